Background: an optimization exercise with open tools, aiming at small area. Do not read the settings as production practice.
The RTL was checked by simulation tests, not by an equivalence proof against the original design.
Runs are listed by start time; runs that overlapped did not see each other's results, and the first one shown may already differ from the original design.
Not every run is shown, and edits may drop behaviour that the tests do not exercise.
Power and IR drop assume default switching activity. No driver is modelled on the clock port, so clocking that relies on it looks cheaper here than on a real chip.

File: design/flow/design.v
package ctrl_types_pkg;
  localparam int KV_CMD_IDX_W = 16;
  typedef enum logic [0:0] {
    KV_IDLE  = 1'b0,
    KV_FLUSH = 1'b1
  } kv_mem_state_e;
  typedef struct packed {
    logic                    sel;    
    logic                    wr;     
    logic                    del;    
    logic [KV_CMD_IDX_W-1:0] idx;    
  } kv_mem_cmd_t;
endpackage
module kv_prio_onehot #(
  parameter int WIDTH = 16
) (
  input  logic [WIDTH-1:0] req_in,
  output logic [WIDTH-1:0] gnt_out
);
  assign gnt_out = req_in & (~req_in + WIDTH'(1));
endmodule
module kv_mem_block #(
  parameter int NUM_ENTRIES = 16,
  parameter int KEY_WIDTH   = 32,
  parameter int VALUE_WIDTH = 64
) (
  input  logic                               clk,
  input  logic                               rst_n,
  input  logic [KEY_WIDTH-1:0]               key_in,
  input  logic [VALUE_WIDTH-1:0]             value_in,
  input  logic                               select_in,
  input  logic                               write_in,
  input  logic                               delete_in,
  input  logic [NUM_ENTRIES-1:0]             idx_in,
  input  logic                               flush_in,
  output logic                               hit,
  output logic [NUM_ENTRIES-1:0]             hit_idx,
  output logic [VALUE_WIDTH-1:0]             value_out,
  output logic                               free_valid,
  output logic [NUM_ENTRIES-1:0]             free_idx,
  output logic [$clog2(NUM_ENTRIES+1)-1:0]   count,
  output logic                               busy,
  output logic                               err,
  output ctrl_types_pkg::kv_mem_state_e      dbg_state
);
  localparam int CW = $clog2(NUM_ENTRIES + 1);
  localparam int PW = $clog2(NUM_ENTRIES);
  ctrl_types_pkg::kv_mem_state_e          state_q, state_d;
  logic [PW-1:0]          ptr_q, ptr_d;
  logic [NUM_ENTRIES-1:0] valid_q, valid_d;
  logic [KEY_WIDTH-1:0]   key_q [NUM_ENTRIES];
  logic [KEY_WIDTH-1:0]   key_d [NUM_ENTRIES];
  logic [VALUE_WIDTH-1:0] val_q [NUM_ENTRIES];
  logic [VALUE_WIDTH-1:0] val_d [NUM_ENTRIES];
  logic [CW-1:0]          count_q, count_d;
  logic [NUM_ENTRIES-1:0] match;
  logic [NUM_ENTRIES-1:0] key_hit_idx;
  logic [NUM_ENTRIES-1:0] free_vec;
  logic [NUM_ENTRIES-1:0] idx_valid;
  logic [NUM_ENTRIES-1:0] acc_idx;
  logic                   key_hit;
  logic                   idx_ok;
  logic                   in_flush;
  always_comb begin
    match = '0;
    for (int i = 0; i < NUM_ENTRIES; i++) begin
      match[i] = valid_q[i] && (key_q[i] == key_in);
    end
  end
  kv_prio_onehot #(.WIDTH(NUM_ENTRIES)) u_hit_sel (
    .req_in  (match),
    .gnt_out (key_hit_idx)
  );
  kv_prio_onehot #(.WIDTH(NUM_ENTRIES)) u_free_sel (
    .req_in  (~valid_q),
    .gnt_out (free_vec)
  );
  assign key_hit   = |key_hit_idx;
  assign idx_ok    = $onehot(idx_in);
  assign idx_valid = idx_in & valid_q;
  assign in_flush  = (state_q == ctrl_types_pkg::KV_FLUSH);
  always_comb begin
    acc_idx = '0;
    if (!in_flush) begin
      if (select_in) begin
        acc_idx = idx_ok ? idx_valid : '0;
      end else begin
        acc_idx = key_hit_idx;
      end
    end
  end
  always_comb begin
    value_out = '0;
    for (int i = 0; i < NUM_ENTRIES; i++) begin
      if (acc_idx[i]) begin
        value_out = value_out | val_q[i];
      end
    end
  end
  assign hit        = |acc_idx;
  assign hit_idx    = acc_idx;
  assign free_idx   = free_vec;
  assign free_valid = |free_vec;
  assign count      = count_q;
  logic                   flush_start;
  logic                   idle_cmd;
  logic                   do_del;
  logic                   wr_req;
  logic                   do_idx_wr;
  logic                   do_key_upd;
  logic                   do_key_ins;
  logic [NUM_ENTRIES-1:0] wr_vec;
  logic [NUM_ENTRIES-1:0] clr_vec;
  logic                   cnt_inc;
  logic                   cnt_dec;
  assign flush_start = (state_q == ctrl_types_pkg::KV_IDLE) && flush_in;
  assign idle_cmd    = (state_q == ctrl_types_pkg::KV_IDLE) && !flush_in;
  assign do_del     = idle_cmd && delete_in && idx_ok;
  assign wr_req     = idle_cmd && write_in && !delete_in;
  assign do_idx_wr  = wr_req && select_in && idx_ok;
  assign do_key_upd = wr_req && !select_in && key_hit;
  assign do_key_ins = wr_req && !select_in && !key_hit && (|free_vec);
  always_comb begin
    wr_vec = '0;
    if (do_idx_wr) begin
      wr_vec = idx_in;
    end else if (do_key_upd) begin
      wr_vec = key_hit_idx;
    end else if (do_key_ins) begin
      wr_vec = free_vec;
    end
  end
  always_comb begin
    clr_vec = '0;
    if (do_del) begin
      clr_vec = idx_in;
    end
    if (in_flush) begin
      clr_vec = NUM_ENTRIES'(1) << ptr_q;
    end
  end
  assign cnt_inc = (do_idx_wr && !(|idx_valid)) || do_key_ins;
  assign cnt_dec = (do_del && (|idx_valid)) || (in_flush && valid_q[ptr_q]);
  always_comb begin
    valid_d = valid_q;
    for (int i = 0; i < NUM_ENTRIES; i++) begin
      key_d[i] = key_q[i];
      val_d[i] = val_q[i];
      if (clr_vec[i]) begin
        valid_d[i] = 1'b0;
        key_d[i]   = '0;
        val_d[i]   = '0;
      end else if (wr_vec[i]) begin
        valid_d[i] = 1'b1;
        key_d[i]   = key_in;
        val_d[i]   = value_in;
      end
    end
  end
  assign count_d = count_q + CW'(cnt_inc) - CW'(cnt_dec);
  always_ff @(posedge clk or negedge rst_n) begin
    if (!rst_n) begin
      valid_q <= '0;
      count_q <= '0;
      for (int i = 0; i < NUM_ENTRIES; i++) begin
        key_q[i] <= '0;
        val_q[i] <= '0;
      end
    end else begin
      valid_q <= valid_d;
      count_q <= count_d;
      for (int i = 0; i < NUM_ENTRIES; i++) begin
        key_q[i] <= key_d[i];
        val_q[i] <= val_d[i];
      end
    end
  end
  always_ff @(posedge clk or negedge rst_n) begin
    if (!rst_n) begin
      state_q <= ctrl_types_pkg::KV_IDLE;
      ptr_q   <= '0;
    end else begin
      state_q <= state_d;
      ptr_q   <= ptr_d;
    end
  end
  always_comb begin
    state_d = state_q;
    ptr_d   = ptr_q;
    case (state_q)
      ctrl_types_pkg::KV_IDLE: begin
        if (flush_in) begin
          state_d = ctrl_types_pkg::KV_FLUSH;
          ptr_d   = '0;
        end
      end
      ctrl_types_pkg::KV_FLUSH: begin
        if (ptr_q == PW'(NUM_ENTRIES - 1)) begin
          state_d = ctrl_types_pkg::KV_IDLE;
          ptr_d   = '0;
        end else begin
          ptr_d = ptr_q + PW'(1);
        end
      end
      default: begin
        state_d = ctrl_types_pkg::KV_IDLE;
        ptr_d   = '0;
      end
    endcase
  end
  always_comb begin
    busy      = (state_q == ctrl_types_pkg::KV_FLUSH);
    dbg_state = state_q;
  end
  logic illegal;
  logic err_q, err_d;
  always_comb begin
    illegal = idle_cmd && (
                (delete_in && !idx_ok) ||
                (delete_in && write_in) ||
                (wr_req && select_in && !idx_ok) ||
                (wr_req && !select_in && !key_hit && !(|free_vec)));
  end
  always_comb begin
    err_d = err_q;
    if (flush_start) begin
      err_d = 1'b0;
    end else if (illegal) begin
      err_d = 1'b1;
    end
  end
  always_ff @(posedge clk or negedge rst_n) begin
    if (!rst_n) begin
      err_q <= 1'b0;
    end else begin
      err_q <= err_d;
    end
  end
  assign err = err_q;
endmodule
File: design/flow/run.sh
#!/bin/bash
# synth_recipe.tcl (not shown) runs the flow's synth.tcl, then flattens the netlist and writes it again
# the make line also repeats each setting of config.mk as NAME=value (left out here)
make -C /OpenROAD-flow-scripts/flow DESIGN_CONFIG=/design/flow/config.mk WORK_HOME=/design/flow/orfs CLKGATE_MAP_FILE= SYNTH_SCRIPT=/design/flow/synth_recipe.tcl finish
File: design/flow/config.mk
export PLATFORM = sky130hd
export DESIGN_NAME = kv_mem_block
export DESIGN_NICKNAME = kv_mem_block
export VERILOG_FILES = /design/flow/design.v
export SDC_FILE = /design/flow/constraint.sdc
export NUM_CORES = 4
export LEC_CHECK = 0
export CAP_MARGIN = 20
export CORE_MARGIN = 2
export CORE_UTILIZATION = 30
export PLACE_DENSITY = 0.45
export SETUP_SLACK_MARGIN = 0.2
export SLEW_MARGIN = 20
File: design/flow/constraint.sdc
create_clock -name core_clock -period 14.0 [get_ports {clk}]
set_input_delay 2.8000 -clock core_clock [delete_from_list [all_inputs] [get_ports {clk}]]
set_output_delay 2.8000 -clock core_clock [all_outputs]
set_load 0.01 [all_outputs]
==> results of run 1 <==
## worst min-delay path by stage
stage,start,endpoint,slack (ps),cells past startpoint
after floorplan,val_q[12][47],val_q[12][47],440,2
after global placement,val_q[12][61],val_q[12][61],450,2
after detailed placement,val_q[12][61],val_q[12][61],460,2
after CTS,val_q[12][61],val_q[12][61],470,2
after global routing,val_q[12][48],val_q[12][48],490,2
final,val_q[12][61],val_q[12][61],470,2
## through the flow
step / hold slack (ps) / util / cell area (sq um)
floorplan: 438 / - / 81700
global placement: 449 / 0.321 / 86900
global route: 488 / 0.346 / 93600
detailed placement: 456 / 0.321 / 87000
finish: 470 / 0.346 / 93700
CTS: 469 / 0.346 / 93600
## sequential cells by signal (all words and copies together), names as in the netlist
name     cells
val_q     1024
err_q        1
state_q      1
ptr_q        4
key_q      512
count_q      5
valid_q     16
## routing by layer
metal,vias to the layer above,global-route usage,wire (um)
met5,-,0,88
met4,14,0.186,31400
met3,1399,0.0801,45600
met2,5311,0.463,189000
met1,38900,0.393,172000
li1,32100,-,-
## placed cells by master (no fill, tap or decap), drive strengths merged, types with 18 or more instances in the layout
master,instances
nor4,140
a22oi,311
clkbuf,274
a32oi,25
xnor2,206
a22o,407
buf,311
nand4,141
bufinv,22
a21oi,165
a221o,28
inv,265
clkdlybuf4s50,187
o31ai,26
xor2,301
clkinv,37
a211oi,18
a222oi,99
and3,61
nand3,715
a221oi,171
diode,24
nor2,78
and2,25
nand2b,23
a31oi,29
o21ai,921
nor3,61
nor4b,21
dfrtp,1563
nand2,2316
## cells by family (layout without fill, tap and decap cells)
family | after synthesis | in the layout | synth area share
adder cells (fa/ha/maj) | 27 | 27 | 0.00515
flip-flops | 1563 | 1563 | 0.479
AND/OR/NAND/NOR | 3687 | 3687 | 0.202
multiplexers | 5 | 5 | 0.00124
buffers and inverters | 1230 | 1097 | 0.0668
AO/OA/AOI/OAI | 2294 | 2294 | 0.192
other | 0 | 24 | 0
XOR/XNOR | 507 | 507 | 0.0543
## power by group through the flow
| stage | combinational, W | clock, W | sequential (W) |
|---|---|---|---|
| 5_1_grt | 0.00384 | 0.00562 | 0.00637 |
| 3_5_place_dp | 0.00349 | 0 | 0.00632 |
| 4_1_cts | 0.00350 | 0.00543 | 0.00625 |
| 6_report | 0.00361 | 0.00538 | 0.00628 |
| 3_3_place_gp | 0.00343 | 0 | 0.00631 |
| 2_1_floorplan | 0.00211 | 0 | 0.00602 |
## layout make-up
| class | count | area share |
|---|---|---|
| antenna | 24 | 0.000641 |
| inverter | 259 | 0.0104 |
| clock buffer | 274 | 0.0603 |
| multi-input combinational | 6520 | 0.404 |
| timing repair buffer | 498 | 0.0499 |
| tap | 3570 | 0.0477 |
| sequential | 1563 | 0.418 |
| clock inverter | 66 | 0.00995 |
## critical path, stage by stage
cell             delay [ps]
clkdlybuf4s50_1         920
inv_1                   130
fa_1                    510
inv_1                    60
fa_1                    470
fa_1                    490
inv_1                    50
fa_1                    480
inv_1                    50
ha_1                    220
fa_1                    500
nor4b_1                 670
o211ai_1                180
buf_4                   230
o21ai_0                 270
and4b_2                 830
buf_12                  320
a22oi_1                 110
nand3_1                 120
a221oi_1                 50
nand4_1                 360
clkdlybuf4s50_1         620
==> results.json, run 1 <==
{
  "initial_core_util": 0.302,
  "slew_headroom": 0.130,
  "ant_nets": 0,
  "fillers": 27300,
  "netlist_instances": 9313,
  "fin_total_pwr_w": 0.0153,
  "critPathCaptureType": "primary output",
  "clk_latency_ps": 920,
  "synth_most_common_cell": "nand2_1",
  "path_clk_slew_ps": 60,
  "cts_tree": "done",
  "synth_edf_count": 0,
  "tns_ps": 0,
  "cts_root_buffer": "clkbuf_16",
  "synth_area_sq_um": 81700,
  "synth.distinct_cells": 92,
  "p_per_area_nw_per_um2": 163,
  "grt_overflow": 0,
  "io_pins": 224,
  "period_minus_slack_ps": 13320,
  "via_count": 77800,
  "endpoint": "value_out[16]",
  "area_growth_pct": 14.7,
  "hold_class": "flip-flop to flip-flop",
  "cp.arrival_ps": 10520,
  "grt_pass1_vias": 74600,
  "gp_congestion": 0.938,
  "wl_per_cell_um": 34.3,
  "p_int_w": 0.00966,
  "drc": 0,
  "status": "timing/DRC/antenna clean",
  "layout_setup_ws_ps": 681,
  "timing.reg2reg.worst_path_depth": 12,
  "async_flop_share": 1.00,
  "antenna_found_initial": 40,
  "rows": 191,
  "cts_buffers": 195,
  "grt_setup_unrepaired": "false",
  "ctsHoldBuffers": 0,
  "finalCritPeriodShare": 0.951,
  "drt_wl_total_mm": 438,
  "synth.top_cell.area_share": 0.479,
  "nNetsFinal": 9182,
  "worst_pin_slew_ps": 1300,
  "multi_input_area_sq_um": 37800,
  "yosys.area.top_type": "dfrtp_1",
  "regArea_sq_um": 39100,
  "dieWidth_um": 526,
  "ir_drop_mv": 0.146,
  "grt_max_degree": 194,
  "grt_pass1_wl_mm": 609,
  "setup_viol": 0,
  "dpl.cell_count": 12400,
  "port-buffer-count": 223,
  "drv_slew": 0,
  "p_leak_nw": 40.7,
  "clock_power_share": 0.352,
  "cp-startpoint": "idx_in[9]",
  "clockBufferDepth": 4,
  "hpwl_mm": 249,
  "firstDrtPassIters": 10,
  "timing.rr.end": "val_q[1][55]",
  "ys_seq_area_frac": 0.479,
  "vias_per_cell": 6.09,
  "cts-htree-levels": 4,
  "required_ps": 11200,
  "cts_setup_buffers": 0,
  "synth_seq_cells": 1563,
  "reg2reg_slack_ps": 8180,
  "cts_repair_resize_count": 0,
  "r2r_start": "key_q[9][17]",
  "syn-num-nets": 9458,
  "fmaxAchievable_ghz": 0.0751,
  "crit_fanout": 17,
  "path_class": "primary input to primary output",
  "die_y_um": 526,
  "grt_usage": 0.307,
  "seqPwrFrac": 0.411,
  "synth_flop_cell": "dfrtp_1",
  "yosys_warnings": 5,
  "cap_viol_max_count": 0,
  "final_cells": 12800,
  "hold_viol_final": 0,
  "place_worst_setup_slack_ps": 930,
  "combPwrFrac": 0.236,
  "clock-sinks": 1563,
  "avgSynthCellArea_sq_um": 8.77,
  "core_area_sq_um": 271000,
  "synthTopCellsByArea": "dfrtp_1, nand2_1, o21ai_0, nand3_1, a22o_1",
  "p_sw_w": 0.00561,
  "drive_gt1_frac": 0.0829,
  "drtIter0Drc": 12800,
  "skew_ps": 94.6,
  "critPathLaunchType": "primary input",
  "ys_top_cells_by_count": "nand2_1, dfrtp_1, o21ai_0, nand3_1, clkbuf_1",
  "swShare": 0.368,
  "die-area_sq_um": 277000
}
==> run 2: changes to the inputs <==
==> design/flow/design.v (replaced) <==
package ctrl_types_pkg;
  localparam int KV_CMD_IDX_W = 16;
  typedef enum logic [0:0] {
    KV_IDLE  = 1'b0,
    KV_FLUSH = 1'b1
  } kv_mem_state_e;
  typedef struct packed {
    logic                    sel;    
    logic                    wr;     
    logic                    del;    
    logic [KV_CMD_IDX_W-1:0] idx;    
  } kv_mem_cmd_t;
endpackage
module kv_prio_onehot #(
  parameter int WIDTH = 16
) (
  input  logic [WIDTH-1:0] req_in,
  output logic [WIDTH-1:0] gnt_out
);
  logic [WIDTH-1:0] below;
  always_comb begin
    below[0] = 1'b0;
    for (int i = 1; i < WIDTH; i++) begin
      below[i] = below[i-1] | req_in[i-1];
    end
  end
  assign gnt_out = req_in & ~below;
endmodule
module kv_read_mux #(
  parameter int N = 16,
  parameter int W = 64
) (
  input  logic [N-1:0]        sel_in,
  input  logic [N-1:0][W-1:0] data_in,
  output logic [W-1:0]        data_out
);
  always_comb begin
    data_out = '0;
    for (int i = 0; i < N; i++) begin
      data_out = data_out | (data_in[i] & {W{sel_in[i]}});
    end
  end
endmodule
module kv_key_match #(
  parameter int N = 16,
  parameter int W = 32
) (
  input  logic [W-1:0]        key_in,
  input  logic [N-1:0]        valid_in,
  input  logic [N-1:0][W-1:0] keys_in,
  output logic [N-1:0]        match_out
);
  always_comb begin
    for (int i = 0; i < N; i++) begin
      match_out[i] = valid_in[i] && (keys_in[i] == key_in);
    end
  end
endmodule
module kv_cell_next #(
  parameter int N = 16,
  parameter int W = 96
) (
  input  logic [N-1:0]        wr_in,
  input  logic [N-1:0]        hold_in,
  input  logic [W-1:0]        din_in,
  input  logic [N-1:0][W-1:0] q_in,
  output logic [N-1:0][W-1:0] d_out
);
  always_comb begin
    for (int i = 0; i < N; i++) begin
      d_out[i] = (din_in & {W{wr_in[i]}}) | (q_in[i] & {W{hold_in[i]}});
    end
  end
endmodule
module kv_mem_block #(
  parameter int NUM_ENTRIES = 16,
  parameter int KEY_WIDTH   = 32,
  parameter int VALUE_WIDTH = 64
) (
  input  logic                               clk,
  input  logic                               rst_n,
  input  logic [KEY_WIDTH-1:0]               key_in,
  input  logic [VALUE_WIDTH-1:0]             value_in,
  input  logic                               select_in,
  input  logic                               write_in,
  input  logic                               delete_in,
  input  logic [NUM_ENTRIES-1:0]             idx_in,
  input  logic                               flush_in,
  output logic                               hit,
  output logic [NUM_ENTRIES-1:0]             hit_idx,
  output logic [VALUE_WIDTH-1:0]             value_out,
  output logic                               free_valid,
  output logic [NUM_ENTRIES-1:0]             free_idx,
  output logic [$clog2(NUM_ENTRIES+1)-1:0]   count,
  output logic                               busy,
  output logic                               err,
  output ctrl_types_pkg::kv_mem_state_e      dbg_state
);
  localparam int N  = NUM_ENTRIES;
  localparam int CW = $clog2(NUM_ENTRIES + 1);
  localparam int PW = $clog2(NUM_ENTRIES);
  localparam int SW = KEY_WIDTH + VALUE_WIDTH;    
  logic                         busy_q;
  logic [PW-1:0]                ptr_q;
  logic [N-1:0]                 valid_q;
  logic [N-1:0][SW-1:0]         cell_q, cell_d;
  logic [N-1:0][KEY_WIDTH-1:0]  key_q;
  logic [N-1:0][VALUE_WIDTH-1:0] val_q;
  logic [CW-1:0]                count_q;
  logic                         err_q;
  for (genvar i = 0; i < N; i++) begin : g_cell
    assign key_q[i] = cell_q[i][SW-1:VALUE_WIDTH];
    assign val_q[i] = cell_q[i][VALUE_WIDTH-1:0];
  end
  logic [N-1:0] match, key_hit_idx, free_vec, idx_low, idx_valid, acc_idx;
  logic         key_hit, idx_ok, any_free, idx_hit;
  kv_key_match #(.N(N), .W(KEY_WIDTH)) u_match (
    .key_in    (key_in),
    .valid_in  (valid_q),
    .keys_in   (key_q),
    .match_out (match)
  );
  kv_prio_onehot #(.WIDTH(N)) u_hit_sel (
    .req_in  (match),
    .gnt_out (key_hit_idx)
  );
  kv_prio_onehot #(.WIDTH(N)) u_free_sel (
    .req_in  (~valid_q),
    .gnt_out (free_vec)
  );
  kv_prio_onehot #(.WIDTH(N)) u_idx_low (
    .req_in  (idx_in),
    .gnt_out (idx_low)
  );
  assign key_hit   = |match;
  assign any_free  = ~&valid_q;
  assign idx_ok    = (|idx_in) && (idx_low == idx_in);
  assign idx_valid = idx_in & valid_q;
  assign idx_hit   = |idx_valid;
  always_comb begin
    acc_idx = '0;
    if (!busy_q) begin
      if (select_in) acc_idx = idx_ok ? idx_valid : '0;
      else           acc_idx = key_hit_idx;
    end
  end
  kv_read_mux #(.N(N), .W(VALUE_WIDTH)) u_read (
    .sel_in   (acc_idx),
    .data_in  (val_q),
    .data_out (value_out)
  );
  assign hit        = |acc_idx;
  assign hit_idx    = acc_idx;
  assign free_idx   = free_vec;
  assign free_valid = any_free;
  assign count      = count_q;
  assign busy       = busy_q;
  assign dbg_state  = busy_q ? ctrl_types_pkg::KV_FLUSH : ctrl_types_pkg::KV_IDLE;
  logic         idle_cmd, do_del, wr_req, do_idx_wr, do_key_wr;
  logic [N-1:0] wr_vec, hold_vec, clr_vec;
  logic         cnt_inc, cnt_dec;
  assign idle_cmd  = !busy_q && !flush_in;
  assign do_del    = idle_cmd && delete_in && idx_ok;
  assign wr_req    = idle_cmd && write_in && !delete_in;
  assign do_idx_wr = wr_req && select_in && idx_ok;
  assign do_key_wr = wr_req && !select_in;
  always_comb begin
    wr_vec = '0;
    if (do_idx_wr)      wr_vec = idx_in;
    else if (do_key_wr) wr_vec = key_hit ? key_hit_idx : free_vec;
  end
  always_comb begin
    clr_vec = '0;
    if (do_del) clr_vec = idx_in;
    if (busy_q) clr_vec = N'(1) << ptr_q;
  end
  assign cnt_inc = (do_idx_wr && !idx_hit) || (do_key_wr && !key_hit && any_free);
  assign cnt_dec = (do_del && idx_hit) || (busy_q && valid_q[ptr_q]);
  assign hold_vec = ~wr_vec;
  kv_cell_next #(.N(N), .W(SW)) u_next (
    .wr_in   (wr_vec),
    .hold_in (hold_vec),
    .din_in  ({key_in, value_in}),
    .q_in    (cell_q),
    .d_out   (cell_d)
  );
  always_ff @(posedge clk) begin
    cell_q <= cell_d;
  end
  always_ff @(posedge clk or negedge rst_n) begin
    if (!rst_n) begin
      valid_q <= '0;
      count_q <= '0;
    end else begin
      valid_q <= (valid_q | wr_vec) & ~clr_vec;
      if (cnt_inc)      count_q <= count_q + CW'(1);
      else if (cnt_dec) count_q <= count_q - CW'(1);
    end
  end
  always_ff @(posedge clk or negedge rst_n) begin
    if (!rst_n) begin
      busy_q <= 1'b0;
    end else if (busy_q) begin
      busy_q <= (ptr_q != PW'(N - 1));
    end else begin
      busy_q <= flush_in;
    end
  end
  always_ff @(posedge clk) begin
    ptr_q <= busy_q ? ptr_q + PW'(1) : '0;
  end
  logic illegal;
  assign illegal = idle_cmd && (
                     (delete_in && !idx_ok) ||
                     (delete_in && write_in) ||
                     (wr_req && select_in && !idx_ok) ||
                     (do_key_wr && !key_hit && !any_free));
  always_ff @(posedge clk or negedge rst_n) begin
    if (!rst_n) begin
      err_q <= 1'b0;
    end else if (!busy_q && flush_in) begin
      err_q <= 1'b0;
    end else if (illegal) begin
      err_q <= 1'b1;
    end
  end
  assign err = err_q;
endmodule
--- a/design/flow/config.mk
+++ b/design/flow/config.mk
@@ -11,3 +11,4 @@
 export PLACE_DENSITY = 0.45
 export SETUP_SLACK_MARGIN = 0.2
 export SLEW_MARGIN = 20
+export SYNTH_HIERARCHICAL = 1
==> results.json, run 2 <==
{
  "status": "timing/DRC/antenna clean",
  "via_count": 47200,
  "cts_tree": "done",
  "core_area_sq_um": 209000,
  "synth.top_cell.area_share": 0.489,
  "firstDrtPassIters": 6,
  "cts_repair_resize_count": 0,
  "finalCritPeriodShare": 0.815,
  "cts_buffers": 174,
  "initial_core_util": 0.301,
  "cp.arrival_ps": 8610,
  "netlist_instances": 5484,
  "async_flop_share": 0.0147,
  "yosys_warnings": 11,
  "timing.reg2reg.worst_path_depth": 14,
  "clock-sinks": 1563,
  "grt_max_degree": 99,
  "cts_setup_buffers": 0,
  "drive_gt1_frac": 0.0971,
  "largestRegisters": "cell_q: 1536 flops, valid_q: 16 flops, count_q: 5 flops",
  "ctsHoldBuffers": 0,
  "vias_per_cell": 5.73,
  "crit_chain": "clkdlybuf4s50_1, nor4_4, nand2_2, nor3b_1, xnor2_1, nand4_1, nor4_4, nand4b_1, buf_4, o21ai_4, buf_4, a22o_1, a221oi_1, nand4_1, clkdlybuf4s50_1",
  "synth_most_common_cell": "a22o_1",
  "port-buffer-count": 223,
  "synthTopCellsByArea": "dfxtp_1, a22o_1, xor2_1, buf_6, a221oi_1",
  "tns_ps": 0,
  "ir_drop_mv": 0.0977,
  "synth_area_sq_um": 63100,
  "holdPathStages": 1,
  "area_growth_pct": 12.4,
  "layout_commonest_cell": "a22o_1",
  "place_worst_setup_slack_ps": 2700,
  "wl_per_cell_um": 29.2,
  "syn-num-nets": 5612,
  "cap_viol_max_count": 0,
  "cp_slowest_cell": "o21ai_4",
  "top_register": "cell_q",
  "die-area_sq_um": 214000,
  "synth_seq_cells": 1563,
  "clk_latency_ps": 830,
  "skew_ps": 51.0,
  "fmaxAchievable_ghz": 0.0876,
  "rows": 168,
  "grt_pass1_wl_mm": 346,
  "avgSynthCellArea_sq_um": 11.5,
  "dieWidth_um": 463,
  "hold_viol_final": 0,
  "largest_reg_flops": 1536,
  "hold_class": "flip-flop to flip-flop",
  "drtIter0Drc": 4316,
  "ys_top_cells_by_count": "a22o_1, dfxtp_1, xor2_1, a221oi_1, buf_2",
  "synth_edf_count": 0,
  "nNetsFinal": 5417,
  "grt_overflow": 0,
  "cp_num_buf_inv": 4,
  "utilization": 0.339,
  "p_leak_nw": 27.3,
  "drc": 0,
  "yosys.area.top_type": "dfxtp_1",
  "antenna_found_initial": 24,
  "p_per_area_nw_per_um2": 144,
  "grt_usage": 0.217,
  "synth_flop_cell": "dfxtp_1",
  "layout_setup_ws_ps": 2590,
  "die_y_um": 463,
  "setup_viol": 0,
  "path_clk_slew_ps": 60,
  "worst_pin_slew_ps": 1190,
  "period_minus_slack_ps": 11410,
  "path_class": "primary input to primary output",
  "cts_root_buffer": "clkbuf_16",
  "critPathCaptureType": "primary output",
  "drv_slew": 0,
  "cp_num_cells": 15,
  "slew_headroom": 0.193,
  "clockBufferDepth": 3,
  "fillers": 20800,
  "required_ps": 11200,
  "grt_setup_unrepaired": "false",
  "drt_wl_total_mm": 240,
  "path_delay_family": "buffers and inverters",
  "hpwl_mm": 137,
  "max_stage_delay_ps": 890,
  "crit_fanout": 27,
  "ant_nets": 0,
  "critPathLaunchType": "primary input",
  "final_cell_mix": "a22o_1, dfxtp_1, xor2_1",
  "grt_pass1_vias": 46100,
  "cts-htree-levels": 4,
  "io_pins": 224,
  "synth.distinct_cells": 54,
  "ys_seq_area_frac": 0.498,
  "gp_congestion": 0.804
}
## run 2: changes by cell type in the layout (fill, tap and decap cells not counted), moves of 229 or more
| cell | delta |
|---|---|
| nand3_1 | -679 |
| nand2_1 | -2266 |
| a22o_1 | +1396 |
| dfxtp_1 | +1540 |
| o21ai_0 | -750 |
| dfrtp_1 | -1540 |
| a22oi_1 | -307 |
| inv_1 | -229 |
## run 2: metal layers
layer	GRT usage	wire length [um]	vias to the layer above
met5	0	60	-
met4	0.0613	6260	10
li1	-	-	20700
met1	0.314	114000	24100
met2	0.328	104000	1963
met3	0.0359	16200	349
## run 2: area by class of cell
type	count	area, sq um	share of cell area
clock buffer	265	5190	0.0731
clock inverter	48	652	0.00919
tap	2805	3510	0.0495
inverter	46	253	0.00356
sequential	1563	31400	0.443
timing repair buffer	365	3250	0.0458
multi-input combinational	3139	26700	0.376
antenna	9	22.5	0.000318
## run 2: stage by stage
stage | hold WS (ps) | total power (W) | cell area [sq um] | instances
2_1_floorplan | 440 | 0.00534 | 63100 | 5484
3_3_place_gp | 453 | 0.00558 | 65000 | 7917
3_5_place_dp | 453 | 0.00559 | 65000 | 7917
4_1_cts | 473 | 0.0103 | 70900 | 8230
5_1_grt | 482 | 0.0105 | 70900 | 8235
6_report | 469 | 0.0102 | 70900 | 8240
## run 2: path summary, 6_finish.rpt
| path | endpoint | start | slack (ps) |
|---|---|---|---|
| max | value_out[0] | idx_in[0] | 2590 |
| min | cell_q[1448] | cell_q[1448] | 470 |
| max reg2reg | cell_q[1190] | cell_q[278] | 8330 |
| min reg2reg | cell_q[1448] | cell_q[1448] | 470 |
| max in group asynchronous | valid_q[3] | rst_n | 11330 |
| min in group asynchronous | valid_q[5] | rst_n | 2370 |
## run 2: power by group
part	switching, W	internal, W
logic	0.000384	0.000320
registers	0.000170	0.00463
clock network	0.00197	0.00271
total	0.00252	0.00766
## run 2: kinds of logic (layout without fill, tap and decap cells)
logic type	count (synthesis)	count (layout)	synth area share
AOI/OAI and AO/OA	2132	2132	0.294
xor gates and xnor gates	531	531	0.0738
adders and majority gates	10	10	0.00210
buffers and inverters	782	724	0.0853
DFF	1563	1563	0.498
muxes	25	25	0.00500
other	0	9	0
and+or+nand+nor	441	441	0.0418
==> run 3: changes to the inputs <==
==> design/flow/flow/run.sh (new file) <==
#!/bin/bash
# Standard ORFS layout with two changes: port buffers use the smallest
# buffer cell (the resizer still upsizes any that need it), and clock tree
# synthesis uses larger sink clusters without dummy loads.
set -euo pipefail
export BUFFER_PORTS_ARGS="-buffer_cell sky130_fd_sc_hd__buf_1"
export CTS_ARGS="-sink_clustering_enable -repair_clock_nets -sink_clustering_size 25 -sink_clustering_max_diameter 60 -dont_use_dummy_load"
bash standard.sh > standard_flow.log 2>&1
==> design/flow/standard.sh (new file) <==
#!/bin/bash
# synth_recipe.tcl (not shown) runs the flow's synth.tcl, then flattens the netlist and writes it again
# the make line also repeats each setting of config.mk as NAME=value (left out here)
make -C /OpenROAD-flow-scripts/flow DESIGN_CONFIG=/design/flow/config.mk WORK_HOME=/design/flow/orfs CLKGATE_MAP_FILE= SYNTH_SCRIPT=/design/flow/synth_recipe.tcl "${@:-finish}"
--- a/design/flow/config.mk
+++ b/design/flow/config.mk
@@ -7,8 +7,8 @@
 export LEC_CHECK = 0
 export CAP_MARGIN = 20
 export CORE_MARGIN = 2
-export CORE_UTILIZATION = 30
-export PLACE_DENSITY = 0.45
+export CORE_UTILIZATION = 60
+export PLACE_DENSITY = 0.7
 export SETUP_SLACK_MARGIN = 0.2
 export SLEW_MARGIN = 20
 export SYNTH_HIERARCHICAL = 1
removed: design/flow/run.sh
==> results.json, run 3 <==
{
  "core_area_sq_um": 104000,
  "finalCritPeriodShare": 0.771,
  "grt_usage": 0.362,
  "async_flop_share": 0.0147,
  "synth.top_cell.area_share": 0.489,
  "cts_repair_resize_count": 0,
  "layout_setup_ws_ps": 3210,
  "p_leak_nw": 25.2,
  "initial_core_util": 0.607,
  "drt_wl_total_mm": 202,
  "die_y_um": 328,
  "ys_top_cells_by_count": "a22o_1, dfxtp_1, xor2_1, a221oi_1, buf_2",
  "drv_slew": 0,
  "drtIter0Drc": 5761,
  "largestRegisters": "cell_q: 1536 flops, valid_q: 16 flops, count_q: 5 flops",
  "seqPwrFrac": 0.574,
  "timing.reg2reg.worst_path_depth": 14,
  "crit_chain": "clkbuf_2, xor2_1, nor4_1, nand4_1, nor3_1, nor4_4, nand2_2, and4bb_1, nand2_1, o21ai_4, buf_4, buf_4, a22o_1, a221oi_1, nand4_1, buf_1",
  "grt_pass1_wl_mm": 299,
  "rows": 118,
  "cp_slowest_cell": "nor3_1",
  "cp_num_cells": 16,
  "nNetsFinal": 5322,
  "hold_viol_final": 0,
  "cap_viol_max_count": 0,
  "via_count": 47700,
  "p_sw_w": 0.00204,
  "yosys_warnings": 11,
  "synth_seq_cells": 1563,
  "p_int_w": 0.00631,
  "clock_power_share": 0.347,
  "ant_nets": 0,
  "cts-htree-levels": 3,
  "tns_ps": 0,
  "period_minus_slack_ps": 10790,
  "place_worst_setup_slack_ps": 3370,
  "place_area_sq_um": 61700,
  "cts_root_buffer": "clkbuf_16",
  "met1_usage": 0.518,
  "netlist_instances": 5484,
  "clockBufferDepth": 3,
  "largest_reg_flops": 1536,
  "hold_start": "count_q[4]",
  "max_stage_delay_ps": 870,
  "grt_use_met2": 0.539,
  "top_register": "cell_q",
  "hold_class": "flip-flop to flip-flop",
  "status": "timing/DRC/antenna clean",
  "ys_seq_area_frac": 0.498,
  "cp_num_buf_inv": 4,
  "setup_viol": 0,
  "cts_buffers": 112,
  "swShare": 0.244,
  "path_class": "primary input to primary output",
  "path_delay_family": "simple AND/OR/NAND/NOR gates",
  "critPathLaunchType": "primary input",
  "cts_tree": "done",
  "syn-num-nets": 5612,
  "r2r_start": "cell_q[367]",
  "skew_ps": 83.0,
  "clk_latency_ps": 730,
  "port-buffer-count": 223,
  "drive_gt1_frac": 0.0649,
  "p_per_area_nw_per_um2": 129,
  "grt_busiest_layer": "met2",
  "layout_commonest_cell": "a22o_1",
  "clock-sinks": 1563,
  "holdPathStages": 1,
  "cts_setup_buffers": 0,
  "synth.distinct_cells": 54,
  "ir_drop_mv": 0.128,
  "synth_edf_count": 0,
  "hold-worst-slack_ps": 470,
  "die-area_sq_um": 108000,
  "reg2reg_slack_ps": 8360,
  "synth_most_common_cell": "a22o_1",
  "yosys.area.top_type": "dfxtp_1",
  "cp-startpoint": "key_in[15]",
  "grt_pass1_vias": 45900,
  "io_pins": 224,
  "drc": 0,
  "grt_setup_unrepaired": "false",
  "hold_path_end": "count_q[4]",
  "vias_per_cell": 7.25,
  "hpwl_mm": 111,
  "ctsHoldBuffers": 0,
  "fillers": 8398,
  "required_ps": 11200,
  "path_clk_slew_ps": 50,
  "fmaxAchievable_ghz": 0.0927,
  "synth_area_sq_um": 63100,
  "avgSynthCellArea_sq_um": 11.5,
  "grt_overflow": 0,
  "dieWidth_um": 328,
  "grt_max_degree": 98,
  "slew_headroom": 0.185,
  "combPwrFrac": 0.078,
  "synthTopCellsByArea": "dfxtp_1, a22o_1, xor2_1, buf_6, a221oi_1",
  "final_cell_mix": "a22o_1, dfxtp_1, xor2_1",
  "gp_congestion": 0.870,
  "final_area_sq_um": 64600,
  "wl_per_cell_um": 30.6,
  "critPathCaptureType": "primary output",
  "firstDrtPassIters": 6,
  "synth_flop_cell": "dfxtp_1",
  "use_met3": 0.0862,
  "timing.rr.end": "cell_q[294]",
  "crit_fanout": 38,
  "area_growth_pct": 2.34,
  "worst_pin_slew_ps": 1220,
  "antenna_found_initial": 16,
  "cp.arrival_ps": 7990
}
-- run 3: area by class of cell --
class / instances / area [sq um] / share of cell area
Sequential cell: 1563 / 31400 / 0.486
Multi-Input combinational cell: 3139 / 26700 / 0.413
Clock buffer: 112 / 2800 / 0.0434
Tap cell: 1380 / 1730 / 0.0267
Timing Repair Buffer: 332 / 1720 / 0.0267
Inverter: 46 / 213 / 0.00329
Antenna cell: 9 / 22.5 / 0.000349
-- run 3: worst max-delay path by stage --
| stage | end | slack [ps] |
|---|---|---|
| finish | value_out[2] | 3210 |
| detailed placement | value_out[2] | 3370 |
| floorplan | value_out[62] | 5370 |
| global placement | value_out[2] | 3430 |
| CTS | value_out[2] | 3370 |
| global route | value_out[2] | 3070 |
-- run 3: cell families (layout without fill, tap and decap cells) --
family,Yosys count,count (layout),synth area share
AOI/OAI and AO/OA,2132,2132,0.294
xor gates and xnor gates,531,531,0.0738
adders and majority gates,10,10,0.00210
buffers and inverters,782,490,0.0853
DFF,1563,1563,0.498
muxes,25,25,0.00500
other,0,9,0
and+or+nand+nor,441,441,0.0418
-- run 3: power by group through the flow --
| stage | combinational, W | clock [W] | sequential, W |
|---|---|---|---|
| after CTS | 0.000646 | 0.00292 | 0.00479 |
| after global routing | 0.000708 | 0.00307 | 0.00481 |
| after global placement | 0.000632 | 0 | 0.00488 |
| after floorplan | 0.000516 | 0 | 0.00483 |
| after detailed placement | 0.000642 | 0 | 0.00489 |
| final | 0.000656 | 0.00290 | 0.00480 |
-- run 3: metrics by stage --
| stage | cells | util | total power (W) |
|---|---|---|---|
| after floorplan | 5484 | - | 0.00534 |
| after global placement | 6460 | 0.594 | 0.00552 |
| after detailed placement | 6460 | 0.594 | 0.00553 |
| after CTS | 6572 | 0.621 | 0.00835 |
| after global routing | 6575 | 0.621 | 0.00860 |
| final | 6581 | 0.621 | 0.00836 |
-- run 3: routing by layer --
layer  part of all wire  wire (um)
met3               0.12      23600
met5            0.00064        129
met1               0.42      85100
met4              0.032       6520
met2               0.43      86200
-- run 3: worst reg2reg max path: stages, from the launching register on --
cell and delay, ps:
dfxtp_1 330, xor2_1 140, nor4_1 790, nand4_1 200
nor3_1 870, nor4_1 160, nand4_1 150, buf_4 340
mux2i_1 230, nor2_1 80, a21oi_4 170, buf_4 560
inv_4 430, buf_4 570, a22o_1 500
==> run 4: changes to the inputs <==
==> design/flow/run.sh (new file) <==
#!/bin/bash
# synth_recipe.tcl (not shown) runs the flow's synth.tcl, then flattens the netlist and writes it again
# the make line also repeats each setting of config.mk as NAME=value (left out here)
make -C /OpenROAD-flow-scripts/flow DESIGN_CONFIG=/design/flow/config.mk WORK_HOME=/design/flow/orfs CLKGATE_MAP_FILE= SYNTH_SCRIPT=/design/flow/synth_recipe.tcl finish
--- a/design/flow/config.mk
+++ b/design/flow/config.mk
@@ -7,8 +7,10 @@
 export LEC_CHECK = 0
 export CAP_MARGIN = 20
 export CORE_MARGIN = 2
-export CORE_UTILIZATION = 60
-export PLACE_DENSITY = 0.7
+export CORE_UTILIZATION = 50
+export CTS_CLUSTER_DIAMETER = 60
+export CTS_CLUSTER_SIZE = 25
+export PLACE_DENSITY = 0.6
 export SETUP_SLACK_MARGIN = 0.2
 export SLEW_MARGIN = 20
 export SYNTH_HIERARCHICAL = 1
removed: design/flow/flow/run.sh
removed: design/flow/standard.sh
==> results.json, run 4 <==
{
  "setup_viol": 0,
  "synth_most_common_cell": "a22o_1",
  "grt_busiest_layer": "met2",
  "slew_headroom": 0.201,
  "ir_drop_mv": 0.118,
  "critPathLaunchType": "primary input",
  "synth_seq_cells": 1563,
  "yosys.area.top_type": "dfxtp_1",
  "critPathCaptureType": "primary output",
  "grt_pass1_vias": 45600,
  "ctsHoldBuffers": 0,
  "swShare": 0.268,
  "largest_reg_flops": 1536,
  "period_minus_slack_ps": 11340,
  "layout_commonest_cell": "a22o_1",
  "cp.arrival_ps": 8540,
  "cp-startpoint": "idx_in[1]",
  "r2r_start": "cell_q[1054]",
  "async_flop_share": 0.0147,
  "drtIter0Drc": 4953,
  "synth_area_sq_um": 63100,
  "port-buffer-count": 223,
  "netlist_instances": 5484,
  "grt_usage": 0.312,
  "worst_pin_slew_ps": 1190,
  "place_worst_setup_slack_ps": 2780,
  "via_count": 47000,
  "ant_nets": 0,
  "crit_fanout": 41,
  "multi_input_area_sq_um": 26700,
  "cts_repair_resize_count": 0,
  "p_per_area_nw_per_um2": 137,
  "die-area_sq_um": 129000,
  "drc": 0,
  "drv_slew": 0,
  "tns_ps": 0,
  "firstDrtPassIters": 6,
  "p_sw_w": 0.00248,
  "grt_overflow": 0,
  "cts-htree-levels": 3,
  "avgSynthCellArea_sq_um": 11.5,
  "cts_root_buffer": "clkbuf_16",
  "hold_viol_final": 0,
  "die_y_um": 359,
  "rows": 130,
  "hold_class": "flip-flop to flip-flop",
  "top_register": "cell_q",
  "cap_viol_max_count": 0,
  "path_class": "primary input to primary output",
  "hpwl_mm": 119,
  "utilization": 0.541,
  "initial_core_util": 0.503,
  "clock-sinks": 1563,
  "p_int_w": 0.00679,
  "yosys_warnings": 11,
  "antenna_found_initial": 11,
  "fmaxAchievable_ghz": 0.0882,
  "hold-worst-slack_ps": 473,
  "synth_flop_cell": "dfxtp_1",
  "dieWidth_um": 359,
  "grt_pass1_wl_mm": 310,
  "fin_total_pwr_w": 0.00928,
  "gp_congestion": 0.904,
  "clk_latency_ps": 790,
  "drive_gt1_frac": 0.0877,
  "ys_seq_area_frac": 0.498,
  "wl_per_cell_um": 29.8,
  "synth_edf_count": 0,
  "cts_buffers": 121,
  "cts_setup_buffers": 0,
  "core_area_sq_um": 125000,
  "combPwrFrac": 0.075,
  "seqPwrFrac": 0.518,
  "largestRegisters": "cell_q: 1536 flops, valid_q: 16 flops, count_q: 5 flops",
  "met1_usage": 0.447,
  "cts_tree": "done",
  "drt_wl_total_mm": 208,
  "clockBufferDepth": 3,
  "final_cell_mix": "a22o_1, dfxtp_1, xor2_1",
  "nNetsFinal": 5347,
  "area_growth_pct": 7.47,
  "layout_setup_ws_ps": 2660,
  "finalCritPeriodShare": 0.810,
  "regArea_sq_um": 31400,
  "ys_top_cells_by_count": "a22o_1, dfxtp_1, xor2_1, a221oi_1, buf_2",
  "status": "timing/DRC/antenna clean",
  "path_clk_slew_ps": 80,
  "synth.distinct_cells": 54,
  "vias_per_cell": 6.73,
  "synth.top_cell.area_share": 0.489,
  "synthTopCellsByArea": "dfxtp_1, a22o_1, xor2_1, buf_6, a221oi_1",
  "hold_start": "count_q[4]",
  "required_ps": 11200,
  "skew_ps": 57.6,
  "p_leak_nw": 26.5,
  "grt_use_met2": 0.477,
  "syn-num-nets": 5612,
  "fillers": 10700,
  "clock_power_share": 0.408,
  "grt_setup_unrepaired": "false",
  "io_pins": 224,
  "grt_max_degree": 98,
  "use_met3": 0.0590
}
run 4: cell families (layout without fill, tap and decap cells):
logic type | after synthesis | count (layout) | synth area share
flops | 1563 | 1563 | 0.498
fa+ha+maj | 10 | 10 | 0.00210
compound gates | 2132 | 2132 | 0.294
mux | 25 | 25 | 0.00500
simple gates | 441 | 441 | 0.0418
buf+inv | 782 | 623 | 0.0853
xor+xnor | 531 | 531 | 0.0738
other cells | 0 | 2 | 0
run 4: final timing paths:
kind,end,slack (ps),cells past startpoint
min in group asynchronous,count_q[3],2400,2
max in group asynchronous,valid_q[7],11330,2
worst min-delay path,count_q[4],470,1
worst max register to register,cell_q[63],8320,14
worst min register to register,count_q[4],470,1
worst max-delay path,value_out[62],2660,15
run 4: layout make-up:
| cell class | instances | area share |
|---|---|---|
| diodes | 2 | 0.0000738 |
| clock buffers | 132 | 0.0469 |
| clock inverters | 97 | 0.0177 |
| inverters | 46 | 0.00314 |
| multi-input cells | 3139 | 0.393 |
| flip-flops and latches | 1563 | 0.463 |
| well taps | 1650 | 0.0305 |
| repair buffers | 348 | 0.0453 |
run 4: critical path, cell delays in order:
cell,delay (ps)
clkdlybuf4s50_1,710
nor4_4,460
nand2_2,170
nor4_2,330
xnor2_1,160
nand4_1,150
nor4_4,430
nand4b_1,160
buf_4,300
o21ai_4,820
buf_4,790
a22o_1,260
a221oi_1,50
nand4_1,240
clkdlybuf4s50_1,590
run 4: per-stage QoR:
step                      area, sq um  cells
after global routing            67800   6977
final                           67800   6977
after floorplan                 63100   5484
after CTS                       67800   6974
after detailed placement        63400   6745
after global placement          63400   6745
run 4: metal layers:
metal  wire [um]  share of wire  up-vias
met5         102        0.00049        -
met4        5720          0.027       16
met3       18500          0.089      380
met2       91100           0.44     2290
met1       92700           0.45    23800
li1            -              -    20500
run 4: power groups by stage:
stage               clock network (W)  logic, W  registers (W)
floorplan                           0  0.000516        0.00483
CTS                           0.00383  0.000688        0.00479
detailed placement                  0  0.000683        0.00489
global placement                    0  0.000676        0.00490
finish                        0.00378  0.000693        0.00480
global route                  0.00400  0.000750        0.00482
==> run 5: changes to the inputs <==
--- a/design/flow/design.v
+++ b/design/flow/design.v
@@ -26,6 +26,12 @@
   end
   assign gnt_out = req_in & ~below;
 endmodule
+module kv_aoi222 (
+  input  logic a0, b0, a1, b1, a2, b2,
+  output logic y_n
+);
+  assign y_n = ~((a0 & b0) | (a1 & b1) | (a2 & b2));
+endmodule
 module kv_read_mux #(
   parameter int N = 16,
   parameter int W = 64
@@ -34,11 +40,28 @@
   input  logic [N-1:0][W-1:0] data_in,
   output logic [W-1:0]        data_out
 );
-  always_comb begin
-    data_out = '0;
-    for (int i = 0; i < N; i++) begin
-      data_out = data_out | (data_in[i] & {W{sel_in[i]}});
-    end
+  localparam int NG = N / 3;    
+  for (genvar j = 0; j < W; j++) begin : g_bit
+    logic [NG-1:0] grp_n;
+    logic [N-1:0]  tail;
+    logic          rest;
+    for (genvar g = 0; g < NG; g++) begin : g_grp
+      kv_aoi222 u_aoi (
+        .a0 (sel_in[3*g]),   .b0 (data_in[3*g][j]),
+        .a1 (sel_in[3*g+1]), .b1 (data_in[3*g+1][j]),
+        .a2 (sel_in[3*g+2]), .b2 (data_in[3*g+2][j]),
+        .y_n(grp_n[g])
+      );
+    end
+    for (genvar i = 0; i < N; i++) begin : g_tail
+      if (i >= 3 * NG) begin : g_use
+        assign tail[i] = sel_in[i] & data_in[i][j];
+      end else begin : g_skip
+        assign tail[i] = 1'b0;
+      end
+    end
+    assign rest = |tail;
+    assign data_out[j] = ~(&grp_n) | rest;
   end
 endmodule
 module kv_key_match #(
==> design/flow/flow/run.sh (new file) <==
#!/bin/bash
# Standard ORFS layout with two changes: port buffers use the smallest
# buffer cell (the resizer still upsizes any that need it), and clock tree
# synthesis uses larger sink clusters without dummy loads.
set -euo pipefail
export BUFFER_PORTS_ARGS="-buffer_cell sky130_fd_sc_hd__buf_1"
export CTS_ARGS="-sink_clustering_enable -repair_clock_nets -sink_clustering_size 25 -sink_clustering_max_diameter 60 -dont_use_dummy_load"
bash standard.sh > standard_flow.log 2>&1
==> design/flow/standard.sh (new file) <==
#!/bin/bash
# synth_recipe.tcl (not shown) runs the flow's synth.tcl, then flattens the netlist and writes it again
# the make line also repeats each setting of config.mk as NAME=value (left out here)
make -C /OpenROAD-flow-scripts/flow DESIGN_CONFIG=/design/flow/config.mk WORK_HOME=/design/flow/orfs CLKGATE_MAP_FILE= SYNTH_SCRIPT=/design/flow/synth_recipe.tcl "${@:-finish}"
--- a/design/flow/config.mk
+++ b/design/flow/config.mk
@@ -7,10 +7,8 @@
 export LEC_CHECK = 0
 export CAP_MARGIN = 20
 export CORE_MARGIN = 2
-export CORE_UTILIZATION = 50
-export CTS_CLUSTER_DIAMETER = 60
-export CTS_CLUSTER_SIZE = 25
-export PLACE_DENSITY = 0.6
+export CORE_UTILIZATION = 60
+export PLACE_DENSITY = 0.7
 export SETUP_SLACK_MARGIN = 0.2
 export SLEW_MARGIN = 20
 export SYNTH_HIERARCHICAL = 1
removed: design/flow/run.sh
==> results.json, run 5 <==
{
  "drc": 0,
  "firstDrtPassIters": 9,
  "largest_reg_flops": 1536,
  "netlist_instances": 5315,
  "wl_met3_mm": 22.3,
  "cts_setup_buffers": 0,
  "async_flop_share": 0.0147,
  "p_leak_nw": 24.6,
  "wl_met2_mm": 87.8,
  "final_area_sq_um": 63900,
  "synth_edf_count": 0,
  "synth.top_cell.area_share": 0.500,
  "place_area_sq_um": 61000,
  "met1_length_mm": 80.9,
  "clock-sinks": 1563,
  "cts_repair_resize_count": 0,
  "dieWidth_um": 325,
  "ctsHoldBuffers": 0,
  "gp_congestion": 0.933,
  "tns_ps": 0,
  "cp.arrival_ps": 7970,
  "grt_usage": 0.360,
  "final_cell_mix": "a22o_1, dfxtp_1, xor2_1",
  "clk_latency_ps": 740,
  "synthTopCellsByArea": "dfxtp_1, a22o_1, xor2_1, a222oi_1, buf_6",
  "critPathCaptureType": "primary output",
  "period_minus_slack_ps": 10770,
  "wl_per_cell_um": 30.5,
  "core_area_sq_um": 102000,
  "cts_tree": "done",
  "ys_top_cells_by_count": "a22o_1, dfxtp_1, xor2_1, a222oi_1, buf_2",
  "status": "timing/DRC/antenna clean",
  "avgSynthCellArea_sq_um": 11.6,
  "clock_power_share": 0.347,
  "synth_flop_cell": "dfxtp_1",
  "path_clk_slew_ps": 50,
  "synth_seq_cells": 1563,
  "p_sw_w": 0.00204,
  "grt_pass1_wl_mm": 295,
  "required_ps": 11200,
  "drv_slew": 0,
  "grt_overflow": 0,
  "vias_per_cell": 7.26,
  "hold_viol_final": 0,
  "largestRegisters": "cell_q: 1536 flops, valid_q: 16 flops, count_q: 5 flops",
  "yosys.area.top_type": "dfxtp_1",
  "die-area_sq_um": 105000,
  "ir_drop_mv": 0.110,
  "p_per_area_nw_per_um2": 131,
  "port-buffer-count": 223,
  "drt_wl_total_mm": 198,
  "nNetsFinal": 5257,
  "highest_layer": "met5",
  "cap_viol_max_count": 0,
  "worst_pin_slew_ps": 1230,
  "area_growth_pct": 3.65,
  "timing.reg2reg.worst_path_depth": 14,
  "grt_pass1_vias": 45900,
  "endpoint": "value_out[5]",
  "hold_class": "flip-flop to flip-flop",
  "synth_most_common_cell": "a22o_1",
  "drive_gt1_frac": 0.0653,
  "die_y_um": 325,
  "crit_fanout": 40,
  "ys_seq_area_frac": 0.509,
  "reg2reg_slack_ps": 7880,
  "top_register": "cell_q",
  "cts_buffers": 113,
  "grt_setup_unrepaired": "false",
  "swShare": 0.244,
  "antenna_found_initial": 12,
  "rows": 117,
  "io_pins": 224,
  "yosys_warnings": 10,
  "skew_ps": 86.2,
  "fmaxAchievable_ghz": 0.0928,
  "finalCritPeriodShare": 0.770,
  "cts_root_buffer": "clkbuf_16",
  "hpwl_mm": 109,
  "synth_area_sq_um": 61700,
  "setup_viol": 0,
  "combPwrFrac": 0.079,
  "layout_commonest_cell": "a22o_1",
  "timing.rr.end": "cell_q[591]",
  "ant_nets": 0,
  "fillers": 8187,
  "clockBufferDepth": 3,
  "r2r_start": "cell_q[1425]",
  "cts-htree-levels": 3,
  "critPathLaunchType": "primary input",
  "initial_core_util": 0.605,
  "synth.distinct_cells": 54,
  "grt_max_degree": 99,
  "via_count": 47200,
  "drtIter0Drc": 6765,
  "seqPwrFrac": 0.574,
  "slew_headroom": 0.178,
  "path_class": "primary input to primary output",
  "cp-startpoint": "key_in[11]",
  "syn-num-nets": 5443,
  "p_int_w": 0.00633
}
-- run 5: changes by cell type in the layout (fill, tap and decap cells not counted), moves of 191 or more --
cell	delta
a221oi_1	-255
buf_1	+191
a222oi_1	+320
a22o_1	-256
clkdlybuf4s50_1	-191
-- run 5: worst min path at each step --
stage                 start            to  depth (start not counted)
2_1_floorplan  cell_q[1440]  cell_q[1440]                          1
4_1_cts          count_q[4]    count_q[4]                          1
3_5_place_dp   cell_q[1455]  cell_q[1455]                          1
3_3_place_gp   cell_q[1446]  cell_q[1446]                          1
6_report         count_q[4]    count_q[4]                          1
5_1_grt          count_q[4]    count_q[4]                          1
-- run 5: kinds of logic after synthesis --
group / after synthesis / synth area share
mux: 25 / 0.00511
xor+xnor: 531 / 0.0755
flops: 1563 / 0.509
simple gates: 569 / 0.0531
buf+inv: 677 / 0.0747
fa+ha+maj: 10 / 0.00215
compound gates: 1940 / 0.280
-- run 5: power by group through the flow --
stage	registers [W]	logic (W)	clock network (W)
3_3_place_gp	0.00489	0.000631	0
2_1_floorplan	0.00482	0.000518	0
6_report	0.00481	0.000659	0.00290
3_5_place_dp	0.00489	0.000646	0
4_1_cts	0.00479	0.000650	0.00292
5_1_grt	0.00482	0.000711	0.00308
-- run 5: layer usage --
metal,global-route usage,vias to the layer above
li1,-,20200
met1,0.500,23500
met2,0.557,3036
met3,0.0748,470
met4,0.130,12
met5,0,-
-- run 5: through the flow --
stage               total power [W]  setup WS [ps]  utilization  hold WS (ps)  std cells
floorplan                   0.00534           2060            -           439       5315
global placement            0.00552           3360        0.599           452       6381
finish                      0.00837           3230        0.627           468       6499
CTS                         0.00836           3310        0.627           472       6494
detailed placement          0.00554           3340        0.599           453       6381
global route                0.00861           3120        0.627           481       6496
-- run 5: layout make-up --
type / count / area, sq um / share of cell area
diodes: 4 / 10.0 / 0.000157
clock buffers: 113 / 2830 / 0.0442
inverters: 46 / 213 / 0.00333
multi-input cells: 3075 / 26000 / 0.407
flip-flops and latches: 1563 / 31400 / 0.491
well taps: 1368 / 1710 / 0.0268
repair buffers: 330 / 1730 / 0.0271
-- run 5: modules after synthesis, one instance, submodules excluded, excerpt --
module,cell area [sq um],flip-flops and latches,times used
kv_mem_block,33300,1563,1
kv_aoi222,10.0,0,320
-- run 5: worst max-delay path, stage by stage --
cell      delay, ps
clkbuf_2        630
buf_4           320
xor2_1           90
nor4_1          340
nand4_1         160
nor3_1          910
nor4_2          120
nand2_2         190
and4bb_1        240
nand2_1         110
o21ai_4         280
buf_4           480
a222oi_1        380
and3_1          220
nand4_1         380
buf_1           260
==> run 6: changes to the inputs <==
==> design/flow/flow/run.sh (replaced) <==
#!/bin/bash
# Standard ORFS layout with two changes: port buffers use the smallest
# buffer cell (the resizer still upsizes any that need it), and clock tree
# synthesis uses larger sink clusters without dummy loads.
set -euo pipefail
export BUFFER_PORTS_ARGS="-buffer_cell sky130_fd_sc_hd__buf_1"
export CTS_ARGS="-sink_clustering_enable -repair_clock_nets -sink_clustering_size 30 -sink_clustering_max_diameter 75 -dont_use_dummy_load"
bash standard.sh > standard_flow.log 2>&1
--- a/design/flow/config.mk
+++ b/design/flow/config.mk
@@ -7,8 +7,8 @@
 export LEC_CHECK = 0
 export CAP_MARGIN = 20
 export CORE_MARGIN = 2
-export CORE_UTILIZATION = 60
-export PLACE_DENSITY = 0.7
+export CORE_UTILIZATION = 70
+export PLACE_DENSITY = 0.78
 export SETUP_SLACK_MARGIN = 0.2
 export SLEW_MARGIN = 20
 export SYNTH_HIERARCHICAL = 1
==> results.json, run 6 <==
{
  "status": "timing/DRC/antenna clean",
  "top_register": "cell_q",
  "finalCritPeriodShare": 0.766,
  "cap_viol_max_count": 0,
  "grt_pass1_wl_mm": 285,
  "gp_congestion": 0.928,
  "cts_root_buffer": "clkbuf_16",
  "grt_setup_unrepaired": "false",
  "synth.top_cell.area_share": 0.500,
  "cts-htree-levels": 2,
  "synth_seq_cells": 1563,
  "port-buffer-count": 223,
  "die_y_um": 301,
  "area_growth_pct": 1.09,
  "combPwrFrac": 0.086,
  "ctsHoldBuffers": 0,
  "reg2reg_slack_ps": 7790,
  "period_minus_slack_ps": 10720,
  "vias_per_cell": 7.59,
  "ys_seq_area_frac": 0.509,
  "swShare": 0.248,
  "drc": 0,
  "critPathCaptureType": "primary output",
  "antenna_found_initial": 11,
  "worst_pin_slew_ps": 1240,
  "avgSynthCellArea_sq_um": 11.6,
  "largest_reg_flops": 1536,
  "initial_core_util": 0.709,
  "clk_latency_ps": 720,
  "utilization": 0.716,
  "dieWidth_um": 301,
  "tns_ps": 0,
  "clock-sinks": 1563,
  "slew_headroom": 0.174,
  "cts_setup_buffers": 0,
  "drtIter0Drc": 7462,
  "crit_fanout": 56,
  "rows": 108,
  "setup_viol": 0,
  "grt_usage": 0.405,
  "grt_overflow": 0,
  "synthTopCellsByArea": "dfxtp_1, a22o_1, xor2_1, a222oi_1, buf_6",
  "hold_class": "flip-flop to flip-flop",
  "cts_repair_resize_count": 0,
  "cts_buffers": 61,
  "cp.arrival_ps": 7920,
  "grt_pass1_vias": 45300,
  "fmaxAchievable_ghz": 0.0933,
  "skew_ps": 78.9,
  "die-area_sq_um": 90500,
  "final_cell_mix": "a22o_1, dfxtp_1, xor2_1",
  "drt_wl_total_mm": 190,
  "wl_per_cell_um": 30.4,
  "holdPathStages": 1,
  "path_class": "primary input to primary output",
  "p_int_w": 0.00570,
  "required_ps": 11200,
  "drive_gt1_frac": 0.0559,
  "yosys_warnings": 10,
  "clockBufferDepth": 3,
  "ys_top_cells_by_count": "a22o_1, dfxtp_1, xor2_1, a222oi_1, buf_2",
  "synth.distinct_cells": 54,
  "p_sw_w": 0.00188,
  "cts_tree": "done",
  "hold_viol_final": 0,
  "timing.reg2reg.worst_path_depth": 14,
  "p_per_area_nw_per_um2": 121,
  "via_count": 47400,
  "core_area_sq_um": 87000,
  "firstDrtPassIters": 9,
  "critPathLaunchType": "primary input",
  "fillers": 6321,
  "grt_max_degree": 77,
  "seqPwrFrac": 0.634,
  "io_pins": 224,
  "synth_area_sq_um": 61700,
  "syn-num-nets": 5443,
  "drv_slew": 0,
  "nNetsFinal": 5207,
  "ir_drop_mv": 0.133,
  "ant_nets": 0,
  "path_clk_slew_ps": 50,
  "synth_flop_cell": "dfxtp_1",
  "synth_most_common_cell": "a22o_1",
  "async_flop_share": 0.0147,
  "yosys.area.top_type": "dfxtp_1",
  "synth_edf_count": 0,
  "netlist_instances": 5315,
  "largestRegisters": "cell_q: 1536 flops, valid_q: 16 flops, count_q: 5 flops",
  "hpwl_mm": 105,
  "clock_power_share": 0.280,
  "layout_commonest_cell": "a22o_1",
  "p_leak_nw": 23.9
}
## run 6: cell counts after synthesis
No cell type changed its count.
## run 6: area by class of cell
type / instances / area, sq um / share of cell area
clock buffer: 61 / 1530 / 0.0245
timing repair buffer: 332 / 1720 / 0.0275
tap: 1155 / 1450 / 0.0232
sequential: 1563 / 31400 / 0.504
antenna: 7 / 17.5 / 0.000281
multi-input combinational: 3075 / 26000 / 0.417
inverter: 46 / 213 / 0.00341
## run 6: Yosys stat by module, one instance, submodules excluded, a selection
| module | area (sq um) | times used | cells inside |
|---|---|---|---|
| kv_mem_block | 33300 | 1 | 1858 |
| kv_aoi222 | 10.0 | 320 | 1 |
## run 6: layer usage
layer,wire (um),track usage,vias up
met2,82500,0.618,3384
met4,7500,0.155,10
met1,75800,0.569,23300
li1,-,-,20100
met3,23900,0.0834,534
met5,68,0,-
## run 6: logic make-up after synthesis
logic type,synth area share
compound gates,0.280
xor+xnor,0.0755
fa+ha+maj,0.00215
buf+inv,0.0747
flops,0.509
mux,0.00511
simple gates,0.0531
## run 6: critical path, stage by stage
cell      delay, ps
clkbuf_2        390
buf_4           450
xor2_1          120
nor4_1          500
nand3_1         370
nor3_1          630
nor4b_1         610
nand2_1         190
o21ai_4         250
buf_4           800
a222oi_1        270
nand4_1         200
buf_1           180
## run 6: per-stage QoR
step                      instances  setup WS (ps)  power (W)  hold WS (ps)  instance area [sq um]
final                          6239           3280    0.00757           472                  62300
after global routing           6236           3340    0.00779           488                  62300
after CTS                      6231           3660    0.00755           475                  62300
after detailed placement       6170           3670    0.00552           453                  60800
after global placement         6170           3730    0.00551           452                  60800
after floorplan                5315           2060    0.00534           439                  61700
## run 6: power groups by stage
stage | sequential, W | combinational [W] | clock (W)
2_1_floorplan | 0.00482 | 0.000518 | 0
3_3_place_gp | 0.00489 | 0.000621 | 0
3_5_place_dp | 0.00489 | 0.000639 | 0
4_1_cts | 0.00479 | 0.000641 | 0.00212
5_1_grt | 0.00482 | 0.000699 | 0.00227
6_report | 0.00480 | 0.000652 | 0.00212
## run 6: worst paths after layout
path,start,endpoint
setup / recovery,key_in[22],value_out[52]
hold / removal,cell_q[1452],cell_q[1452]
setup reg to reg,cell_q[163],cell_q[108]
hold reg to reg,cell_q[1452],cell_q[1452]
max in group asynchronous,rst_n,valid_q[7]
min in group asynchronous,rst_n,valid_q[13]
==> run 7: changes to the inputs <==
==> design/flow/config.mk (replaced) <==
export PLATFORM = sky130hd
export DESIGN_NAME = kv_mem_block
export DESIGN_NICKNAME = kv_mem_block
export VERILOG_FILES = /design/flow/design.v
export SDC_FILE = /design/flow/constraint.sdc
export NUM_CORES = 4
export LEC_CHECK = 0
export CAP_MARGIN = 5
export CORE_MARGIN = 2
export CORE_UTILIZATION = 75
export PLACE_DENSITY = 0.82
export SETUP_SLACK_MARGIN = 0.2
export SLEW_MARGIN = 5
export SYNTH_HIERARCHICAL = 1
==> results.json, run 7 <==
{
  "clock-sinks": 1563,
  "ys_seq_area_frac": 0.509,
  "grt_usage": 0.432,
  "port-buffer-count": 223,
  "synth_seq_cells": 1563,
  "fillers": 5565,
  "path_clk_slew_ps": 70,
  "firstDrtPassIters": 10,
  "wl_per_cell_um": 31.1,
  "finalCritPeriodShare": 0.766,
  "hpwl_mm": 103,
  "cp.arrival_ps": 7920,
  "syn-num-nets": 5443,
  "nNetsFinal": 5199,
  "hold_path_end": "cell_q[7]",
  "grt_overflow": 0,
  "final_cell_mix": "a22o_1, dfxtp_1, xor2_1",
  "antenna_found_initial": 12,
  "hold_class": "flip-flop to flip-flop",
  "synth_flop_cell": "dfxtp_1",
  "largestRegisters": "cell_q: 1536 flops, valid_q: 16 flops, count_q: 5 flops",
  "fmaxAchievable_ghz": 0.0933,
  "cts_repair_resize_count": 0,
  "timing.reg2reg.worst_path_depth": 14,
  "gp_congestion": 0.957,
  "dieWidth_um": 291,
  "cts_buffers": 60,
  "netlist_instances": 5315,
  "drv_slew": 0,
  "status": "timing/DRC/antenna clean",
  "synth_edf_count": 0,
  "r2r_start": "cell_q[460]",
  "reg2reg_slack_ps": 8370,
  "synth_most_common_cell": "a22o_1",
  "critPathCaptureType": "primary output",
  "critPathLaunchType": "primary input",
  "layout_commonest_cell": "a22o_1",
  "holdPathStages": 1,
  "initial_core_util": 0.755,
  "regArea_sq_um": 31400,
  "setup_viol": 0,
  "hold_start": "cell_q[7]",
  "layout_setup_ws_ps": 3280,
  "avgSynthCellArea_sq_um": 11.6,
  "via_count": 48100,
  "required_ps": 11200,
  "path_class": "primary input to primary output",
  "ir_drop_mv": 0.134,
  "cts_tree": "done",
  "grt_setup_unrepaired": "false",
  "drive_gt1_frac": 0.0546,
  "ys_top_cells_by_count": "a22o_1, dfxtp_1, xor2_1, a222oi_1, buf_2",
  "hold_viol_final": 0,
  "core_area_sq_um": 81700,
  "largest_reg_flops": 1536,
  "yosys_warnings": 10,
  "synthTopCellsByArea": "dfxtp_1, a22o_1, xor2_1, a222oi_1, buf_6",
  "die_y_um": 291,
  "timing.rr.end": "cell_q[1035]",
  "die-area_sq_um": 84500,
  "io_pins": 224,
  "multi_input_area_sq_um": 26000,
  "async_flop_share": 0.0147,
  "yosys.area.top_type": "dfxtp_1",
  "synth.top_cell.area_share": 0.500,
  "cap_viol_max_count": 0,
  "drtIter0Drc": 7750,
  "cts_setup_buffers": 0,
  "slew_headroom": 0.137,
  "place_worst_setup_slack_ps": 3420,
  "p_per_area_nw_per_um2": 122,
  "drc": 0,
  "ant_nets": 0,
  "synth_area_sq_um": 61700,
  "tns_ps": 0,
  "crit_fanout": 41,
  "top_register": "cell_q",
  "p_leak_nw": 23.9,
  "period_minus_slack_ps": 10720,
  "clk_latency_ps": 700,
  "area_growth_pct": 0.769,
  "cts_root_buffer": "clkbuf_16",
  "vias_per_cell": 7.83,
  "cts-htree-levels": 2,
  "grt_pass1_wl_mm": 286,
  "worst_pin_slew_ps": 1300,
  "rows": 105,
  "synth.distinct_cells": 54,
  "grt_max_degree": 79,
  "clockBufferDepth": 3,
  "grt_pass1_vias": 46900,
  "ctsHoldBuffers": 0,
  "skew_ps": 71.4,
  "drt_wl_total_mm": 191
}
[run 7: cell counts after synthesis]
Identical to the previous run, type by type.
[run 7: cell type report]
class / instances / area share
inverters: 46 / 0.00342
repair buffers: 325 / 0.0264
clock buffers: 60 / 0.0242
diodes: 8 / 0.000322
well taps: 1070 / 0.0215
flip-flops and latches: 1563 / 0.505
multi-input cells: 3075 / 0.419
[run 7: logic make-up (layout without fill, tap and decap cells)]
group / Yosys count / after routing / share of synthesized area
multiplexers: 25 / 25 / 0.00511
AO/OA/AOI/OAI: 1940 / 1940 / 0.280
flip-flops: 1563 / 1563 / 0.509
buffers and inverters: 677 / 431 / 0.0747
other: 0 / 8 / 0
adder cells (fa/ha/maj): 10 / 10 / 0.00215
XOR/XNOR: 531 / 531 / 0.0755
AND/OR/NAND/NOR: 569 / 569 / 0.0531
[run 7: worst max-delay path by stage]
stage	startpoint	endpoint
global route	idx_in[1]	value_out[36]
detailed placement	key_in[27]	value_out[26]
floorplan	idx_in[4]	value_out[0]
global placement	key_in[27]	value_out[36]
CTS	key_in[27]	value_out[26]
finish	idx_in[1]	value_out[36]
[run 7: power by group]
| part | internal (W) | switching, W |
|---|---|---|
| registers | 0.00462 | 0.000179 |
| clock network | 0.000770 | 0.00132 |
| logic | 0.000288 | 0.000369 |
[run 7: through the flow]
step / hold slack (ps) / total power, W / util / std cells / area (sq um)
after global routing: 495 / 0.00775 / 0.760 / 6145 / 62100
final: 481 / 0.00755 / 0.760 / 6147 / 62100
after detailed placement: 453 / 0.00553 / 0.742 / 6079 / 60600
after global placement: 452 / 0.00550 / 0.742 / 6079 / 60600
after CTS: 476 / 0.00752 / 0.760 / 6139 / 62100
after floorplan: 439 / 0.00534 / - / 5315 / 61700
[run 7: critical path, stage by stage]
cell	delay (ps)
buf_1	330
nor4_4	430
nand2_2	170
nor3b_1	280
xnor2_1	150
nand4_1	190
nor4_4	490
nand4b_1	140
buf_4	300
o21ai_4	970
buf_4	810
a222oi_1	140
and3_1	220
nand4_1	220
buf_1	200
[run 7: per-module statistics from Yosys (local to each module, per instance), excerpt]
module,cells inside,area [sq um],flops+latches
kv_mem_block,1858,33300,1563
kv_aoi222,1,10.0,0
[run 7: metal layers]
metal	GRT usage	wire length (um)
met1	0.578	72100
met2	0.658	82000
met3	0.105	26900
met4	0.215	10000
met5	0	29
==> run 8: changes to the inputs <==
--- a/design/flow/design.v
+++ b/design/flow/design.v
@@ -199,6 +199,13 @@
   end
   assign cnt_inc = (do_idx_wr && !idx_hit) || (do_key_wr && !key_hit && any_free);
   assign cnt_dec = (do_del && idx_hit) || (busy_q && valid_q[ptr_q]);
+  logic [CW-1:0] cnt_flip;
+  always_comb begin
+    cnt_flip[0] = cnt_inc || cnt_dec;
+    for (int k = 1; k < CW; k++) begin
+      cnt_flip[k] = cnt_flip[k-1] && (count_q[k-1] ^ cnt_dec);
+    end
+  end
   assign hold_vec = ~wr_vec;
   kv_cell_next #(.N(N), .W(SW)) u_next (
     .wr_in   (wr_vec),
@@ -216,8 +223,7 @@
       count_q <= '0;
     end else begin
       valid_q <= (valid_q | wr_vec) & ~clr_vec;
-      if (cnt_inc)      count_q <= count_q + CW'(1);
-      else if (cnt_dec) count_q <= count_q - CW'(1);
+      count_q <= count_q ^ cnt_flip;
     end
   end
   always_ff @(posedge clk or negedge rst_n) begin
==> results.json, run 8 <==
{
  "setup_viol": 0,
  "yosys.area.top_type": "dfxtp_1",
  "swShare": 0.247,
  "grt_busiest_layer": "met2",
  "met1_usage": 0.613,
  "drive_gt1_frac": 0.0523,
  "initial_core_util": 0.754,
  "path_delay_family": "simple AND/OR/NAND/NOR gates",
  "grt_use_met2": 0.656,
  "cts-htree-levels": 2,
  "port-buffer-count": 223,
  "die-area_sq_um": 84300,
  "hpwl_mm": 101,
  "largest_reg_flops": 1536,
  "clock_power_share": 0.280,
  "drv_slew": 0,
  "crit_chain": "buf_1, nor4_4, nand2_2, nor4_1, xor2_1, nor4_1, nand4_1, nand2b_1, or3b_1, buf_4, o21ai_4, buf_4, a222oi_1, nand4_1, buf_1",
  "grt_usage": 0.439,
  "period_minus_slack_ps": 10860,
  "grt_pass1_vias": 45900,
  "use_met3": 0.0931,
  "clock-sinks": 1563,
  "final_area_sq_um": 62000,
  "synth_area_sq_um": 61500,
  "drc": 0,
  "cts_tree": "done",
  "grt_max_degree": 99,
  "layout_commonest_cell": "a22o_1",
  "synth_flop_cell": "dfxtp_1",
  "hold_class": "flip-flop to flip-flop",
  "path_clk_slew_ps": 70,
  "synth_seq_cells": 1563,
  "cap_viol_max_count": 0,
  "cp_num_buf_inv": 4,
  "p_per_area_nw_per_um2": 121,
  "slew_headroom": 0.0988,
  "firstDrtPassIters": 10,
  "cp.arrival_ps": 8060,
  "utilization": 0.760,
  "synth_edf_count": 0,
  "fmaxAchievable_ghz": 0.0920,
  "cts_setup_buffers": 0,
  "crit_fanout": 42,
  "p_int_w": 0.00565,
  "p_sw_w": 0.00186,
  "skew_ps": 67.8,
  "async_flop_share": 0.0147,
  "top_register": "cell_q",
  "wl_per_cell_um": 31.4,
  "gp_congestion": 0.952,
  "reg2reg_slack_ps": 8240,
  "path_class": "primary input to primary output",
  "hold_start": "cell_q[1158]",
  "via_count": 48200,
  "synth.distinct_cells": 52,
  "holdPathStages": 1,
  "largestRegisters": "cell_q: 1536 flops, valid_q: 16 flops, count_q: 5 flops",
  "grt_overflow": 0,
  "drtIter0Drc": 8111,
  "hold_path_end": "cell_q[1158]",
  "ctsHoldBuffers": 0,
  "max_stage_delay_ps": 840,
  "cts_repair_resize_count": 0,
  "syn-num-nets": 5438,
  "hold_viol_final": 0,
  "place_area_sq_um": 60500,
  "final_cell_mix": "a22o_1, dfxtp_1, xor2_1",
  "rows": 105,
  "ys_top_cells_by_count": "a22o_1, dfxtp_1, xor2_1, a222oi_1, buf_2",
  "dieWidth_um": 290,
  "grt_pass1_wl_mm": 289,
  "cts_root_buffer": "clkbuf_16",
  "fillers": 5604,
  "clk_latency_ps": 710,
  "die_y_um": 290,
  "netlist_instances": 5314,
  "regArea_sq_um": 31400,
  "r2r_start": "cell_q[1229]",
  "critPathLaunchType": "primary input",
  "combPwrFrac": 0.080,
  "avgSynthCellArea_sq_um": 11.6,
  "worst_pin_slew_ps": 1350,
  "timing.reg2reg.worst_path_depth": 14,
  "area_growth_pct": 0.787,
  "status": "timing/DRC/antenna clean",
  "cp_slowest_cell": "o21ai_4",
  "nNetsFinal": 5192,
  "synth_most_common_cell": "a22o_1",
  "yosys_warnings": 10,
  "p_leak_nw": 23.8,
  "core_area_sq_um": 81600,
  "fin_total_pwr_w": 0.00751,
  "synthTopCellsByArea": "dfxtp_1, a22o_1, xor2_1, a222oi_1, buf_6",
  "ant_nets": 0,
  "drt_wl_total_mm": 193,
  "ys_seq_area_frac": 0.511,
  "tns_ps": 0,
  "antenna_found_initial": 17,
  "ir_drop_mv": 0.136,
  "cts_buffers": 60,
  "clockBufferDepth": 3,
  "critPathCaptureType": "primary output",
  "seqPwrFrac": 0.640,
  "required_ps": 11200,
  "vias_per_cell": 7.84,
  "multi_input_area_sq_um": 25900,
  "timing.rr.end": "cell_q[583]",
  "io_pins": 224,
  "grt_setup_unrepaired": "false",
  "synth.top_cell.area_share": 0.501,
  "finalCritPeriodShare": 0.776
}
run 8: Yosys stat by module (local to each module, per instance), excerpt:
module / cell area [sq um] / cells inside / flip-flops and latches / copies in the design
kv_mem_block: 33200 / 1857 / 1563 / 1
kv_aoi222: 10.0 / 1 / 0 / 320
run 8: how the worst max path moves through the flow:
stage	slack, ps	end	cells after the start	startpoint
2_1_floorplan	1770	value_out[0]	14	idx_in[4]
3_3_place_gp	3490	value_out[7]	15	idx_in[0]
3_5_place_dp	3380	value_out[7]	15	idx_in[0]
4_1_cts	3360	value_out[7]	15	idx_in[0]
5_1_grt	3060	value_out[43]	15	idx_in[0]
6_report	3140	value_out[43]	15	idx_in[0]
run 8: cell type report:
type / instances / area share
repair buffers: 324 / 0.0266
inverters: 43 / 0.00325
clock buffers: 60 / 0.0242
well taps: 1070 / 0.0216
multi-input cells: 3076 / 0.417
flip-flops and latches: 1563 / 0.507
diodes: 11 / 0.000444
run 8: cells by family (layout without fill, tap and decap cells):
kind of cell | Yosys count | in the layout | share of synthesized area
adder cells (fa/ha/maj) | 6 | 6 | 0.00122
XOR/XNOR | 532 | 532 | 0.0759
AO/OA/AOI/OAI | 1929 | 1929 | 0.279
buffers and inverters | 675 | 427 | 0.0748
AND/OR/NAND/NOR | 587 | 587 | 0.0546
flip-flops | 1563 | 1563 | 0.511
multiplexers | 22 | 22 | 0.00419
other | 0 | 11 | 0
run 8: power by group through the flow:
stage	registers [W]	clock network (W)	logic, W
6_report	0.00480	0.00210	0.000604
5_1_grt	0.00482	0.00224	0.000650
4_1_cts	0.00479	0.00209	0.000591
3_5_place_dp	0.00489	0	0.000588
3_3_place_gp	0.00489	0	0.000572
2_1_floorplan	0.00482	0	0.000482
run 8: layer usage:
metal  routed length, um  part of all wire
met1               73500              0.38
met5                  69           0.00036
met3               27400              0.14
met2               82400              0.43
met4                9760             0.051
run 8: through the flow:
step	hold slack (ps)	cells	setup slack, ps
floorplan	439	5314	1770
global placement	451	6076	3490
detailed placement	453	6076	3380
CTS	481	6136	3360
global route	488	6144	3060
finish	481	6147	3140
==> run 9: changes to the inputs <==
==> design/flow/config.mk (replaced) <==
export PLATFORM = sky130hd
export DESIGN_NAME = kv_mem_block
export DESIGN_NICKNAME = kv_mem_block
export VERILOG_FILES = /design/flow/design.v
export SDC_FILE = /design/flow/constraint.sdc
export NUM_CORES = 4
export LEC_CHECK = 0
export CAP_MARGIN = 0
export CORE_MARGIN = 2
export CORE_UTILIZATION = 80
export PLACE_DENSITY = 0.86
export SETUP_SLACK_MARGIN = 0.2
export SLEW_MARGIN = 0
export SYNTH_HIERARCHICAL = 1
==> results.json, run 9 <==
{
  "hold_class": "flip-flop to flip-flop",
  "dieWidth_um": 281,
  "cts_root_buffer": "clkbuf_16",
  "top_register": "cell_q",
  "slew_headroom": 0.129,
  "seqPwrFrac": 0.641,
  "gp_congestion": 0.970,
  "drtIter0Drc": 8671,
  "synth_compound_area_frac": 0.279,
  "ir_drop_mv": 0.140,
  "initial_core_util": 0.809,
  "synth_comb_area_leader": "compound AO/OA/AOI/OAI gates",
  "yosys_warnings": 10,
  "reg2reg_slack_ps": 8660,
  "async_flop_share": 0.0147,
  "status": "timing/DRC/antenna clean",
  "drv_slew": 0,
  "worst_pin_slew_ps": 1310,
  "largest_reg_flops": 1536,
  "p_leak_nw": 23.8,
  "synth_most_common_cell": "a22o_1",
  "clk_latency_ps": 710,
  "drt_wl_total_mm": 189,
  "synthTopCellsByArea": "dfxtp_1, a22o_1, xor2_1, a222oi_1, buf_6",
  "required_ps": 11200,
  "ant_nets": 0,
  "grt_setup_unrepaired": "false",
  "r2r_start": "cell_q[575]",
  "hold_viol_final": 0,
  "grt_max_degree": 99,
  "cap_viol_max_count": 0,
  "synth_mux_area_frac": 0.00419,
  "final_area_sq_um": 61900,
  "synth.distinct_cells": 52,
  "die_y_um": 281,
  "ys_seq_area_frac": 0.511,
  "via_count": 48400,
  "final_cells": 6105,
  "area_growth_pct": 0.681,
  "multi_input_area_sq_um": 25900,
  "firstDrtPassIters": 9,
  "clock-sinks": 1563,
  "hold_path_end": "count_q[4]",
  "synth_flop_cell": "dfxtp_1",
  "swShare": 0.247,
  "crit_fanout": 65,
  "fillers": 4721,
  "timing.rr.end": "cell_q[364]",
  "synth_edf_count": 0,
  "io_pins": 224,
  "grt_overflow": 0,
  "grt_usage": 0.463,
  "cts_tree": "done",
  "utilization": 0.814,
  "combPwrFrac": 0.081,
  "die-area_sq_um": 79100,
  "drc": 0,
  "netlist_instances": 5314,
  "synth-xor-area-share": 0.0759,
  "wl_per_cell_um": 31.0,
  "cts_buffers": 60,
  "ctsHoldBuffers": 0,
  "grt_pass1_wl_mm": 284,
  "holdPathStages": 1,
  "yosys.area.top_type": "dfxtp_1",
  "largestRegisters": "cell_q: 1536 flops, valid_q: 16 flops, count_q: 5 flops",
  "p_int_w": 0.00565,
  "hpwl_mm": 101,
  "rows": 101,
  "p_sw_w": 0.00186,
  "ys_top_cells_by_count": "a22o_1, dfxtp_1, xor2_1, a222oi_1, buf_2",
  "layout_commonest_cell": "a22o_1",
  "critPathCaptureType": "primary output",
  "place_area_sq_um": 60400,
  "period_minus_slack_ps": 10720,
  "vias_per_cell": 7.93,
  "synth_fa_ha_area_frac": 0.00122,
  "hold_start": "count_q[4]",
  "antenna_found_initial": 11,
  "setup_viol": 0,
  "synthSimpleGateAreaFrac": 0.0545,
  "cts_setup_buffers": 0,
  "avgSynthCellArea_sq_um": 11.6,
  "critPathLaunchType": "primary input",
  "clock_power_share": 0.278,
  "synth_seq_cells": 1563,
  "hold-worst-slack_ps": 475,
  "timing.reg2reg.worst_path_depth": 14,
  "tns_ps": 0,
  "regArea_sq_um": 31400,
  "synth_area_sq_um": 61500,
  "path_class": "primary input to primary output",
  "cp.arrival_ps": 7920,
  "nNetsFinal": 5190,
  "p_per_area_nw_per_um2": 121,
  "skew_ps": 72.1,
  "synth.top_cell.area_share": 0.501,
  "cts-htree-levels": 2,
  "cts_repair_resize_count": 0,
  "fmaxAchievable_ghz": 0.0932,
  "syn-num-nets": 5438,
  "cp-startpoint": "key_in[10]",
  "path_clk_slew_ps": 70,
  "clockBufferDepth": 3,
  "dpl.cell_count": 6034,
  "grt_pass1_vias": 46800,
  "final_cell_mix": "a22o_1, dfxtp_1, xor2_1",
  "port-buffer-count": 223,
  "core_area_sq_um": 76100,
  "drive_gt1_frac": 0.0519,
  "finalCritPeriodShare": 0.766
}
==> run 9: cell counts after synthesis <==
No cell type changed its count.
==> run 9: critical path, cell delays in order <==
cell and delay [ps]:
clkbuf_2 640, buf_4 370, xor2_1 110, nor4_1 410, nand4_1 240, nor3_1 680, nor4b_1 560, nand2_1 200
o21ai_4 110, buf_4 900, a222oi_1 330, nand4_1 320, buf_1 200
==> run 9: metal layers <==
metal,part of all wire,vias to the layer above,GRT usage
li1,-,20100,-
met1,0.38,23500,0.624
met2,0.43,4060,0.692
met3,0.14,811,0.117
met4,0.054,4,0.239
met5,0.00014,-,0
==> run 9: how the worst max path moves through the flow <==
stage | slack, ps | to
final | 3280 | value_out[44]
after global routing | 3090 | value_out[18]
after CTS | 3510 | value_out[17]
after detailed placement | 3520 | value_out[5]
after global placement | 3570 | value_out[18]
after floorplan | 1770 | value_out[0]
==> run 9: cell families (layout without fill, tap and decap cells) <==
group                      Yosys count  count (layout)
and+or+nand+nor                    587             587
AOI/OAI and AO/OA                 1929            1929
DFF                               1563            1563
muxes                               22              22
adders and majority gates            6               6
other                                0              11
buffers and inverters              675             425
xor gates and xnor gates           532             532
==> run 9: final cells by class <==
cell class,instances,share of cell area
multi-input cells,3076,0.418
inverters,43,0.00325
well taps,1030,0.0208
flip-flops and latches,1563,0.507
clock buffers,60,0.0242
diodes,11,0.000444
repair buffers,322,0.0264
==> run 9: power groups by stage <==
| stage | logic [W] | clock network, W | registers (W) |
|---|---|---|---|
| detailed placement | 0.000592 | 0 | 0.00489 |
| CTS | 0.000595 | 0.00207 | 0.00480 |
| global placement | 0.000576 | 0 | 0.00490 |
| finish | 0.000609 | 0.00208 | 0.00481 |
| global route | 0.000650 | 0.00222 | 0.00482 |
| floorplan | 0.000482 | 0 | 0.00482 |
==> run 9: metrics by stage <==
stage	power (W)	setup slack, ps
floorplan	0.00530	1770
global placement	0.00547	3570
detailed placement	0.00548	3520
CTS	0.00746	3510
global route	0.00769	3090
finish	0.00751	3280
==> run 9: per-module statistics from Yosys, one instance, submodules excluded, a selection <==
module | cells inside | area (sq um) | copies in the design | flops+latches
kv_aoi222 | 1 | 10.0 | 320 | 0
kv_mem_block | 1857 | 33200 | 1 | 1563
==> run 10: changes to the inputs <==
--- a/design/flow/design.v
+++ b/design/flow/design.v
@@ -151,13 +151,15 @@
     .req_in  (~valid_q),
     .gnt_out (free_vec)
   );
-  kv_prio_onehot #(.WIDTH(N)) u_idx_low (
-    .req_in  (idx_in),
-    .gnt_out (idx_low)
-  );
+  always_comb begin
+    idx_low[0] = 1'b0;
+    for (int i = 1; i < N; i++) begin
+      idx_low[i] = idx_low[i-1] | idx_in[i-1];
+    end
+  end
   assign key_hit   = |match;
   assign any_free  = ~&valid_q;
-  assign idx_ok    = (|idx_in) && (idx_low == idx_in);
+  assign idx_ok    = (|idx_in) && !(|(idx_in & idx_low));
   assign idx_valid = idx_in & valid_q;
   assign idx_hit   = |idx_valid;
   always_comb begin
@@ -198,7 +200,7 @@
     if (busy_q) clr_vec = N'(1) << ptr_q;
   end
   assign cnt_inc = (do_idx_wr && !idx_hit) || (do_key_wr && !key_hit && any_free);
-  assign cnt_dec = (do_del && idx_hit) || (busy_q && valid_q[ptr_q]);
+  assign cnt_dec = (do_del && idx_hit) || (busy_q && |(valid_q & clr_vec));
   logic [CW-1:0] cnt_flip;
   always_comb begin
     cnt_flip[0] = cnt_inc || cnt_dec;
==> design/flow/config.mk (replaced) <==
export PLATFORM = sky130hd
export DESIGN_NAME = kv_mem_block
export DESIGN_NICKNAME = kv_mem_block
export VERILOG_FILES = /design/flow/design.v
export SDC_FILE = /design/flow/constraint.sdc
export NUM_CORES = 4
export LEC_CHECK = 0
export CAP_MARGIN = 5
export CORE_MARGIN = 2
export CORE_UTILIZATION = 75
export PLACE_DENSITY = 0.82
export SETUP_SLACK_MARGIN = 0.2
export SLEW_MARGIN = 5
export SYNTH_HIERARCHICAL = 1
==> results.json, run 10 <==
{
  "clock-sinks": 1563,
  "ys_top_cells_by_count": "dfxtp_1, a22o_1, xor2_1, a222oi_1, buf_2",
  "fillers": 5455,
  "hold_class": "flip-flop to flip-flop",
  "drv_slew": 0,
  "ir_drop_mv": 0.131,
  "cap_viol_max_count": 0,
  "yosys.area.top_type": "dfxtp_1",
  "finalCritPeriodShare": 0.774,
  "hold_viol_final": 0,
  "ctsHoldBuffers": 0,
  "vias_per_cell": 7.93,
  "netlist_instances": 5284,
  "drt_wl_total_mm": 195,
  "die-area_sq_um": 84200,
  "cp_num_buf_inv": 4,
  "wl_met3_mm": 27.8,
  "required_ps": 11200,
  "final_cell_mix": "dfxtp_1, a22o_1, xor2_1",
  "drtIter0Drc": 8420,
  "cp.arrival_ps": 8030,
  "critPathCaptureType": "primary output",
  "ant_nets": 0,
  "grt_max_degree": 98,
  "slew_headroom": 0.164,
  "synth_flop_cell": "dfxtp_1",
  "grt_usage": 0.443,
  "highest_layer": "met5",
  "via_count": 48400,
  "path_delay_family": "simple AND/OR/NAND/NOR gates",
  "skew_ps": 51.7,
  "r2r_start": "cell_q[180]",
  "syn-num-nets": 5408,
  "synth_area_sq_um": 61400,
  "cts_tree": "done",
  "async_flop_share": 0.0147,
  "initial_core_util": 0.760,
  "cts_root_buffer": "clkbuf_16",
  "grt_overflow": 0,
  "rows": 104,
  "met1_length_mm": 71.6,
  "synthTopCellsByArea": "dfxtp_1, a22o_1, xor2_1, a222oi_1, buf_6",
  "grt_setup_unrepaired": "false",
  "port-buffer-count": 223,
  "worst_pin_slew_ps": 1250,
  "critPathLaunchType": "primary input",
  "ys_seq_area_frac": 0.512,
  "area_growth_pct": 0.726,
  "yosys_warnings": 10,
  "tns_ps": 0,
  "clockBufferDepth": 3,
  "grt_pass1_vias": 46500,
  "top_register": "cell_q",
  "cp-startpoint": "key_in[23]",
  "synth_most_common_cell": "dfxtp_1",
  "synth.top_cell.area_share": 0.502,
  "crit_fanout": 49,
  "setup_viol": 0,
  "synth_seq_cells": 1563,
  "drc": 0,
  "avgSynthCellArea_sq_um": 11.6,
  "dpl.cell_count": 6031,
  "grt_pass1_wl_mm": 291,
  "max_stage_delay_ps": 870,
  "hold_start": "cell_q[1448]",
  "p_per_area_nw_per_um2": 122,
  "synth.distinct_cells": 57,
  "die_y_um": 290,
  "clk_latency_ps": 710,
  "period_minus_slack_ps": 10830,
  "drive_gt1_frac": 0.0517,
  "cts_repair_resize_count": 0,
  "wl_per_cell_um": 31.9,
  "core_area_sq_um": 80800,
  "firstDrtPassIters": 10,
  "final_cells": 6105,
  "cts_buffers": 60,
  "layout_commonest_cell": "dfxtp_1",
  "path_clk_slew_ps": 100,
  "path_class": "primary input to primary output",
  "crit_chain": "clkbuf_2, buf_4, xor2_1, nor4_1, nand4_1, nor3_1, nor4b_1, nand2b_1, a21oi_4, buf_4, a222oi_1, nand4_1, buf_1",
  "wl_met2_mm": 84.7,
  "largest_reg_flops": 1536,
  "regArea_sq_um": 31400,
  "multi_input_area_sq_um": 25700,
  "cts-htree-levels": 2,
  "dieWidth_um": 290,
  "io_pins": 224,
  "status": "timing/DRC/antenna clean",
  "largestRegisters": "cell_q: 1536 flops, valid_q: 16 flops, count_q: 5 flops",
  "antenna_found_initial": 14,
  "gp_congestion": 0.960,
  "p_leak_nw": 23.6,
  "cts_setup_buffers": 0,
  "nNetsFinal": 5158,
  "fmaxAchievable_ghz": 0.0923,
  "hpwl_mm": 106,
  "cp_slowest_cell": "buf_4",
  "synth_edf_count": 0
}
run 10: cell types whose count changed after synthesis, sizes merged, moves of 9 or more:
cell / delta
a222oi: +17
nand2: -28
nand2b: +20
nand4: +9
nor4: -11
o21ai: -15
xor2: -15
run 10: path summary, 6_finish.rpt:
kind / to / slack [ps] / depth (start not counted)
min in group asynchronous: err_q / 2130 / 2
min reg2reg: cell_q[1448] / 480 / 1
max: value_out[21] / 3170 / 13
max in group asynchronous: busy_q / 11540 / 2
max reg2reg: cell_q[1396] / 7930 / 14
min: cell_q[1448] / 480 / 1
run 10: final cells by class:
type | count | share of cell area
Clock buffer | 60 | 0.0243
Inverter | 41 | 0.00314
Tap cell | 1060 | 0.0215
Antenna cell | 13 | 0.000526
Sequential cell | 1563 | 0.508
Timing Repair Buffer | 326 | 0.0273
Multi-Input combinational cell | 3042 | 0.415
run 10: per-module statistics from Yosys (local to each module, per instance), excerpt:
| module | flip-flops and latches | cells | area, sq um | copies in the design |
|---|---|---|---|---|
| kv_aoi222 | 0 | 1 | 10.0 | 320 |
| kv_mem_block | 1563 | 1857 | 33300 | 1 |
run 10: worst register-to-register path, stage by stage, from the launching register on:
cell and delay [ps]:
dfxtp_1 340, xor2_1 150, nor4_1 590, nand4_1 170, nor3_1 770, nor4_1 210, nand4_1 150, buf_4 350
mux2i_1 250, nor2_1 80, a21oi_4 790, buf_4 690, inv_4 490, buf_4 540, a22o_1 390
run 10: cells by family after synthesis:
kind of cell,synth area share
simple gates,0.0520
compound gates,0.283
fa+ha+maj,0.00139
mux,0.00310
xor+xnor,0.0739
flops,0.512
buf+inv,0.0754
run 10: power breakdown:
part / total [W] / switching, W / internal, W
clock network: 0.00211 / 0.00134 / 0.000770
registers: 0.00481 / 0.000182 / 0.00462
logic: 0.000625 / 0.000369 / 0.000256
total: 0.00754 / 0.00189 / 0.00565
run 10: through the flow:
stage / utilization / area, sq um / hold slack (ps) / worst slack [ps] / total power [W]
3_3_place_gp: 0.746 / 60300 / 453 / 3610 / 0.00548
2_1_floorplan: - / 61400 / 439 / 3490 / 0.00531
5_1_grt: 0.765 / 61800 / 495 / 3030 / 0.00773
3_5_place_dp: 0.746 / 60300 / 453 / 3460 / 0.00550
6_report: 0.765 / 61800 / 482 / 3170 / 0.00754
4_1_cts: 0.765 / 61800 / 481 / 3390 / 0.00749
run 10: routing by layer:
layer,vias up,track usage
met5,-,0
met3,747,0.112
met4,6,0.213
met1,23500,0.588
met2,4117,0.678
li1,20000,-

[re-timing with driven ports]
In the flow no input, the clock included, has a driving cell. The finished layouts below were timed again as built, in two steps.
Step 1: set_driving_cell puts a clkbuf_16 on clk and a buf_2 on each other input, an assumption about the parent block.
Step 2 moves the port delays by t, midway between the first and last clock arrival at a register: inputs arrive t later, outputs are due t later. That takes back most of the time a late clock gives input paths.
Slacks: ideal / step 1 / step 2; pairs: ideal / step 1.
run	shift t [ns]	slack for setup (ns)	hold WS [ns]
run 1	0.981	0.681 / 0.650 / 0.650	0.470 / 0.470 / 0.470
run 2	0.897	2.590 / 2.569 / 2.569	0.469 / 0.469 / 0.469
run 3	0.768	3.210 / 3.168 / 3.168	0.470 / 0.470 / 0.470
run 4	0.840	2.660 / 2.638 / 2.638	0.473 / 0.473 / 0.473
run 5	0.774	3.226 / 3.206 / 3.206	0.468 / 0.468 / 0.468
run 6	0.748	3.277 / 3.256 / 3.256	0.472 / 0.472 / 0.472
run 7	0.736	3.279 / 3.258 / 3.258	0.481 / 0.481 / 0.481
run 8	0.747	3.135 / 3.115 / 3.115	0.481 / 0.481 / 0.481
run 9	0.745	3.276 / 3.252 / 3.252	0.475 / 0.475 / 0.475
run 10	0.758	3.171 / 3.135 / 3.135	0.482 / 0.482 / 0.482
After both steps setup and hold are still met in every run listed. The setup slack of run 3, which loses most, moves by -0.042 ns with the drivers and by -0.042 ns with both steps.
